This design comes from an exercise in tuning for a short achievable clock period and few clock cycles per item on the open sky130 flow, not from production work. Where RTL was checked, it was by simulation tests only, not by an equivalence proof against the original. Order is by start time. A run may have started before the one above it ended, and the first run may already hold edits. The series may have gaps, and a smaller design here may also do less where the tests do not look. Function not checked in runs 1 to 3, 5, 6 and 10: the RTL went through the layout flow alone. Power figures rest on the tool's default switching activity, not on a simulated workload.

$ cat flow/design.v
`default_nettype none
package be_isa_pkg;
  localparam int ARCH_IDX_W = $clog2(8);
  typedef enum logic [2:0]
  {
    OP_ADD  = 3'd0,
    OP_SUB  = 3'd1,
    OP_AND  = 3'd2,
    OP_OR   = 3'd3,
    OP_XOR  = 3'd4,
    OP_ADDI = 3'd5,
    OP_BEQ  = 3'd6,
    OP_BNE  = 3'd7
  } be_op_e;
  typedef struct packed {
    logic [2:0]               op;
    logic [ARCH_IDX_W-1:0]    rd;
    logic [ARCH_IDX_W-1:0]    rs1;
    logic [ARCH_IDX_W-1:0]    rs2;
    logic [15:0]              imm;
    logic [32-1:0] pc;
    logic                     writes_rd;
  } decoded_instr_t;
endpackage
`default_nettype wire
`timescale 1ns/1ps
`default_nettype none
module be_top
(
  input  wire logic                  clk_i,
  input  wire logic                  rst_n_i,
  input  wire logic [2:0]            decoded_op_i,
  input  wire logic [2:0]            decoded_rd_i,
  input  wire logic [2:0]            decoded_rs1_i,
  input  wire logic [2:0]            decoded_rs2_i,
  input  wire logic [15:0]           decoded_imm_i,
  input  wire logic [31:0]           decoded_pc_i,
  input  wire logic                  decoded_writes_rd_i,
  input  wire logic                  decoded_v_i,
  output logic                       rename_decode_ready_o,
  output logic                       be_fe_mispredict_o,
  output logic [31:0]                be_fe_redirected_pc_o,
  output logic                       commit_v_o,
  output logic [2:0]                 commit_rd_o,
  output logic                       commit_writes_o,
  output logic [31:0]                commit_data_o,
  output logic [31:0]                commit_pc_o
);
  logic [31:0] arf_q [8];
  logic        e_v_q;
  logic [2:0]  e_rd_q;
  logic        e_wr_q;
  logic [31:0] e_pc_q;
  logic [15:0] e_imm_q;
  logic [7:0]  e_sel1_q;    
  logic [7:0]  e_sel2_q;    
  logic        e_arith_q;   
  logic        e_sub_q;
  logic        e_addi_q;
  logic        e_and_q;
  logic        e_or_q;
  logic        e_xor_q;
  logic        e_beq_q;
  logic        e_bne_q;
  logic        c_v_q;
  logic        c_mp_q;
  logic [2:0]  c_rd_q;
  logic        c_wr_q;
  logic [31:0] c_data_q;
  logic [31:0] c_pc_q;
  logic [31:0] c_target_q;
  logic        fire;
  logic        e_go;
  logic [31:0] a;
  logic [31:0] b;
  logic [31:0] bop;
  logic [31:0] imm_ext;
  logic [31:0] sum;
  logic [31:0] res;
  logic        taken;
  assign rename_decode_ready_o = !c_mp_q;
  assign fire = decoded_v_i && !c_mp_q;
  always_comb
  begin
    a = '0;
    b = '0;
    for (int i = 0; i < 8; i++)
    begin
      a = a | ({32{e_sel1_q[i]}} & arf_q[i]);
      b = b | ({32{e_sel2_q[i]}} & arf_q[i]);
    end
  end
  assign imm_ext = {{16{e_imm_q[15]}}, e_imm_q};
  assign bop     = e_addi_q ? imm_ext : b;
  assign sum     = a + (bop ^ {32{e_sub_q}}) + {31'd0, e_sub_q};
  always_comb
  begin
    res = '0;
    if (e_arith_q) res = res | sum;
    if (e_and_q)   res = res | (a & b);
    if (e_or_q)    res = res | (a | b);
    if (e_xor_q)   res = res | (a ^ b);
  end
  assign taken = (e_beq_q && (a == b)) || (e_bne_q && (a != b));
  assign e_go = e_v_q && !c_mp_q;
  always_ff @(posedge clk_i or negedge rst_n_i)
  begin
    if (!rst_n_i)
    begin
      e_v_q  <= 1'b0;
      c_v_q  <= 1'b0;
      c_mp_q <= 1'b0;
      for (int i = 0; i < 8; i++)
        arf_q[i] <= '0;
    end
    else
    begin
      e_v_q  <= fire;
      c_v_q  <= e_go;
      c_mp_q <= e_go && taken;
      for (int i = 0; i < 8; i++)
        if (e_go && e_wr_q && (e_rd_q == 3'(i)))
          arf_q[i] <= res;
    end
  end
  always_ff @(posedge clk_i)
  begin
    e_rd_q    <= decoded_rd_i;
    e_wr_q    <= decoded_writes_rd_i;
    e_pc_q    <= decoded_pc_i;
    e_imm_q   <= decoded_imm_i;
    for (int i = 0; i < 8; i++)
    begin
      e_sel1_q[i] <= (decoded_rs1_i == 3'(i));
      e_sel2_q[i] <= (decoded_rs2_i == 3'(i)) && (decoded_op_i != be_isa_pkg::OP_ADDI);
    end
    e_arith_q <= (decoded_op_i == be_isa_pkg::OP_ADD) || (decoded_op_i == be_isa_pkg::OP_SUB)
              || (decoded_op_i == be_isa_pkg::OP_ADDI) || (decoded_op_i == be_isa_pkg::OP_BEQ)
              || (decoded_op_i == be_isa_pkg::OP_BNE);
    e_sub_q   <= (decoded_op_i == be_isa_pkg::OP_SUB);
    e_addi_q  <= (decoded_op_i == be_isa_pkg::OP_ADDI);
    e_and_q   <= (decoded_op_i == be_isa_pkg::OP_AND);
    e_or_q    <= (decoded_op_i == be_isa_pkg::OP_OR);
    e_xor_q   <= (decoded_op_i == be_isa_pkg::OP_XOR);
    e_beq_q   <= (decoded_op_i == be_isa_pkg::OP_BEQ);
    e_bne_q   <= (decoded_op_i == be_isa_pkg::OP_BNE);
    c_rd_q     <= e_rd_q;
    c_wr_q     <= e_wr_q;
    c_data_q   <= res;
    c_pc_q     <= e_pc_q;
    c_target_q <= e_pc_q + imm_ext;
  end
  assign be_fe_mispredict_o    = c_mp_q;
  assign be_fe_redirected_pc_o = c_target_q;
  assign commit_v_o            = c_v_q;
  assign commit_rd_o           = c_rd_q;
  assign commit_writes_o       = c_wr_q;
  assign commit_data_o         = c_data_q;
  assign commit_pc_o           = c_pc_q;
endmodule
`default_nettype wire
$ cat flow/config.mk
export PLATFORM = sky130hd
export DESIGN_NAME = be_top
export DESIGN_NICKNAME = be_top
export VERILOG_FILES = /design/flow/design.v
export SDC_FILE = /design/flow/constraint.sdc
export NUM_CORES = 4
export LEC_CHECK = 0
export ABC_CLOCK_PERIOD_IN_PS = 2000
export CAP_MARGIN = 20
export CORE_MARGIN = 2
export CORE_UTILIZATION = 40
export SETUP_SLACK_MARGIN = 5
export SLEW_MARGIN = 20
$ cat flow/run.sh
#!/bin/bash
# synth_recipe.tcl (not shown) runs the flow's synth.tcl, then flattens the netlist and writes it again
# the make line also repeats each setting of config.mk as NAME=value (left out here)
make -C /OpenROAD-flow-scripts/flow DESIGN_CONFIG=/design/flow/config.mk WORK_HOME=/design/flow/orfs CLKGATE_MAP_FILE= SYNTH_SCRIPT=/design/flow/synth_recipe.tcl finish
$ cat flow/constraint.sdc
create_clock -name core_clock -period 8.0 [get_ports {clk_i}]
set_input_delay 1.6000 -clock core_clock [delete_from_list [all_inputs] [get_ports {clk_i}]]
set_output_delay 1.6000 -clock core_clock [all_outputs]
set_load 0.01 [all_outputs]
==> results.cfg, run 1 <==
[timing]
hold_violations = 0
worstMarginPinSlew_ns = 1.07
rsz0062_at_grt = true
final.period_utilization = 0.488
setup_tns_ns = 0
fmax_ghz = 0.256
finClkSkew_ns = 0.0234
setup_slack_ns = 4.09
setup_viol = 0
period_minus_slack_ns = 3.91
drv_slew = 0
slew_headroom = 0.287

[yosys]
syn-num-nets = 2376
synth.distinct_cells = 65
netlist_instances = 2185
async_flop_share = 0.595
yosysWarnings = 2
synth.avg_cell_area_sq_um = 9.60
synth-seq-cells = 435
synthFlopType = dfrtp_1
yosysSeqAreaShare = 0.477
synth_area_sq_mm = 0.0210
synth_edf_count = 0

[min_path]
hold_class = reg2reg
min_to = c_pc_q[24]
min_from = e_pc_q[24]
holdPathStages = 0

[setup_path]
rrSetupSlack_ns = 4.09
required_ns = 8.44
crit_fanout = 8
endpoint_kind = flop
path_class = reg2reg
r2r_end = arf_q[1][25]
cp.arrival_ns = 4.35
r2r-start = e_sel2_q[1]
critPathLaunchType = flop
ff2ff_path_depth = 16

[power_and_ir_drop]
swShare = 0.394
clkPwrFrac = 0.209
combPwrFrac = 0.463
pwr-share-seq = 0.327
ir_drop_mv = 0.203
pwr_density_cell_mw_per_mm2 = 385
switchingPower_mw = 4.23
p_int_mw = 6.49
leakage_nw = 11.9
power.total_mw = 10.7

[place]
dpl.hpwl_mm = 39.7
port_buffers = 166
gp_congestion = 0.874
post-place-ws_ns = 3.41
placedCellCount = 2943

[clock_tree]
clkTransAtPathRegs_ns = 0.06
postCtsHoldBufs = 0
cts.sinks = 435
cts_tree = built
clock_latency_ns = 0.59
cts.path.max_buffers = 3
clock-root-buffer = clkbuf_16
cts_buffers = 47
cts_htree_levels = 2

[detailed_routing]
wl_per_cell_um = 22.7
drc_errors = 0
antenna_left = 0
dr.pass1.iters = 6
vias = 19000
avgViaCountPerCell = 5.96
totalWireLength_mm = 72.0
drt_iter0_markers = 1832

[grt]
grt_overflow = 0
grt_util_all_layers = 0.252
grt_max_degree = 168
antenna_found_initial = 0
grt_first_pass_wirelength_mm = 106
grt_pass1_vias = 18300

[cells_and_area]
final_cell_mix = dfrtp_1 (259), a22oi_1 (242), nand2_1 (170)
final_common_cell = dfrtp_1
final_nets = 2652
n_fill_cell = 4438
regArea_sq_mm = 0.0101
drive_gt1_frac = 0.206
diodes = 0
layout.cells.non_filler = 3179
multiInputGateArea_sq_mm = 0.0114
syn_to_final_growth_pct = 32.8

[floorplanning]
die_w_um = 233
core_sq_mm = 0.0516
rows = 83
dieHeight_um = 233
start_util = 0.406
io_pins = 167
dieArea_sq_mm = 0.0543

[job]
cap_viol_max_count = 0

[status]
outcome = no timing/DRC/antenna violations
[registers in the layout, summed over array words and instances, names as in the netlist, 3 cells and up]
name        flops
e_rd_q          3
e_pc_q         32
c_data_q       32
c_rd_q          3
e_imm_q        16
c_target_q     32
c_pc_q         32
e_sel2_q        8
arf_q         256
e_sel1_q        8
[worst max-delay path by stage]
stage	from	endpoint	slack [ns]	depth (start not counted)
global placement	e_sel2_q[3]	arf_q[2][30]	3.50	15
floorplan	e_sel2_q[3]	arf_q[0][24]	4.64	17
global route	e_sel2_q[5]	arf_q[4][30]	3.85	18
detailed placement	e_sel2_q[3]	arf_q[1][30]	3.41	15
finish	e_sel2_q[1]	arf_q[1][25]	4.09	16
CTS	e_sel2_q[5]	arf_q[7][25]	4.21	16
[metal layers]
metal / vias to the layer above / track usage / wire (um)
met5: - / 0 / 0
met4: 0 / 0.108 / 3790
met3: 269 / 0.0451 / 5910
met2: 951 / 0.411 / 32800
met1: 9211 / 0.327 / 29500
li1: 8528 / - / -
[critical path, cell delays in order (launching register included)]
cell	delay, ns
dfxtp_4	0.41
buf_12	0.17
a22oi_1	0.17
nand4_1	0.17
mux2i_1	0.21
xnor2_1	0.09
ha_1	0.27
a21o_1	0.23
a21oi_2	0.12
nor2b_1	0.07
o21a_1	0.20
o311a_1	0.36
or4b_4	0.54
a31oi_4	0.28
xnor2_4	0.14
a21oi_2	0.25
o21ai_1	0.09
[logic make-up after synthesis]
logic type,after synthesis,share of synthesized area
AOI/OAI and AO/OA,754,0.233
adders and majority gates,127,0.0765
DFF,435,0.477
and+or+nand+nor,495,0.110
buffers and inverters,238,0.0426
xor gates and xnor gates,88,0.0367
muxes,48,0.0244
[cell usage after synthesis, drive strengths merged (4+ instances only)]
cell type | count | area [sq um]
a211oi | 5 | 37.5
a21o | 29 | 218
a21oi | 184 | 936
a221oi | 17 | 193
a22oi | 270 | 2030
a31oi | 9 | 68.8
and3 | 8 | 50.1
and4 | 12 | 105
buf | 6 | 22.5
clkbuf | 114 | 428
dfrtp | 259 | 6480
dfxtp | 176 | 3520
ha | 125 | 1560
inv | 118 | 443
mux2 | 25 | 282
mux2i | 23 | 230
nand2 | 171 | 642
nand2b | 11 | 68.8
nand3 | 12 | 60.1
nand4 | 66 | 413
nor2 | 153 | 577
nor2b | 12 | 75.1
nor3 | 15 | 75.1
nor3b | 9 | 67.6
nor4 | 11 | 68.8
o211ai | 8 | 60.1
o21a | 11 | 82.6
o21ai | 186 | 931
o21bai | 6 | 45.0
or3 | 4 | 25.0
xnor2 | 78 | 683
xor2 | 10 | 87.6
[through the flow]
stage / util / area [sq um] / hold slack, ns
floorplan: - / 21300 / 0.337
global placement: 0.455 / 23500 / 0.344
detailed placement: 0.455 / 23500 / 0.350
CTS: 0.513 / 26500 / 0.359
global route: 0.540 / 27900 / 0.368
finish: 0.540 / 27900 / 0.355
[power by group through the flow]
stage | clock network (mW) | logic, mW | registers [mW]
after floorplan | 0 | 2.44 | 3.41
after global placement | 0 | 3.46 | 3.50
after CTS | 2.28 | 4.15 | 3.48
final | 2.24 | 4.97 | 3.51
after detailed placement | 0 | 3.54 | 3.51
after global routing | 2.37 | 5.37 | 3.59
[area by class of cell]
type | instances | area share
clock buffer | 59 | 0.0474
clock inverter | 28 | 0.00984
inverter | 118 | 0.0160
multi-input combinational | 1518 | 0.410
sequential | 435 | 0.361
tap | 680 | 0.0305
timing repair buffer | 341 | 0.125
[timing repair]
| item | 4_1_cts | 5_1_grt |
|---|---|---|
| setup buffers | 82 | 42 |
| gates resized for setup | 247 | 193 |
| endpoints found under the setup margin | 395 | 294 |
| pin swaps | 58 | 79 |
| gates cloned | 10 | 15 |
==> run 2: changes to the inputs <==
--- a/flow/design.v
+++ b/flow/design.v
@@ -52,11 +52,10 @@
   logic        e_wr_q;
   logic [31:0] e_pc_q;
   logic [15:0] e_imm_q;
-  logic [7:0]  e_sel1_q;    
-  logic [7:0]  e_sel2_q;    
+  logic [31:0] e_a_q;
+  logic [31:0] e_b_q;       
   logic        e_arith_q;   
   logic        e_sub_q;
-  logic        e_addi_q;
   logic        e_and_q;
   logic        e_or_q;
   logic        e_xor_q;
@@ -71,37 +70,61 @@
   logic [31:0] c_target_q;
   logic        fire;
   logic        e_go;
-  logic [31:0] a;
-  logic [31:0] b;
-  logic [31:0] bop;
+  logic        fwd1;
+  logic        fwd2;
+  logic        is_addi;
+  logic [31:0] rd1;
+  logic [31:0] rd2;
+  logic [31:0] imm_in;
   logic [31:0] imm_ext;
   logic [31:0] sum;
   logic [31:0] res;
   logic        taken;
   assign rename_decode_ready_o = !c_mp_q;
   assign fire = decoded_v_i && !c_mp_q;
-  always_comb
-  begin
-    a = '0;
-    b = '0;
-    for (int i = 0; i < 8; i++)
+  assign is_addi = (decoded_op_i == be_isa_pkg::OP_ADDI);
+  assign imm_in  = {{16{decoded_imm_i[15]}}, decoded_imm_i};
+  assign fwd1    = e_v_q && e_wr_q && (e_rd_q == decoded_rs1_i);
+  assign fwd2    = e_v_q && e_wr_q && (e_rd_q == decoded_rs2_i);
+  assign rd1     = arf_q[decoded_rs1_i];
+  assign rd2     = arf_q[decoded_rs2_i];
+  assign imm_ext = {{16{e_imm_q[15]}}, e_imm_q};
+  function automatic logic [31:0] ks_add(input logic [31:0] x, input logic [31:0] y,
+                                         input logic cin);
+    logic [31:0] g;
+    logic [31:0] p;
+    logic [31:0] gn;
+    logic [31:0] pn;
+    logic [32:0] c;
+    g  = x & y;
+    p  = x | y;
+    g[0] = g[0] | (p[0] & cin);
+    for (int d = 1; d < 32; d = d * 2)
     begin
-      a = a | ({32{e_sel1_q[i]}} & arf_q[i]);
-      b = b | ({32{e_sel2_q[i]}} & arf_q[i]);
+      gn = g;
+      pn = p;
+      for (int i = d; i < 32; i++)
+      begin
+        gn[i] = g[i] | (p[i] & g[i-d]);
+        pn[i] = p[i] & p[i-d];
+      end
+      g = gn;
+      p = pn;
     end
-  end
-  assign imm_ext = {{16{e_imm_q[15]}}, e_imm_q};
-  assign bop     = e_addi_q ? imm_ext : b;
-  assign sum     = a + (bop ^ {32{e_sub_q}}) + {31'd0, e_sub_q};
+    c[0] = cin;
+    c[32:1] = g;
+    ks_add = (x ^ c[31:0]) ^ y;
+  endfunction
+  assign sum     = ks_add(e_a_q, e_b_q ^ {32{e_sub_q}}, e_sub_q);
   always_comb
   begin
     res = '0;
     if (e_arith_q) res = res | sum;
-    if (e_and_q)   res = res | (a & b);
-    if (e_or_q)    res = res | (a | b);
-    if (e_xor_q)   res = res | (a ^ b);
+    if (e_and_q)   res = res | (e_a_q & e_b_q);
+    if (e_or_q)    res = res | (e_a_q | e_b_q);
+    if (e_xor_q)   res = res | (e_a_q ^ e_b_q);
   end
-  assign taken = (e_beq_q && (a == b)) || (e_bne_q && (a != b));
+  assign taken = (e_beq_q && (e_a_q == e_b_q)) || (e_bne_q && (e_a_q != e_b_q));
   assign e_go = e_v_q && !c_mp_q;
   always_ff @(posedge clk_i or negedge rst_n_i)
   begin
@@ -129,16 +152,12 @@
     e_wr_q    <= decoded_writes_rd_i;
     e_pc_q    <= decoded_pc_i;
     e_imm_q   <= decoded_imm_i;
-    for (int i = 0; i < 8; i++)
-    begin
-      e_sel1_q[i] <= (decoded_rs1_i == 3'(i));
-      e_sel2_q[i] <= (decoded_rs2_i == 3'(i)) && (decoded_op_i != be_isa_pkg::OP_ADDI);
-    end
+    e_a_q     <= fwd1 ? res : rd1;
+    e_b_q     <= is_addi ? imm_in : (fwd2 ? res : rd2);
     e_arith_q <= (decoded_op_i == be_isa_pkg::OP_ADD) || (decoded_op_i == be_isa_pkg::OP_SUB)
               || (decoded_op_i == be_isa_pkg::OP_ADDI) || (decoded_op_i == be_isa_pkg::OP_BEQ)
               || (decoded_op_i == be_isa_pkg::OP_BNE);
     e_sub_q   <= (decoded_op_i == be_isa_pkg::OP_SUB);
-    e_addi_q  <= (decoded_op_i == be_isa_pkg::OP_ADDI);
     e_and_q   <= (decoded_op_i == be_isa_pkg::OP_AND);
     e_or_q    <= (decoded_op_i == be_isa_pkg::OP_OR);
     e_xor_q   <= (decoded_op_i == be_isa_pkg::OP_XOR);
==> results.cfg, run 2 <==
[grt]
antenna_found_initial = 3
grt_overflow = 0
grt_first_pass_wirelength_mm = 140
grt_max_degree = 182
grt_util_all_layers = 0.274
grt_pass1_vias = 22500

[yosys]
yosysMostFrequentCell = nand2_1
synth.distinct_cells = 86
synthFlopType = dfrtp_1
synth_top_area_share = 0.254
yosysSeqAreaShare = 0.429
synth_area_leaders = dfrtp_1 (25%), dfxtp_1 (17%), o21ai_0 (5.6%), ha_1 (4.7%), a21oi_1 (4.6%)
syn-num-nets = 3037
synthTopCellsByCount = nand2_1 (312), o21ai_0 (285), dfrtp_1 (259)
async_flop_share = 0.537
synth_edf_count = 0
netlist_instances = 2876
synth.avg_cell_area_sq_um = 8.88
synth-seq-cells = 482
yosysWarnings = 2
synth_top_area_cell = dfrtp_1
synth_area_sq_mm = 0.0255

[timing]
period_minus_slack_ns = 3.33
fmax_ghz = 0.300
drv_slew = 0
rsz0062_at_grt = true
final.period_utilization = 0.416
worstMarginPinSlew_ns = 0.950
timing.hold.ws_ns = 0.357
setup_tns_ns = 0
finClkSkew_ns = 0.0395
setup_viol = 0
setup_slack_ns = 4.67
slew_headroom = 0.367
hold_violations = 0

[setup_path]
cp.arrival_ns = 3.78
r2r-start = e_sub_q
worst_path_largest_cell_delay_ns = 0.41
rrSetupSlack_ns = 4.67
critPathSlowestCell = dfxtp_4
required_ns = 8.45
crit_fanout = 7
critPathLaunchType = flop
path_cells = buf_12 > buf_16 > or3_4 > a222oi_1 > buf_4 > and3_4 > a31o_4 > or2_4 > nor2_2 > o31a_1 > a211oi_4 > buf_4 > buf_12 > o221ai_2
critPathLaunch = e_sub_q
endpoint_kind = flop
path_class = reg2reg

[clock_tree]
clock_latency_ns = 0.63
cts.sinks = 482
cts.path.max_buffers = 3
cts_tree = built
cts_htree_levels = 2
cts_buffers = 54
clock-root-buffer = clkbuf_16
clkTransAtPathRegs_ns = 0.07
postCtsHoldBufs = 0

[cells_and_area]
regArea_sq_mm = 0.0110
largest_register = arf_q
drive_gt1_frac = 0.199
multiInputGateArea_sq_mm = 0.0148
diodes = 0
layout.cells.non_filler = 3952
final_nets = 3222
syn_to_final_growth_pct = 28.8
final_cell_mix = nand2_1 (306), dfrtp_1 (258), o21ai_0 (227)
n_fill_cell = 5828
final_common_cell = nand2_1
largest_reg_flops = 256

[floorplanning]
rows = 92
dieArea_sq_mm = 0.0659
start_util = 0.405
dieHeight_um = 257
core_sq_mm = 0.0631
io_pins = 167
die_w_um = 257

[detailed_routing]
vias = 23400
antenna_left = 0
drt_iter0_markers = 2576
drc_errors = 0
wl_per_cell_um = 24.0
avgViaCountPerCell = 5.92
dr.pass1.iters = 6
totalWireLength_mm = 94.7

[job]
cap_viol_max_count = 0

[place]
post-place-ws_ns = 3.44
port_buffers = 166
placedCellCount = 3714
dpl.hpwl_mm = 59.1
gp_congestion = 0.932

[status]
outcome = no timing/DRC/antenna violations

[power_and_ir_drop]
leakage_nw = 13.9
pwr_density_cell_mw_per_mm2 = 407
ir_drop_mv = 0.196

[min_path]
min_from = e_pc_q[30]
hold_class = reg2reg
run 2: cell count changes after synthesis, sizes merged, moves of 30 or more:
cell,change
a211oi,+30
a21oi,+53
a22oi,-236
buf,+47
clkbuf,+48
dfxtp,+47
ha,-30
mux4,+32
nand2,+141
nand4,-62
nor2,+83
o211ai,+30
o21ai,+154
xor2,+34
run 2: per-stage QoR:
stage	util	cell area, sq um	power, mW
after floorplan	-	25700	7.02
after detailed placement	0.440	27800	8.65
after global placement	0.440	27700	8.52
after global routing	0.521	32900	14.1
after CTS	0.498	31400	12.3
final	0.521	32900	13.4
run 2: critical path: cells and delay by family, from the launching register on:
| kind | cells | cell delay (ns) |
|---|---|---|
| and+or+nand+nor | 4 | 0.76 |
| DFF | 1 | 0.41 |
| AOI/OAI and AO/OA | 5 | 1.16 |
| buffers and inverters | 5 | 0.82 |
run 2: cell families (layout without fill, tap and decap cells):
group | after synthesis | in the layout | synth area share
adders and majority gates | 104 | 104 | 0.0509
and+or+nand+nor | 780 | 784 | 0.135
xor gates and xnor gates | 105 | 105 | 0.0363
DFF | 482 | 482 | 0.429
muxes | 122 | 122 | 0.0654
AOI/OAI and AO/OA | 938 | 940 | 0.229
buffers and inverters | 345 | 569 | 0.0546
run 2: final cells by class:
class,instances,area share
multi-input cells,2055,0.449
clock buffers,75,0.0472
clock inverters,26,0.00947
flip-flops and latches,482,0.333
inverters,130,0.0152
well taps,846,0.0322
repair buffers,338,0.114
run 2: layer usage:
layer,track usage,wire length (um)
met2,0.437,42900
met1,0.371,39700
met5,0,24
met3,0.0529,8820
met4,0.0929,3230
run 2: what timing repair did:
item | 4_1_cts | 5_1_grt
gates resized for setup | 309 | 231
gates cloned | 15 | 9
endpoints found under the setup margin | 413 | 262
pin swaps | 45 | 90
setup buffers | 68 | 44
run 2: final timing paths:
path | end | cells after the start
worst min register to register | c_pc_q[30] | 0
worst max register to register | e_b_q[27] | 14
worst min-delay path | c_pc_q[30] | 0
worst max-delay path | e_b_q[27] | 14
min in group asynchronous | arf_q[1][26] | 1
max in group asynchronous | arf_q[3][10] | 3
run 2: report_power, final:
group / total, mW / internal [mW] / switching (mW) / leakage [nW]
clock: 2.60 / 1.53 / 1.07 / 0.917
combinational: 6.56 / 3.08 / 3.48 / 7.93
sequential: 4.24 / 3.30 / 0.938 / 5.07
total: 13.4 / 7.90 / 5.49 / 13.9
==> run 3: changes to the inputs <==
--- a/flow/design.v
+++ b/flow/design.v
@@ -73,6 +73,8 @@
   logic        fwd1;
   logic        fwd2;
   logic        is_addi;
+  logic        is_sub;
+  logic [31:0] b_in;
   logic [31:0] rd1;
   logic [31:0] rd2;
   logic [31:0] imm_in;
@@ -83,11 +85,13 @@
   assign rename_decode_ready_o = !c_mp_q;
   assign fire = decoded_v_i && !c_mp_q;
   assign is_addi = (decoded_op_i == be_isa_pkg::OP_ADDI);
+  assign is_sub  = (decoded_op_i == be_isa_pkg::OP_SUB);
   assign imm_in  = {{16{decoded_imm_i[15]}}, decoded_imm_i};
   assign fwd1    = e_v_q && e_wr_q && (e_rd_q == decoded_rs1_i);
   assign fwd2    = e_v_q && e_wr_q && (e_rd_q == decoded_rs2_i);
   assign rd1     = arf_q[decoded_rs1_i];
   assign rd2     = arf_q[decoded_rs2_i];
+  assign b_in    = is_addi ? imm_in : (fwd2 ? res : rd2);
   assign imm_ext = {{16{e_imm_q[15]}}, e_imm_q};
   function automatic logic [31:0] ks_add(input logic [31:0] x, input logic [31:0] y,
                                          input logic cin);
@@ -115,7 +119,7 @@
     c[32:1] = g;
     ks_add = (x ^ c[31:0]) ^ y;
   endfunction
-  assign sum     = ks_add(e_a_q, e_b_q ^ {32{e_sub_q}}, e_sub_q);
+  assign sum     = ks_add(e_a_q, e_b_q, e_sub_q);
   always_comb
   begin
     res = '0;
@@ -153,7 +157,7 @@
     e_pc_q    <= decoded_pc_i;
     e_imm_q   <= decoded_imm_i;
     e_a_q     <= fwd1 ? res : rd1;
-    e_b_q     <= is_addi ? imm_in : (fwd2 ? res : rd2);
+    e_b_q     <= b_in ^ {32{is_sub}};
     e_arith_q <= (decoded_op_i == be_isa_pkg::OP_ADD) || (decoded_op_i == be_isa_pkg::OP_SUB)
               || (decoded_op_i == be_isa_pkg::OP_ADDI) || (decoded_op_i == be_isa_pkg::OP_BEQ)
               || (decoded_op_i == be_isa_pkg::OP_BNE);
==> flow/flow/run.sh (new file) <==
#!/bin/bash
set -euo pipefail
cd "$(dirname "$0")/.."
bash standard.sh ADDER_MAP_FILE= SETUP_SLACK_MARGIN=5.4 finish > make.log 2>&1
==> flow/standard.sh (new file) <==
#!/bin/bash
# synth_recipe.tcl (not shown) runs the flow's synth.tcl, then flattens the netlist and writes it again
# the make line also repeats each setting of config.mk as NAME=value (left out here)
make -C /OpenROAD-flow-scripts/flow DESIGN_CONFIG=/design/flow/config.mk WORK_HOME=/design/flow/orfs CLKGATE_MAP_FILE= SYNTH_SCRIPT=/design/flow/synth_recipe.tcl "${@:-finish}"
removed: flow/run.sh
==> results.cfg, run 3 <==
[timing]
worstMarginPinSlew_ns = 1.36
hold_violations = 0
final.period_utilization = 0.412
rsz0062_at_grt = true
period_minus_slack_ns = 3.29
setup_tns_ns = 0
slew_headroom = 0.0925
setup_viol = 0
finClkSkew_ns = 0.0352
fmax_ghz = 0.304
drv_slew = 0

[yosys]
synth_top_area_share = 0.282
synth_area_leaders = dfrtp_1 (28%), dfxtp_1 (19%), mux4_2 (6.8%), a21oi_1 (5.5%), o21ai_0 (4.9%)
synth-seq-cells = 482
yosysMostFrequentCell = nand2_1
netlist_instances = 2427
synthTopCellsByCount = nand2_1 (261), dfrtp_1 (259), a21oi_1 (253)
yosysWarnings = 2
synth_top_area_cell = dfrtp_1
synth.distinct_cells = 77
synthFlopType = dfrtp_1
synth.avg_cell_area_sq_um = 9.46
synth_area_sq_mm = 0.0230
synth_edf_count = 0
yosysSeqAreaShare = 0.477
syn-num-nets = 2491
async_flop_share = 0.537

[cells_and_area]
final_common_cell = dfrtp_1
final_nets = 2766
drive_gt1_frac = 0.382
layout.cells.non_filler = 3503
final_cell_mix = dfrtp_1 (259), nand2_1 (249), nor2_1 (199)
largest_register = arf_q
syn_to_final_growth_pct = 40.5
largest_reg_flops = 256

[clock_tree]
clkTransAtPathRegs_ns = 0.06
cts_tree = built
cts.sinks = 482
postCtsHoldBufs = 0
clock-root-buffer = clkbuf_16
clock_latency_ns = 0.63
cts_htree_levels = 2
cts.path.max_buffers = 3
cts_buffers = 53

[floorplanning]
dieHeight_um = 244
dieArea_sq_mm = 0.0594
start_util = 0.406
io_pins = 167
rows = 87
die_w_um = 244
core_sq_mm = 0.0566

[job]
cap_viol_max_count = 0

[place]
placedCellCount = 3169
dpl.hpwl_mm = 44.8
port_buffers = 166
gp_congestion = 0.901

[min_path]
hold_class = reg2reg

[grt]
grt_pass1_vias = 20200
grt_max_degree = 184
antenna_found_initial = 2
grt_first_pass_wirelength_mm = 125
grt_util_all_layers = 0.274
grt_overflow = 0

[setup_path]
cp_top_family = compound AO/OA/AOI/OAI gates
critPathLaunchType = flop
crit_fanout = 4
worst_path_largest_cell_delay_ns = 0.58
path_cells = nor2_2 > or4_4 > nor3b_4 > o21a_4 > a211oi_4 > a21o_4 > buf_6 > buf_6 > and2_4 > buf_6 > o21bai_4 > xnor2_2 > a21oi_4 > inv_2 > a211oi_2 > o32a_1
crit_top_cell = buf_6
critPathSlowestCell = or4_4
cp.arrival_ns = 3.86
path_buf_inv = 4
path_class = reg2reg
required_ns = 8.57
endpoint_kind = flop

[detailed_routing]
dr.pass1.iters = 6
top_layer = met5
drc_errors = 0
avgViaCountPerCell = 6.05
met2_length_mm = 38.1
m1WireLength_mm = 34.2
vias = 21200
drt_iter0_markers = 1973
antenna_left = 0
wl_met3_mm = 9.70
totalWireLength_mm = 86.4
wl_per_cell_um = 24.7

[power_and_ir_drop]
pwr_density_cell_mw_per_mm2 = 422
ir_drop_mv = 0.220
leakage_nw = 13.2

[status]
outcome = no timing/DRC/antenna violations
run 3: changes by cell type in the layout (fill, tap and decap cells not counted), moves of 53 or more:
cell           delta
nand2_1          -57
o21ai_0         -122
ha_1             -92
dfxtp_1          -81
buf_6            +97
dlygate4sd2_1   -103
buf_2            +53
inv_1            -86
dfxtp_2          +56
run 3: path summary, 6_finish.rpt:
path	end	start	slack, ns	cells past startpoint
min	c_wr_q	e_wr_q	0.36	0
max	e_b_q[25]	e_a_q[15]	4.71	16
max reg2reg	e_b_q[25]	e_a_q[15]	4.71	16
min reg2reg	c_wr_q	e_wr_q	0.36	0
max in group asynchronous	arf_q[1][3]	rst_n_i	5.61	2
min in group asynchronous	arf_q[2][21]	rst_n_i	0.96	1
run 3: logic make-up (layout without fill, tap and decap cells):
kind of cell | count (synthesis) | in the layout | synth area share
AO/OA/AOI/OAI | 752 | 752 | 0.194
multiplexers | 169 | 169 | 0.114
other | 0 | 1 | 0
AND/OR/NAND/NOR | 624 | 626 | 0.117
adder cells (fa/ha/maj) | 26 | 26 | 0.0114
XOR/XNOR | 116 | 116 | 0.0442
flip-flops | 482 | 482 | 0.477
buffers and inverters | 258 | 575 | 0.0432
run 3: timing repair:
| item | CTS | global route |
|---|---|---|
| endpoints found under the setup margin | 438 | 455 |
| cloned | 33 | 13 |
| resized for setup | 856 | 369 |
| pin swaps | 113 | 122 |
| setup buffers | 108 | 80 |
run 3: routing by layer:
metal / vias to the layer above / GRT usage
li1: 9263 / -
met1: 10400 / 0.371
met2: 1204 / 0.423
met3: 304 / 0.0646
met4: 4 / 0.112
met5: - / 0
run 3: report_power, final:
| part | internal, mW | switching, mW |
|---|---|---|
| clock network | 1.47 | 1.04 |
| logic | 3.32 | 3.51 |
| registers | 3.36 | 0.915 |
| total | 8.16 | 5.47 |
run 3: area by class of cell:
class                   count  area, sq um
diodes                      1         2.50
fillers                  4687        24300
clock buffers              80         1560
repair buffers            422         4850
inverters                  52          218
flip-flops and latches    482        11100
well taps                 756          946
multi-input cells        1689        13300
repair inverters            2         15.0
clock inverters            19          226
run 3: worst reg2reg max path, delay by kind of cell (launching register included):
kind,cells,cell delay [ns]
xor gates and xnor gates,1,0.11
DFF,1,0.38
buffers and inverters,4,0.43
AOI/OAI and AO/OA,7,1.28
and+or+nand+nor,4,1.06
run 3: through the flow:
stage          hold WS, ns  total power, mW  instance area (sq um)  setup slack [ns]  utilization
6_report             0.357             13.6                  32300              4.71        0.570
5_1_grt              0.369             14.3                  32300              4.62        0.570
4_1_cts              0.359             12.1                  29900              4.67        0.529
3_5_place_dp         0.344             8.20                  25300              3.56        0.448
3_3_place_gp         0.353             8.08                  25300              3.61        0.448
2_1_floorplan        0.329             6.86                  23700              4.77            -
==> run 4: changes to the inputs <==
--- a/flow/design.v
+++ b/flow/design.v
@@ -74,13 +74,22 @@
   logic        fwd2;
   logic        is_addi;
   logic        is_sub;
-  logic [31:0] b_in;
   logic [31:0] rd1;
   logic [31:0] rd2;
   logic [31:0] imm_in;
   logic [31:0] imm_ext;
-  logic [31:0] sum;
+  logic [31:0] carry;
+  logic [31:0] pg;
+  logic [31:0] lres;
+  logic [31:0] res0;        
+  logic [31:0] res1;        
   logic [31:0] res;
+  logic [31:0] a0;
+  logic [31:0] a1;
+  logic [31:0] b0;
+  logic [31:0] b1;
+  logic [31:0] bo;
+  logic [7:0]  we;
   logic        taken;
   assign rename_decode_ready_o = !c_mp_q;
   assign fire = decoded_v_i && !c_mp_q;
@@ -88,18 +97,15 @@
   assign is_sub  = (decoded_op_i == be_isa_pkg::OP_SUB);
   assign imm_in  = {{16{decoded_imm_i[15]}}, decoded_imm_i};
   assign fwd1    = e_v_q && e_wr_q && (e_rd_q == decoded_rs1_i);
-  assign fwd2    = e_v_q && e_wr_q && (e_rd_q == decoded_rs2_i);
+  assign fwd2    = e_v_q && e_wr_q && (e_rd_q == decoded_rs2_i) && !is_addi;
   assign rd1     = arf_q[decoded_rs1_i];
   assign rd2     = arf_q[decoded_rs2_i];
-  assign b_in    = is_addi ? imm_in : (fwd2 ? res : rd2);
-  assign imm_ext = {{16{e_imm_q[15]}}, e_imm_q};
-  function automatic logic [31:0] ks_add(input logic [31:0] x, input logic [31:0] y,
-                                         input logic cin);
+  function automatic logic [31:0] ks_carry(input logic [31:0] x, input logic [31:0] y,
+                                           input logic cin);
     logic [31:0] g;
     logic [31:0] p;
     logic [31:0] gn;
     logic [31:0] pn;
-    logic [32:0] c;
     g  = x & y;
     p  = x | y;
     g[0] = g[0] | (p[0] & cin);
@@ -115,21 +121,26 @@
       g = gn;
       p = pn;
     end
-    c[0] = cin;
-    c[32:1] = g;
-    ks_add = (x ^ c[31:0]) ^ y;
+    ks_carry = {g[30:0], cin};
   endfunction
-  assign sum     = ks_add(e_a_q, e_b_q, e_sub_q);
-  always_comb
-  begin
-    res = '0;
-    if (e_arith_q) res = res | sum;
-    if (e_and_q)   res = res | (e_a_q & e_b_q);
-    if (e_or_q)    res = res | (e_a_q | e_b_q);
-    if (e_xor_q)   res = res | (e_a_q ^ e_b_q);
-  end
+  assign carry = ks_carry(e_a_q, e_b_q, e_sub_q);
+  assign pg    = e_a_q ^ e_b_q;
+  assign lres  = ({32{e_and_q}} & (e_a_q & e_b_q))
+               | ({32{e_or_q}}  & (e_a_q | e_b_q))
+               | ({32{e_xor_q}} & pg);
+  assign res0  = e_arith_q ? pg  : lres;
+  assign res1  = e_arith_q ? ~pg : lres;
+  assign res   = (carry & res1) | (~carry & res0);
+  assign bo    = is_addi ? imm_in : rd2;
+  assign a0    = fwd1 ? res0 : rd1;
+  assign a1    = fwd1 ? res1 : rd1;
+  assign b0    = (fwd2 ? res0 : bo) ^ {32{is_sub}};
+  assign b1    = (fwd2 ? res1 : bo) ^ {32{is_sub}};
   assign taken = (e_beq_q && (e_a_q == e_b_q)) || (e_bne_q && (e_a_q != e_b_q));
   assign e_go = e_v_q && !c_mp_q;
+  always_comb
+    for (int i = 0; i < 8; i++)
+      we[i] = e_go && e_wr_q && (e_rd_q == 3'(i));
   always_ff @(posedge clk_i or negedge rst_n_i)
   begin
     if (!rst_n_i)
@@ -146,7 +157,7 @@
       c_v_q  <= e_go;
       c_mp_q <= e_go && taken;
       for (int i = 0; i < 8; i++)
-        if (e_go && e_wr_q && (e_rd_q == 3'(i)))
+        if (we[i])
           arf_q[i] <= res;
     end
   end
@@ -156,12 +167,12 @@
     e_wr_q    <= decoded_writes_rd_i;
     e_pc_q    <= decoded_pc_i;
     e_imm_q   <= decoded_imm_i;
-    e_a_q     <= fwd1 ? res : rd1;
-    e_b_q     <= b_in ^ {32{is_sub}};
+    e_a_q     <= (carry & a1) | (~carry & a0);
+    e_b_q     <= (carry & b1) | (~carry & b0);
     e_arith_q <= (decoded_op_i == be_isa_pkg::OP_ADD) || (decoded_op_i == be_isa_pkg::OP_SUB)
               || (decoded_op_i == be_isa_pkg::OP_ADDI) || (decoded_op_i == be_isa_pkg::OP_BEQ)
               || (decoded_op_i == be_isa_pkg::OP_BNE);
-    e_sub_q   <= (decoded_op_i == be_isa_pkg::OP_SUB);
+    e_sub_q   <= is_sub;
     e_and_q   <= (decoded_op_i == be_isa_pkg::OP_AND);
     e_or_q    <= (decoded_op_i == be_isa_pkg::OP_OR);
     e_xor_q   <= (decoded_op_i == be_isa_pkg::OP_XOR);
@@ -173,6 +184,7 @@
     c_pc_q     <= e_pc_q;
     c_target_q <= e_pc_q + imm_ext;
   end
+  assign imm_ext = {{16{e_imm_q[15]}}, e_imm_q};
   assign be_fe_mispredict_o    = c_mp_q;
   assign be_fe_redirected_pc_o = c_target_q;
   assign commit_v_o            = c_v_q;
==> flow/flow/run.sh (replaced) <==
#!/bin/bash
set -euo pipefail
cd "$(dirname "$0")/.."
bash standard.sh ADDER_MAP_FILE= SETUP_SLACK_MARGIN=5.5 finish > make.log 2>&1
==> results.cfg, run 4 <==
[power_and_ir_drop]
power.total_mw = 13.1
leakage_nw = 14.4
ir_drop_mv = 0.192
pwr_density_cell_mw_per_mm2 = 386

[floorplanning]
die_w_um = 248
dieHeight_um = 248
rows = 89
io_pins = 167
core_sq_mm = 0.0589
start_util = 0.404
dieArea_sq_mm = 0.0614

[detailed_routing]
drc_errors = 0
antenna_left = 0
avgViaCountPerCell = 6.07
totalWireLength_mm = 95.6
vias = 22700
wl_per_cell_um = 25.5
drt_iter0_markers = 2503
dr.pass1.iters = 15

[yosys]
synthMuxAreaShare = 0.0944
yosysMostFrequentCell = nand2_1
synth_top_area_cell = dfrtp_1
synthTopCellsByCount = nand2_1 (445), o21ai_0 (274), dfrtp_1 (259)
synth_area_sq_mm = 0.0238
synth-seq-cells = 482
netlist_instances = 2640
synth-compound-area-share = 0.196
synthFlopType = dfrtp_1
synth_top_area_share = 0.272
async_flop_share = 0.537
synth.avg_cell_area_sq_um = 9.01
yosysSeqAreaShare = 0.460
synthXorXnorAreaFrac = 0.0523
synth-simple-area-share = 0.136
synth_edf_count = 0
yosysWarnings = 2
synth.distinct_cells = 85
synth_comb_area_leader = compound AO/OA/AOI/OAI gates
synth_fa_ha_area_frac = 0.0118
synth_area_leaders = dfrtp_1 (27%), dfxtp_1 (19%), nand2_1 (7.0%), o21ai_0 (5.8%), a21oi_1 (4.2%)
syn-num-nets = 2704

[grt]
grt_max_degree = 136
grt_first_pass_wirelength_mm = 137
antenna_found_initial = 2
grt_util_all_layers = 0.296
grt_overflow = 0
grt_pass1_vias = 21400

[cells_and_area]
syn_to_final_growth_pct = 42.9
largest_register = arf_q
drive_gt1_frac = 0.409
final_cell_mix = nand2_1 (386), dfrtp_1 (258), a21oi_1 (144), buf_6 (144), buf_4 (137)
largest_reg_flops = 256
final_common_cell = nand2_1
fin_area_sq_mm = 0.0340
final_nets = 2991

[clock_tree]
cts.path.max_buffers = 3
cts.sinks = 482
cts_htree_levels = 2
cts_buffers = 52
clock_latency_ns = 0.62
cts_tree = built
clock-root-buffer = clkbuf_16
clkTransAtPathRegs_ns = 0.06

[timing]
fmax_ghz = 0.342
slew_headroom = 0.402
setup_viol = 0
period_minus_slack_ns = 2.93
setup_tns_ns = 0
final.period_utilization = 0.366
drv_slew = 0
rsz0062_at_grt = true
worstMarginPinSlew_ns = 0.893
finClkSkew_ns = 0.0184
hold_violations = 0

[min_path]
min_from = e_pc_q[31]
hold_class = reg2reg
holdPathStages = 0

[setup_path]
r2r-start = e_a_q[0]
setup.worst_path.end = be_fe_mispredict_o
required_ns = 6.40
cp.arrival_ns = 1.33
rrSetupSlack_ns = 5.12
r2r_end = e_b_q[29]
endpoint_kind = output pin
ff2ff_path_depth = 14
critPathLaunchType = flop
crit_fanout = 2
path_class = reg2out
critPathLaunch = c_mp_q

[status]
outcome = no timing/DRC/antenna violations

[job]
cap_viol_max_count = 0

[place]
placed_area_sq_mm = 0.0261
dpl.hpwl_mm = 54.9
gp_congestion = 0.893
port_buffers = 166
[run 4: changes by cell type in the layout (fill, tap and decap cells not counted), moves of 25 or more]
cell and delta:
a21oi_2 -25, dfxtp_2 +29, dfxtp_1 -38, nand2_2 +37, nand2_1 +137, mux4_2 -28
o21ai_2 +41, nor2_1 -79
[run 4: worst max-delay path: stages, from the launching register on]
cell     delay (ns)
dfrtp_2        0.43
buf_6          0.15
buf_6          0.13
[run 4: per-layer routing]
| layer | routed length, um | vias to the layer above | track usage |
|---|---|---|---|
| li1 | - | 9972 | - |
| met1 | 38000 | 11200 | 0.401 |
| met2 | 43100 | 1259 | 0.458 |
| met3 | 9660 | 292 | 0.0555 |
| met4 | 4840 | 0 | 0.138 |
| met5 | 0 | - | 0 |
[run 4: worst min-delay path by stage]
stage	endpoint	slack (ns)
detailed placement	c_pc_q[31]	0.36
global placement	c_pc_q[31]	0.36
global route	c_pc_q[31]	0.39
finish	c_pc_q[31]	0.37
CTS	c_pc_q[31]	0.38
floorplan	c_pc_q[15]	0.33
[run 4: power by group]
group / switching [mW] / total [mW] / internal [mW]
registers: 0.930 / 4.26 / 3.33
clock network: 1.06 / 2.54 / 1.48
logic: 3.26 / 6.34 / 3.08
total: 5.25 / 13.1 / 7.88
[run 4: cells by family after synthesis]
| group | after synthesis |
|---|---|
| fa+ha+maj | 27 |
| mux | 165 |
| simple gates | 759 |
| xor+xnor | 142 |
| buf+inv | 291 |
| compound gates | 774 |
| flops | 482 |
[run 4: final cells by class]
cell class,instances,area [sq um]
Antenna cell,1,2.50
Timing Repair Buffer,459,5380
Tap cell,773,967
Sequential cell,482,11200
Clock buffer,78,1550
Clock inverter,20,243
Multi-Input combinational cell,1872,14400
Fill cell,4812,24900
Inverter,60,253
[run 4: what timing repair did]
item,in CTS,in global routing
endpoints found under the hold margin,0,0
gates cloned,26,9
hold buffers,0,0
pin swaps,160,171
gates resized for setup,1118,413
endpoints found under the setup margin,457,560
setup buffers,165,57
[run 4: metrics by stage]
step / cells / utilization / hold WS [ns] / worst slack [ns]
final: 3745 / 0.577 / 0.369 / 5.07
after global routing: 3744 / 0.577 / 0.389 / 5.04
after CTS: 3678 / 0.539 / 0.376 / 5.05
after detailed placement: 3389 / 0.443 / 0.365 / 3.58
after global placement: 3386 / 0.442 / 0.360 / 3.63
after floorplan: 2640 / - / 0.329 / 4.93
Testbench counts for the RTL of run 4, summed over its fixed seeds: cycles 4,300, items 3,536.
==> run 5: changes to the inputs <==
--- a/flow/design.v
+++ b/flow/design.v
@@ -62,7 +62,8 @@
   logic        e_beq_q;
   logic        e_bne_q;
   logic        c_v_q;
-  logic        c_mp_q;
+  logic        c_mp_q;      
+  logic        c_rdy_q;     
   logic [2:0]  c_rd_q;
   logic        c_wr_q;
   logic [31:0] c_data_q;
@@ -91,8 +92,8 @@
   logic [31:0] bo;
   logic [7:0]  we;
   logic        taken;
-  assign rename_decode_ready_o = !c_mp_q;
-  assign fire = decoded_v_i && !c_mp_q;
+  assign rename_decode_ready_o = c_rdy_q;
+  assign fire = decoded_v_i && c_rdy_q;
   assign is_addi = (decoded_op_i == be_isa_pkg::OP_ADDI);
   assign is_sub  = (decoded_op_i == be_isa_pkg::OP_SUB);
   assign imm_in  = {{16{decoded_imm_i[15]}}, decoded_imm_i};
@@ -137,7 +138,7 @@
   assign b0    = (fwd2 ? res0 : bo) ^ {32{is_sub}};
   assign b1    = (fwd2 ? res1 : bo) ^ {32{is_sub}};
   assign taken = (e_beq_q && (e_a_q == e_b_q)) || (e_bne_q && (e_a_q != e_b_q));
-  assign e_go = e_v_q && !c_mp_q;
+  assign e_go = e_v_q && c_rdy_q;
   always_comb
     for (int i = 0; i < 8; i++)
       we[i] = e_go && e_wr_q && (e_rd_q == 3'(i));
@@ -148,6 +149,7 @@
       e_v_q  <= 1'b0;
       c_v_q  <= 1'b0;
       c_mp_q <= 1'b0;
+      c_rdy_q <= 1'b1;
       for (int i = 0; i < 8; i++)
         arf_q[i] <= '0;
     end
@@ -156,6 +158,7 @@
       e_v_q  <= fire;
       c_v_q  <= e_go;
       c_mp_q <= e_go && taken;
+      c_rdy_q <= !(e_go && taken);
       for (int i = 0; i < 8; i++)
         if (we[i])
           arf_q[i] <= res;
==> results.cfg, run 5 <==
[status]
outcome = no timing/DRC/antenna violations

[detailed_routing]
antenna_left = 0
drc_errors = 0
wl_per_cell_um = 24.6
totalWireLength_mm = 92.9
vias = 22800
avgViaCountPerCell = 6.05
drt_iter0_markers = 2392
dr.pass1.iters = 5

[place]
placedCellCount = 3428
gp_congestion = 0.924
port_buffers = 166
dpl.hpwl_mm = 53.8

[yosys]
yosysWarnings = 2
synth_comb_area_leader = compound AO/OA/AOI/OAI gates
synth-compound-area-share = 0.195
synthXorXnorAreaFrac = 0.0522
synth_area_sq_mm = 0.0238
synth_fa_ha_area_frac = 0.0118
async_flop_share = 0.538
syn-num-nets = 2745
synth_edf_count = 0
synth_top_area_share = 0.272
synthTopCellsByCount = nand2_1 (499), o21ai_0 (270), dfrtp_1 (259)
yosysSeqAreaShare = 0.461
synth-seq-cells = 483
synth-simple-area-share = 0.145
yosysMostFrequentCell = nand2_1
synth.distinct_cells = 86
synthMuxAreaShare = 0.0864
synth_top_area_cell = dfrtp_1
synth.avg_cell_area_sq_um = 8.88
synthFlopType = dfrtp_1
synth_area_leaders = dfrtp_1 (27%), dfxtp_1 (19%), nand2_1 (7.9%), o21ai_0 (5.7%), a21oi_1 (4.2%)
netlist_instances = 2681

[power_and_ir_drop]
pwr-share-seq = 0.333
clkPwrFrac = 0.202
p_int_mw = 7.67
combPwrFrac = 0.465
ir_drop_mv = 0.251
leakage_nw = 14.3
switchingPower_mw = 5.12
swShare = 0.400
pwr_density_cell_mw_per_mm2 = 378

[clock_tree]
cts_htree_levels = 2
cts_tree = built
cts.path.max_buffers = 3
cts_buffers = 51
postCtsHoldBufs = 0
clock-root-buffer = clkbuf_16
clock_latency_ns = 0.63
cts.sinks = 483
clkTransAtPathRegs_ns = 0.06

[setup_path]
cp.arrival_ns = 3.44
rrSetupSlack_ns = 5.05
endpoint_kind = flop
path_cells = maj3_2 > o211ai_2 > a31oi_2 > maj3_2 > maj3_2 > maj3_2 > xnor2_2 > a21oi_2 > buf_6 > o21ai_2 > xor2_1
r2r-start = e_a_q[0]
path_buf_inv = 1
critPathLaunchType = flop
required_ns = 8.49
critPathSlowestCell = dfxtp_4
r2r_end = e_b_q[8]
path_class = reg2reg
worst_path_largest_cell_delay_ns = 0.35
crit_top_cell = maj3_2
crit_fanout = 4
cp_top_family = adder cells
ff2ff_path_depth = 11

[cells_and_area]
largest_register = arf_q
layout.cells.non_filler = 3772
largest_reg_flops = 256
n_fill_cell = 4838
diodes = 0
final_common_cell = nand2_1
final_cell_mix = nand2_1 (443), dfrtp_1 (259), buf_6 (143)
drive_gt1_frac = 0.393
syn_to_final_growth_pct = 42.2
final_nets = 3020

[min_path]
min_from = e_pc_q[31]
min_to = c_pc_q[31]
hold_class = reg2reg
holdPathStages = 0

[grt]
grt_util_all_layers = 0.293
grt_pass1_vias = 21900
grt_overflow = 0
grt_first_pass_wirelength_mm = 137
grt_max_degree = 124
antenna_found_initial = 1

[timing]
finClkSkew_ns = 0.0340
setup_tns_ns = 0
slew_headroom = 0.356
fmax_ghz = 0.340
drv_slew = 0
period_minus_slack_ns = 2.95
worstMarginPinSlew_ns = 0.967
setup_viol = 0
rsz0062_at_grt = true
hold_violations = 0
final.period_utilization = 0.368

[floorplanning]
io_pins = 167
dieHeight_um = 248
start_util = 0.404
core_sq_mm = 0.0589
die_w_um = 248
dieArea_sq_mm = 0.0615
rows = 89

[job]
cap_viol_max_count = 0
## run 5: through the flow
| stage | setup slack [ns] | cell area [sq um] | hold WS [ns] | utilization | power [mW] |
|---|---|---|---|---|---|
| floorplan | 4.87 | 24600 | 0.329 | - | 6.50 |
| global placement | 3.42 | 26200 | 0.356 | 0.444 | 7.74 |
| detailed placement | 3.37 | 26200 | 0.365 | 0.444 | 7.85 |
| CTS | 5.12 | 31700 | 0.366 | 0.539 | 11.7 |
| global route | 4.96 | 33800 | 0.379 | 0.575 | 13.4 |
| finish | 5.05 | 33800 | 0.361 | 0.575 | 12.8 |
## run 5: logic make-up after synthesis
logic type | after synthesis
AOI/OAI and AO/OA | 770
xor gates and xnor gates | 142
adders and majority gates | 27
buffers and inverters | 296
DFF | 483
muxes | 148
and+or+nand+nor | 815
## run 5: cell type report
| class | instances | area, sq um | share of cell area |
|---|---|---|---|
| Multi-Input combinational cell | 1908 | 14200 | 0.421 |
| Sequential cell | 483 | 11200 | 0.332 |
| Timing Repair Buffer | 450 | 5320 | 0.157 |
| Clock buffer | 69 | 1460 | 0.0430 |
| Tap cell | 773 | 967 | 0.0286 |
| Clock inverter | 27 | 368 | 0.0109 |
| Inverter | 62 | 263 | 0.00776 |
## run 5: power by group through the flow
stage	Combinational, mW	Clock [mW]	Sequential, mW
finish	5.95	2.59	4.26
global route	6.31	2.71	4.35
CTS	4.90	2.60	4.18
detailed placement	3.67	0	4.18
global placement	3.60	0	4.14
floorplan	2.73	0	3.78
## run 5: worst max path at each step
stage,from,end,slack [ns],depth (start not counted)
global placement,decoded_rs2_i[1],e_b_q[23],3.42,10
finish,e_a_q[0],e_b_q[8],5.05,11
global route,e_a_q[0],e_b_q[8],4.96,11
detailed placement,decoded_rs2_i[1],e_b_q[25],3.37,10
CTS,c_rdy_q,rename_decode_ready_o,5.12,1
floorplan,decoded_rs2_i[0],e_b_q[14],4.87,10
## run 5: worst register-to-register path, cell delays in order, from the launching register on
cell and delay, ns:
dfxtp_4 0.35, maj3_2 0.35, o211ai_2 0.22, a31oi_2 0.13, maj3_2 0.34, maj3_2 0.35
maj3_2 0.34, xnor2_2 0.14, a21oi_2 0.20, buf_6 0.19, o21ai_2 0.07, xor2_1 0.14
## run 5: repair_timing
action                                  4_1_cts  5_1_grt
endpoints found under the setup margin      447      414
resized for setup                          1051      391
cloned                                       36        4
setup buffers                               130       78
pin swaps                                   147      157
endpoints found under the hold margin         0        0
## run 5: routing by layer
layer / GRT usage / routed length (um) / part of all wire / vias up
li1: - / - / - / 10000
met1: 0.392 / 36700 / 0.39 / 11200
met2: 0.458 / 42200 / 0.45 / 1301
met3: 0.0636 / 9830 / 0.11 / 300
met4: 0.121 / 4150 / 0.045 / 0
met5: 0 / 0 / 0 / -
==> run 6: changes to the inputs <==
==> flow/flow/run.sh (replaced) <==
#!/bin/bash
# Own layout flow: the standard ORFS flow (standard.sh) with changes only to how the
# layout is made; the clock period, IO delays and loads stay as in constraint.sdc:
#  - synthesis leaves adders to ABC instead of mapping them onto full/half adder cells
#    (ADDER_MAP_FILE empty), so the ALU's carry logic can be timing-optimised;
#  - slow high-stack cells (maj3, or3/or4, nor4) are added to the platform's don't-use
#    list, for synthesis and the resizer alike;
set -euo pipefail
cd "$(dirname "$0")/.."
PL=$(make -s -C "$FLOW_HOME" DESIGN_CONFIG="$PWD/config.mk" print-DONT_USE_CELLS | sed -n 's/^DONT_USE_CELLS: //p')
SLOW=""
for c in maj3 or3 or3b or4 or4b or4bb nor4 nor4b nor4bb; do
  for s in 1 2 4; do SLOW="$SLOW sky130_fd_sc_hd__${c}_$s"; done
done
echo "DONT_USE_CELLS=$PL$SLOW" > dont_use.log
bash standard.sh ADDER_MAP_FILE= SETUP_SLACK_MARGIN=5.5 "DONT_USE_CELLS=$PL$SLOW" finish > make.log 2>&1
==> results.cfg, run 6 <==
[detailed_routing]
drt_iter0_markers = 2883
totalWireLength_mm = 95.8
vias = 23000
drc_errors = 0
wl_per_cell_um = 25.3
dr.pass1.iters = 6
antenna_left = 0
avgViaCountPerCell = 6.10

[place]
placed_area_sq_mm = 0.0259
port_buffers = 166
gp_congestion = 0.904
placedCellCount = 3414
post-place-ws_ns = 3.47
dpl.hpwl_mm = 52.2

[yosys]
synth-seq-cells = 483
synth_area_leaders = dfrtp_1 (27%), dfxtp_1 (19%), nand2_1 (7.5%), o21ai_0 (6.7%), a21oi_1 (4.2%)
async_flop_share = 0.538
synth_top_area_share = 0.274
synth-compound-area-share = 0.208
syn-num-nets = 2740
synth_edf_count = 0
synth.distinct_cells = 75
netlist_instances = 2676
synth_comb_area_leader = compound AO/OA/AOI/OAI gates
synth_top_area_cell = dfrtp_1
yosysWarnings = 2
synth.avg_cell_area_sq_um = 8.84
synthXorXnorAreaFrac = 0.0537
synthFlopType = dfrtp_1
synth-simple-area-share = 0.138
synth_fa_ha_area_frac = 0
synthTopCellsByCount = nand2_1 (476), o21ai_0 (317), dfrtp_1 (259)
yosysSeqAreaShare = 0.464
yosysMostFrequentCell = nand2_1
synthMuxAreaShare = 0.0869
synth_area_sq_mm = 0.0237

[setup_path]
critPathLaunchType = flop
endpoint_kind = flop
required_ns = 8.50
crit_fanout = 5
path_class = reg2reg
cp.arrival_ns = 3.41

[status]
outcome = no timing/DRC/antenna violations

[timing]
setup_tns_ns = 0
rsz0062_at_grt = true
slew_headroom = 0.379
setup_slack_ns = 5.08
drv_slew = 0
period_minus_slack_ns = 2.92
fmax_ghz = 0.343
worstMarginPinSlew_ns = 0.932
final.period_utilization = 0.365
hold_violations = 0
timing.hold.ws_ns = 0.364
setup_viol = 0
finClkSkew_ns = 0.0201

[min_path]
hold_class = reg2reg

[grt]
grt_overflow = 0
grt_pass1_vias = 21800
grt_first_pass_wirelength_mm = 138
grt_max_degree = 191
antenna_found_initial = 1
grt_util_all_layers = 0.300

[floorplanning]
dieArea_sq_mm = 0.0611
die_w_um = 247
dieHeight_um = 247
io_pins = 167
rows = 89
start_util = 0.403
core_sq_mm = 0.0588

[power_and_ir_drop]
ir_drop_mv = 0.229
leakage_nw = 14.4
pwr_density_cell_mw_per_mm2 = 374
power.total_mw = 12.5

[job]
cap_viol_max_count = 0

[cells_and_area]
final_nets = 3025
largest_register = arf_q
layout.cells.non_filler = 3780
fin_area_sq_mm = 0.0335
drive_gt1_frac = 0.356
final_cell_mix = nand2_1 (443), dfrtp_1 (259), a21oi_1 (164)
final_common_cell = nand2_1
postLayoutCoreUtil = 0.571
syn_to_final_growth_pct = 41.7
largest_reg_flops = 256

[clock_tree]
postCtsHoldBufs = 0
cts.sinks = 483
clock_latency_ns = 0.61
cts.path.max_buffers = 3
clkTransAtPathRegs_ns = 0.07
cts_tree = built
cts_htree_levels = 2
clock-root-buffer = clkbuf_16
cts_buffers = 52
## run 6: cell count changes after synthesis, moves of 8 or more
| cell | before | now |
|---|---|---|
| maj3_1 | 18 | 0 |
| or3_1 | 9 | 0 |
| nor4_1 | 13 | 0 |
| xor2_1 | 50 | 62 |
| maj3_2 | 9 | 0 |
| o21ai_0 | 270 | 317 |
| nand3_1 | 27 | 35 |
| xnor2_1 | 92 | 83 |
| a211oi_1 | 37 | 20 |
| o21a_1 | 2 | 10 |
| clkbuf_1 | 178 | 187 |
| nand2_1 | 499 | 476 |
## run 6: layer usage
metal	wire length (um)	GRT usage	share of wire	vias up
met5	0	0	0	-
met4	5830	0.156	0.061	0
met3	11200	0.0861	0.12	423
met2	41900	0.459	0.44	1443
met1	36900	0.386	0.38	11100
li1	-	-	-	10000
## run 6: cell type report
cell class	instances	area [sq um]
fill	4928	25200
timing repair inverter	1	8.76
antenna	2	5.00
multi-input combinational	1895	13500
tap	773	967
clock buffer	75	1560
inverter	61	283
sequential	483	11200
clock inverter	23	290
timing repair buffer	467	5720
## run 6: report_power, final
| group | internal, mW | total, mW | switching [mW] |
|---|---|---|---|
| logic | 2.72 | 5.68 | 2.97 |
| registers | 3.31 | 4.25 | 0.944 |
| clock network | 1.55 | 2.61 | 1.05 |
## run 6: critical path, cell delays in order (launching register included)
cell	delay, ns
dfxtp_4	0.38
o21ai_4	0.14
nand3_2	0.10
buf_6	0.13
buf_6	0.10
a221oi_4	0.32
o21ai_2	0.11
a21oi_4	0.22
buf_6	0.14
o31ai_4	0.07
a21oi_2	0.22
buf_4	0.15
xnor2_2	0.11
a21oi_2	0.07
buf_6	0.15
buf_12	0.13
mux2_2	0.26
## run 6: cells by family after synthesis
group / Yosys count
AOI/OAI and AO/OA: 820
and+or+nand+nor: 779
DFF: 483
buffers and inverters: 300
muxes: 149
xor gates and xnor gates: 145
## run 6: path summary, 6_finish.rpt
check / startpoint / endpoint / slack [ns] / cells after the start
max: e_a_q[0] / arf_q[4][24] / 5.08 / 16
min: e_wr_q / c_wr_q / 0.36 / 0
max reg2reg: e_a_q[0] / arf_q[4][24] / 5.08 / 16
min reg2reg: e_wr_q / c_wr_q / 0.36 / 0
max in group asynchronous: rst_n_i / arf_q[6][27] / 5.81 / 3
min in group asynchronous: rst_n_i / c_mp_q / 0.94 / 1
## run 6: repair_timing
item,in CTS,in global routing
endpoints found under the hold margin,0,0
setup buffers,159,60
setup endpoints to repair,430,539
pin swaps,107,136
gates cloned,34,12
gates resized for setup,974,355
==> run 7: changes to the inputs <==
--- a/flow/design.v
+++ b/flow/design.v
@@ -149,7 +149,7 @@
       e_v_q  <= 1'b0;
       c_v_q  <= 1'b0;
       c_mp_q <= 1'b0;
-      c_rdy_q <= 1'b1;
+      c_rdy_q <= 1'b0;
       for (int i = 0; i < 8; i++)
         arf_q[i] <= '0;
     end
==> flow/flow/run.sh (replaced) <==
#!/bin/bash
set -euo pipefail
cd "$(dirname "$0")/.."
bash standard.sh ADDER_MAP_FILE= SETUP_SLACK_MARGIN=5.5 finish > make.log 2>&1
==> results.cfg, run 7 <==
[yosys]
synth_area_leaders = dfrtp_1 (27%), dfxtp_1 (19%), nand2_1 (7.9%), o21ai_0 (5.7%), a21oi_1 (4.2%)
synth_top_area_cell = dfrtp_1
synth-seq-cells = 483
syn-num-nets = 2745
synth_top_area_share = 0.273
yosysWarnings = 2
synth.distinct_cells = 85
yosysSeqAreaShare = 0.461
synth_edf_count = 0
synthTopCellsByCount = nand2_1 (499), o21ai_0 (270), dfrtp_1 (260)
synth_area_sq_mm = 0.0238
netlist_instances = 2681
synthFlopType = dfrtp_1
synth.avg_cell_area_sq_um = 8.88
yosysMostFrequentCell = nand2_1
async_flop_share = 0.538

[cells_and_area]
layout.cells.non_filler = 3783
postLayoutCoreUtil = 0.572
final_cell_mix = nand2_1 (457), dfrtp_1 (260), buf_4 (154)
final_common_cell = nand2_1
regArea_sq_mm = 0.0112
fin_area_sq_mm = 0.0337
largest_register = arf_q
final_nets = 3028
syn_to_final_growth_pct = 41.6
multiInputGateArea_sq_mm = 0.0140
largest_reg_flops = 256
n_fill_cell = 4820
drive_gt1_frac = 0.383

[place]
post-place-ws_ns = 2.88
placed_area_sq_mm = 0.0262
port_buffers = 166
gp_congestion = 0.912
dpl.hpwl_mm = 53.5
placedCellCount = 3431

[timing]
rsz0062_at_grt = true
setup_slack_ns = 5.09
slew_headroom = 0.409
fmax_ghz = 0.343
setup_tns_ns = 0
setup_viol = 0
timing.hold.ws_ns = 0.400
worstMarginPinSlew_ns = 0.887
hold_violations = 0
period_minus_slack_ns = 2.91
final.period_utilization = 0.364
drv_slew = 0
finClkSkew_ns = 0.0338

[setup_path]
rrSetupSlack_ns = 5.15
r2r-start = e_a_q[0]
cp_top_family = compound AO/OA/AOI/OAI gates
path_depth = 12
crit_fanout = 7
critPathLaunch = decoded_rs2_i[0]
path_class = in2reg
path_cells = buf_16 > buf_16 > clkinvlp_4 > buf_12 > nor2_4 > nand2_1 > o21ai_2 > a221oi_2 > o21ai_2 > o21ai_2 > a21oi_2 > xor2_1
ff2ff_path_depth = 11
endpoint_kind = flop
critPathSlowestCell = o21ai_2
cp.arrival_ns = 3.44
setup.worst_path.end = e_b_q[11]
required_ns = 8.52
crit_top_cell = o21ai_2
path_buf_inv = 4
worst_path_largest_cell_delay_ns = 0.32
critPathLaunchType = primary input
r2r_end = arf_q[3][8]

[floorplanning]
io_pins = 167
rows = 89
start_util = 0.404
core_sq_mm = 0.0589
dieHeight_um = 248
dieArea_sq_mm = 0.0615
die_w_um = 248

[grt]
grt_max_degree = 114
antenna_found_initial = 0
grt_util_all_layers = 0.288
grt_overflow = 0
grt_pass1_vias = 21800
grt_first_pass_wirelength_mm = 134

[power_and_ir_drop]
power.total_mw = 12.6
pwr_density_cell_mw_per_mm2 = 373
ir_drop_mv = 0.220
leakage_nw = 14.2

[clock_tree]
postCtsHoldBufs = 0
clock_latency_ns = 0.63
cts_tree = built
cts_buffers = 53
cts.path.max_buffers = 3
clkTransAtPathRegs_ns = 0.06
cts.sinks = 483
cts_htree_levels = 2
clock-root-buffer = clkbuf_16

[detailed_routing]
avgViaCountPerCell = 5.98
wl_per_cell_um = 24.2
vias = 22600
drt_iter0_markers = 2139
drc_errors = 0
totalWireLength_mm = 91.4
dr.pass1.iters = 5
antenna_left = 0

[status]
outcome = no timing/DRC/antenna violations

[job]
cap_viol_max_count = 0

[min_path]
holdPathStages = 0
hold_class = reg2reg
run 7: cell count changes after synthesis, sizes merged, moves of 8 or more:
cell    previous run  this run
maj3               0        27
or3                0         9
xnor2             83        92
o21ai            336       286
nor4               0        13
o221ai            22        14
nand2            476       499
xor2              62        50
a211oi            21        37
nand3             36        27
clkbuf           188       179
run 7: how the worst min path moves through the flow:
stage,from,to
detailed placement,e_pc_q[13],c_pc_q[13]
CTS,e_pc_q[13],c_pc_q[13]
global placement,e_pc_q[1],c_pc_q[1]
global route,e_pc_q[11],c_pc_q[11]
floorplan,e_pc_q[15],c_pc_q[15]
finish,e_pc_q[31],c_pc_q[31]
run 7: cell families after synthesis:
group                    Yosys count  share of synthesized area
buffers and inverters            296                     0.0488
AND/OR/NAND/NOR                  815                      0.145
adder cells (fa/ha/maj)           27                     0.0118
multiplexers                     148                     0.0864
flip-flops                       483                      0.461
AO/OA/AOI/OAI                    770                      0.195
XOR/XNOR                         142                     0.0522
run 7: power breakdown:
| part | internal, mW | total (mW) | switching, mW |
|---|---|---|---|
| logic | 2.67 | 5.69 | 3.02 |
| registers | 3.33 | 4.19 | 0.865 |
| clock network | 1.61 | 2.69 | 1.07 |
| total | 7.61 | 12.6 | 4.95 |
run 7: cell type report:
class | instances | share of cell area
Sequential cell | 483 | 0.333
Inverter | 62 | 0.00761
Clock buffer | 70 | 0.0442
Timing Repair Buffer | 460 | 0.156
Clock inverter | 29 | 0.0131
Tap cell | 773 | 0.0287
Antenna cell | 2 | 0.000149
Multi-Input combinational cell | 1904 | 0.417
run 7: timing repair:
item,in CTS,in global routing
setup buffers,165,55
endpoints found under the setup margin,468,424
gates resized for setup,1105,269
cloned,24,7
pin swaps,171,119
run 7: per-layer routing:
layer	GRT usage	vias up	routed length [um]
met2	0.448	1205	41700
met3	0.0688	263	8720
met1	0.382	11100	37000
li1	-	10100	-
met5	0	-	0
met4	0.123	0	3960
Testbench counts for the RTL of run 7, summed over its fixed seeds: cycles 4,300, items 3,536.
==> run 8: changes to the inputs <==
--- a/flow/config.mk
+++ b/flow/config.mk
@@ -8,6 +8,7 @@
 export ABC_CLOCK_PERIOD_IN_PS = 2000
 export CAP_MARGIN = 20
 export CORE_MARGIN = 2
-export CORE_UTILIZATION = 40
+export CORE_UTILIZATION = 50
+export PLACE_DENSITY = 0.65
 export SETUP_SLACK_MARGIN = 5
 export SLEW_MARGIN = 20
==> results.cfg, run 8 <==
[status]
outcome = no timing/DRC/antenna violations

[power_and_ir_drop]
power.total_mw = 12.5
leakage_nw = 13.9
ir_drop_mv = 0.255
pwr_density_cell_mw_per_mm2 = 384

[clock_tree]
cts_tree = built
cts_htree_levels = 2
clkTransAtPathRegs_ns = 0.06
cts_buffers = 52
cts.sinks = 483
postCtsHoldBufs = 0
clock-root-buffer = clkbuf_16
cts.path.max_buffers = 3
clock_latency_ns = 0.62

[cells_and_area]
drive_gt1_frac = 0.351
final_nets = 2988
largest_reg_flops = 256
largest_register = arf_q
syn_to_final_growth_pct = 37.1
fin_area_sq_mm = 0.0326
final_cell_mix = nand2_1 (459), dfrtp_1 (260), a21oi_1 (154)
diodes = 0
n_fill_cell = 3429
layout.cells.non_filler = 3575
postLayoutCoreUtil = 0.698
final_common_cell = nand2_1

[timing]
final.period_utilization = 0.362
period_minus_slack_ns = 2.89
fmax_ghz = 0.346
finClkSkew_ns = 0.0181
slew_headroom = 0.363
timing.hold.ws_ns = 0.382
rsz0062_at_grt = true
hold_violations = 0
drv_slew = 0
worstMarginPinSlew_ns = 0.955
setup_viol = 0
setup_slack_ns = 5.11
setup_tns_ns = 0

[detailed_routing]
antenna_left = 0
dr.pass1.iters = 5
drc_errors = 0
vias = 22700
wl_per_cell_um = 25.0
avgViaCountPerCell = 6.35
totalWireLength_mm = 89.5
drt_iter0_markers = 2554

[yosys]
yosysSeqAreaShare = 0.461
synth_fa_ha_area_frac = 0.0118
syn-num-nets = 2745
synth_area_leaders = dfrtp_1 (27%), dfxtp_1 (19%), nand2_1 (7.9%), o21ai_0 (5.7%), a21oi_1 (4.2%)
netlist_instances = 2681
async_flop_share = 0.538
yosysWarnings = 2
synth-seq-cells = 483
synth_top_area_cell = dfrtp_1
synth_area_sq_mm = 0.0238
synth_comb_area_leader = compound AO/OA/AOI/OAI gates
synth_top_area_share = 0.273
synth.avg_cell_area_sq_um = 8.88
synth-compound-area-share = 0.195
synthTopCellsByCount = nand2_1 (499), o21ai_0 (270), dfrtp_1 (260)
synthFlopType = dfrtp_1
synthXorXnorAreaFrac = 0.0522
synth_edf_count = 0
synth-simple-area-share = 0.145
synth.distinct_cells = 85
synthMuxAreaShare = 0.0864
yosysMostFrequentCell = nand2_1

[place]
gp_congestion = 0.902
placedCellCount = 3261
post-place-ws_ns = 3.30
dpl.hpwl_mm = 51.7
port_buffers = 166
placed_area_sq_mm = 0.0260

[min_path]
min_from = e_pc_q[31]
holdPathStages = 0
hold_class = reg2reg
min_to = c_pc_q[31]

[setup_path]
ff2ff_path_depth = 11
critPathLaunchType = flop
required_ns = 8.47
r2r-start = e_a_q[0]
r2r_end = e_a_q[8]
endpoint_kind = flop
rrSetupSlack_ns = 5.11
cp.arrival_ns = 3.37
crit_fanout = 5
path_class = reg2reg

[grt]
antenna_found_initial = 1
grt_max_degree = 171
grt_first_pass_wirelength_mm = 130
top_usage_layer = met2
grt_use_met2 = 0.523
use_met1 = 0.472
grt_pass1_vias = 21200
grt_util_all_layers = 0.344
use_met3 = 0.0919
grt_overflow = 0

[floorplanning]
dieArea_sq_mm = 0.0494
rows = 79
core_sq_mm = 0.0468
io_pins = 167
start_util = 0.509
die_w_um = 222
dieHeight_um = 222

[job]
cap_viol_max_count = 0
[run 8: cell counts after synthesis]
No cell type changed its count.
[run 8: worst max-delay path: stages, from the launching register on]
cell	delay (ns)
dfxtp_4	0.36
maj3_2	0.35
o211ai_2	0.22
a31oi_2	0.12
maj3_2	0.32
maj3_2	0.33
maj3_2	0.33
xnor2_2	0.14
a21oi_2	0.18
buf_6	0.17
clkbuf_16	0.16
a21oi_4	0.06
[run 8: worst max path at each step]
stage | end | start | slack, ns | cells past startpoint
after floorplan | e_b_q[14] | decoded_rs2_i[0] | 4.87 | 10
after global placement | e_b_q[26] | decoded_op_i[2] | 3.19 | 10
after detailed placement | e_b_q[16] | decoded_rs2_i[0] | 3.30 | 9
after CTS | e_b_q[17] | e_a_q[0] | 5.16 | 11
after global routing | arf_q[2][24] | e_a_q[0] | 5.04 | 12
final | e_a_q[8] | e_a_q[0] | 5.11 | 11
[run 8: power by group]
part	leakage (nW)	switching, mW	internal [mW]
combinational	7.67	2.93	2.70
sequential	5.26	0.915	3.32
clock	0.950	1.05	1.63
[run 8: logic make-up (layout without fill, tap and decap cells)]
group | count (synthesis) | after routing
adder cells (fa/ha/maj) | 27 | 27
multiplexers | 148 | 148
flip-flops | 483 | 483
XOR/XNOR | 142 | 142
AND/OR/NAND/NOR | 815 | 817
AO/OA/AOI/OAI | 770 | 770
buffers and inverters | 296 | 581
[run 8: routing by layer]
metal  share of wire  vias up
met5         0.00012        -
met4           0.048        2
met3            0.12      307
met2            0.44     1349
met1            0.40    11100
li1                -     9972
[run 8: layout make-up]
cell class | instances | area (sq um) | share of cell area
Multi-Input combinational cell | 1904 | 13600 | 0.418
Sequential cell | 483 | 11200 | 0.343
Timing Repair Buffer | 420 | 4840 | 0.148
Clock buffer | 76 | 1610 | 0.0494
Tap cell | 607 | 759 | 0.0233
Clock inverter | 22 | 319 | 0.00977
Inverter | 62 | 260 | 0.00797
Timing Repair inverter | 1 | 7.51 | 0.000230
[run 8: repair_timing]
| item | CTS | global route |
|---|---|---|
| gates resized for setup | 939 | 296 |
| cloned | 18 | 12 |
| endpoints found under the setup margin | 464 | 578 |
| pin swaps | 128 | 106 |
| setup buffers | 135 | 51 |
==> run 9: changes to the inputs <==
==> flow/flow/run.sh (replaced) <==
#!/bin/bash
# Own layout flow: the standard ORFS flow (standard.sh) with changes only to how the
# layout is made; the clock period, IO delays and loads stay as in constraint.sdc:
#  - synthesis leaves adders to ABC instead of mapping them onto full/half adder cells
#    (ADDER_MAP_FILE empty), so the ALU's carry logic can be timing-optimised;
#  - slow high-stack cells (maj3, or3/or4, nor4) are added to the platform's don't-use
#    list, for synthesis and the resizer alike;
set -euo pipefail
cd "$(dirname "$0")/.."
PL=$(make -s -C "$FLOW_HOME" DESIGN_CONFIG="$PWD/config.mk" print-DONT_USE_CELLS | sed -n 's/^DONT_USE_CELLS: //p')
SLOW=""
for c in maj3 or3 or3b or4 or4b or4bb nor4 nor4b nor4bb; do
  for s in 1 2 4; do SLOW="$SLOW sky130_fd_sc_hd__${c}_$s"; done
done
echo "DONT_USE_CELLS=$PL$SLOW" > dont_use.log
bash standard.sh ADDER_MAP_FILE= SETUP_SLACK_MARGIN=5.5 "DONT_USE_CELLS=$PL$SLOW" finish > make.log 2>&1
--- a/flow/config.mk
+++ b/flow/config.mk
@@ -8,7 +8,6 @@
 export ABC_CLOCK_PERIOD_IN_PS = 2000
 export CAP_MARGIN = 20
 export CORE_MARGIN = 2
-export CORE_UTILIZATION = 50
-export PLACE_DENSITY = 0.65
+export CORE_UTILIZATION = 40
 export SETUP_SLACK_MARGIN = 5
 export SLEW_MARGIN = 20
==> results.cfg, run 9 <==
[status]
outcome = no timing/DRC/antenna violations

[job]
cap_viol_max_count = 0

[cells_and_area]
largest_reg_flops = 256
final_cell_mix = nand2_1 (453), dfrtp_1 (260), a21oi_1 (149)
drive_gt1_frac = 0.354
final_common_cell = nand2_1
syn_to_final_growth_pct = 39.8
diodes = 0
postLayoutCoreUtil = 0.563
fin_area_sq_mm = 0.0331
largest_register = arf_q
final_nets = 3000

[setup_path]
critPathSlowestCell = dfxtp_4
setup.worst_path.end = e_b_q[25]
path_cells = buf_6 > o31ai_4 > nand2_1 > a21oi_2 > nor3_2 > a21oi_4 > buf_6 > o31ai_4 > a21oi_4 > a21oi_4 > o311a_4 > a22oi_2 > xor2_1
crit_fanout = 7
cp.arrival_ns = 3.31
path_class = reg2reg
required_ns = 8.48
r2r-start = e_a_q[5]
rrSetupSlack_ns = 5.17
cp_top_family = compound AO/OA/AOI/OAI gates
critPathLaunch = e_a_q[5]
ff2ff_path_depth = 13
r2r_end = e_b_q[25]
worst_path_largest_cell_delay_ns = 0.44
crit_top_cell = a21oi_4
path_buf_inv = 2
path_depth = 13
endpoint_kind = flop
critPathLaunchType = flop

[yosys]
synthTopCellsByCount = nand2_1 (476), o21ai_0 (317), dfrtp_1 (260)
synth-seq-cells = 483
synth_area_sq_mm = 0.0237
synth_area_leaders = dfrtp_1 (27%), dfxtp_1 (19%), nand2_1 (7.5%), o21ai_0 (6.7%), a21oi_1 (4.2%)
synth_edf_count = 0
yosysMostFrequentCell = nand2_1
synth_top_area_share = 0.275
netlist_instances = 2676
syn-num-nets = 2740
async_flop_share = 0.538
yosysSeqAreaShare = 0.464
synth.avg_cell_area_sq_um = 8.84
synth_top_area_cell = dfrtp_1
synthFlopType = dfrtp_1
yosysWarnings = 2
synth.distinct_cells = 74

[floorplanning]
rows = 89
dieHeight_um = 247
start_util = 0.403
dieArea_sq_mm = 0.0611
die_w_um = 247
core_sq_mm = 0.0588
io_pins = 167

[place]
gp_congestion = 0.951
placed_area_sq_mm = 0.0259
dpl.hpwl_mm = 53.7
port_buffers = 166

[timing]
setup_viol = 0
fmax_ghz = 0.354
hold_violations = 0
period_minus_slack_ns = 2.83
slew_headroom = 0.336
setup_tns_ns = 0
rsz0062_at_grt = true
final.period_utilization = 0.353
drv_slew = 0
worstMarginPinSlew_ns = 0.996
finClkSkew_ns = 0.0481

[detailed_routing]
dr.pass1.iters = 7
drc_errors = 0
vias = 23100
antenna_left = 0
wl_per_cell_um = 25.4
avgViaCountPerCell = 6.15
drt_iter0_markers = 3017
totalWireLength_mm = 95.1

[power_and_ir_drop]
p_int_mw = 7.49
clkPwrFrac = 0.200
ir_drop_mv = 0.219
switchingPower_mw = 5.02
pwr-share-seq = 0.347
combPwrFrac = 0.453
pwr_density_cell_mw_per_mm2 = 378
swShare = 0.401
leakage_nw = 14.1

[grt]
grt_first_pass_wirelength_mm = 135
grt_overflow = 0
grt_util_all_layers = 0.293
use_met1 = 0.383
top_usage_layer = met2
antenna_found_initial = 3
use_met3 = 0.0885
grt_pass1_vias = 21500
grt_max_degree = 112
grt_use_met2 = 0.447

[clock_tree]
cts.sinks = 483
cts_buffers = 52
cts_htree_levels = 2
postCtsHoldBufs = 0
clock_latency_ns = 0.64
clkTransAtPathRegs_ns = 0.06
cts_tree = built
clock-root-buffer = clkbuf_16
cts.path.max_buffers = 3

[min_path]
hold_class = reg2reg
==> run 9: cell types whose count changed in the layout (fill, tap and decap cells not counted), sizes merged, moves of 8 or more <==
cell and change:
o21ai +50, nand2 -23, xor2 +12, or3 -10
nand3 +9, xnor2 -9, buf +20, maj3 -27
nor4 -13, a211oi -16, o221ai +8
==> run 9: worst min-delay path by stage <==
| stage | from | end | cells after the start |
|---|---|---|---|
| after floorplan | e_pc_q[18] | c_pc_q[18] | 0 |
| after CTS | e_pc_q[31] | c_pc_q[31] | 0 |
| after detailed placement | e_pc_q[31] | c_pc_q[31] | 0 |
| after global placement | e_wr_q | c_wr_q | 0 |
| after global routing | e_pc_q[31] | c_pc_q[31] | 0 |
| final | e_pc_q[31] | c_pc_q[31] | 0 |
==> run 9: per-layer routing <==
metal / up-vias / part of all wire
met4: 2 / 0.055
li1: 9974 / -
met5: - / 0.00012
met1: 11200 / 0.38
met3: 391 / 0.13
met2: 1523 / 0.44
==> run 9: layout make-up <==
type	count	area (sq um)
Fill cell	4944	25700
Multi-Input combinational cell	1895	13700
Timing Repair Buffer	442	5210
Sequential cell	483	11200
Timing Repair inverter	1	8.76
Clock buffer	76	1530
Clock inverter	20	230
Inverter	61	282
Tap cell	773	967
==> run 9: stage by stage <==
step	std cells	power [mW]	worst slack, ns	hold slack (ns)
final	3751	12.5	5.17	0.364
after global routing	3751	13.0	5.10	0.379
after CTS	3683	11.4	5.18	0.372
after global placement	3413	7.60	3.54	0.362
after detailed placement	3413	7.70	3.50	0.359
after floorplan	2676	6.32	4.99	0.329
==> run 9: cell families after synthesis <==
logic type | after synthesis | share of synthesized area
buf+inv | 300 | 0.0496
flops | 483 | 0.464
xor+xnor | 145 | 0.0537
mux | 149 | 0.0869
simple gates | 779 | 0.138
compound gates | 820 | 0.208
==> run 9: power by group through the flow <==
stage	Combinational, mW	Sequential [mW]	Clock [mW]
after global routing	5.97	4.41	2.63
after CTS	4.69	4.22	2.53
after detailed placement	3.49	4.20	0
after global placement	3.42	4.18	0
after floorplan	2.57	3.76	0
final	5.66	4.34	2.51
==> run 9: what timing repair did <==
action	CTS	global route
endpoints found under the setup margin	599	518
pin swaps	120	120
resized for setup	994	347
cloned	28	7
setup buffers	146	61
==> run 10: changes to the inputs <==
--- a/flow/design.v
+++ b/flow/design.v
@@ -22,6 +22,18 @@
     logic                     writes_rd;
   } decoded_instr_t;
 endpackage
+`default_nettype wire
+`timescale 1ns/1ps
+`default_nettype none
+module be_csel
+(
+  input  wire logic [31:0] c,
+  input  wire logic [31:0] d1,
+  input  wire logic [31:0] d0,
+  output logic [31:0]      o
+);
+  assign o = (c & d1) | (~c & d0);
+endmodule
 `default_nettype wire
 `timescale 1ns/1ps
 `default_nettype none
@@ -131,7 +143,11 @@
                | ({32{e_xor_q}} & pg);
   assign res0  = e_arith_q ? pg  : lres;
   assign res1  = e_arith_q ? ~pg : lres;
-  assign res   = (carry & res1) | (~carry & res0);
+  logic [31:0] a_d;
+  logic [31:0] b_d;
+  be_csel u_res (.c(carry), .d1(res1), .d0(res0), .o(res));
+  be_csel u_a   (.c(carry), .d1(a1),   .d0(a0),   .o(a_d));
+  be_csel u_b   (.c(carry), .d1(b1),   .d0(b0),   .o(b_d));
   assign bo    = is_addi ? imm_in : rd2;
   assign a0    = fwd1 ? res0 : rd1;
   assign a1    = fwd1 ? res1 : rd1;
@@ -170,8 +186,8 @@
     e_wr_q    <= decoded_writes_rd_i;
     e_pc_q    <= decoded_pc_i;
     e_imm_q   <= decoded_imm_i;
-    e_a_q     <= (carry & a1) | (~carry & a0);
-    e_b_q     <= (carry & b1) | (~carry & b0);
+    e_a_q     <= a_d;
+    e_b_q     <= b_d;
     e_arith_q <= (decoded_op_i == be_isa_pkg::OP_ADD) || (decoded_op_i == be_isa_pkg::OP_SUB)
               || (decoded_op_i == be_isa_pkg::OP_ADDI) || (decoded_op_i == be_isa_pkg::OP_BEQ)
               || (decoded_op_i == be_isa_pkg::OP_BNE);
--- a/flow/config.mk
+++ b/flow/config.mk
@@ -11,3 +11,4 @@
 export CORE_UTILIZATION = 40
 export SETUP_SLACK_MARGIN = 5
 export SLEW_MARGIN = 20
+export SYNTH_HIERARCHICAL = 1
==> results.cfg, run 10 <==
[status]
outcome = no timing/DRC/antenna violations

[yosys]
synth_area_sq_mm = 0.0263
netlist_instances = 2623
async_flop_share = 0.538
synthMuxAreaShare = 0.233
synth-simple-area-share = 0.103
syn-num-nets = 2687
synth_top_area_cell = dfrtp_1
synth.distinct_cells = 76
synth_top_area_share = 0.248
synth_comb_area_leader = multiplexers
synth.avg_cell_area_sq_um = 10.0
synthXorXnorAreaFrac = 0.0506
synthFlopType = dfrtp_1
synth-seq-cells = 483
synth_edf_count = 0
synth_area_leaders = dfrtp_1 (25%), dfxtp_1 (17%), mux2_2 (11%), mux2_4 (5.5%), mux4_2 (5.0%)
synth_fa_ha_area_frac = 0
synth-compound-area-share = 0.159
yosysWarnings = 8
synthTopCellsByCount = dfrtp_1 (260), mux2_2 (255), nor2_1 (240)
yosysMostFrequentCell = dfrtp_1
yosysSeqAreaShare = 0.417

[power_and_ir_drop]
ir_drop_mv = 0.202
pwr_density_cell_mw_per_mm2 = 359
leakage_nw = 15.5
power.total_mw = 13.2

[timing]
period_minus_slack_ns = 3.17
finClkSkew_ns = 0.0576
fmax_ghz = 0.316
final.period_utilization = 0.396
setup_viol = 0
hold_violations = 0
setup_tns_ns = 0
slew_headroom = 0.341
worstMarginPinSlew_ns = 0.980
drv_slew = 0
rsz0062_at_grt = true

[floorplanning]
dieArea_sq_mm = 0.0678
start_util = 0.406
die_w_um = 260
io_pins = 167
core_sq_mm = 0.0647
rows = 93
dieHeight_um = 260

[detailed_routing]
met2_length_mm = 42.7
drc_errors = 0
dr.pass1.iters = 6
antenna_left = 0
avgViaCountPerCell = 6.04
top_layer = met4
totalWireLength_mm = 96.2
drt_iter0_markers = 2126
wl_met3_mm = 9.32
m1WireLength_mm = 39.7
vias = 23200
wl_per_cell_um = 25.0

[setup_path]
path_class = reg2reg
crit_fanout = 5
ff2ff_path_depth = 14
rrSetupSlack_ns = 4.83
required_ns = 8.49
r2r-start = e_a_q[1]
cp.arrival_ns = 3.66
critPathLaunchType = flop
r2r_end = arf_q[4][16]
endpoint_kind = flop

[clock_tree]
clock_latency_ns = 0.66
cts.sinks = 483
cts_htree_levels = 2
clkTransAtPathRegs_ns = 0.07
cts_buffers = 54
clock-root-buffer = clkbuf_16
cts_tree = built
cts.path.max_buffers = 3

[place]
dpl.hpwl_mm = 49.7
gp_congestion = 0.820
placed_area_sq_mm = 0.0290
port_buffers = 166
placedCellCount = 3464

[grt]
grt_pass1_vias = 23100
grt_overflow = 0
grt_util_all_layers = 0.275
grt_max_degree = 154
grt_first_pass_wirelength_mm = 143
antenna_found_initial = 2

[min_path]
min_from = e_wr_q
min_to = c_wr_q
holdPathStages = 0
hold_class = reg2reg

[cells_and_area]
n_fill_cell = 5219
final_nets = 3011
largest_register = arf_q
layout.cells.non_filler = 3848
postLayoutCoreUtil = 0.567
drive_gt1_frac = 0.454
final_cell_mix = dfrtp_1 (259), mux2_4 (208), nand2_1 (200), nor2_1 (200), mux2_2 (163)
diodes = 0
fin_area_sq_mm = 0.0367
final_common_cell = dfrtp_1
largest_reg_flops = 256
syn_to_final_growth_pct = 39.7

[job]
cap_viol_max_count = 0
-- run 10: what timing repair did --
action | 4_1_cts | 5_1_grt
cloned | 55 | 5
pin swaps | 140 | 101
resized for setup | 1058 | 214
hold buffers | 0 | 0
setup buffers | 183 | 39
endpoints found under the setup margin | 434 | 568
-- run 10: worst max-delay path, stage by stage (launching register included) --
cell and delay, ns:
dfxtp_4 0.38, nor2_4 0.05, o32ai_2 0.27, o211a_4 0.20, and3_4 0.22, buf_6 0.11, o21ai_4 0.05, a31oi_4 0.27
nand2_2 0.12, a31oi_4 0.28, buf_6 0.17, a21oi_4 0.06, nor2_4 0.18, mux2_4 0.37, mux2_2 0.27
-- run 10: logic make-up after synthesis --
family	Yosys count
buffers and inverters	242
AND/OR/NAND/NOR	622
flip-flops	483
XOR/XNOR	152
AO/OA/AOI/OAI	664
multiplexers	460
-- run 10: power by group --
part	internal [mW]	switching, mW
Clock	1.64	1.11
Combinational	3.18	3.02
Sequential	3.34	0.907
Total	8.15	5.04
-- run 10: final cells by class --
type                            count  area (sq um)  share of cell area
Timing Repair Buffer              449          5190               0.141
Clock buffer                       75          1560              0.0425
Clock inverter                     27           415              0.0113
Inverter                           35           206             0.00562
Multi-Input combinational cell   1924         17100               0.466
Tap cell                          855          1070              0.0291
Sequential cell                   483         11100               0.304
-- run 10: worst max path at each step --
stage	start	to	slack [ns]	cells after the start
final	e_a_q[1]	arf_q[4][16]	4.83	14
after global routing	e_a_q[1]	arf_q[4][16]	4.73	14
after CTS	e_a_q[23]	arf_q[7][31]	4.83	12
after detailed placement	decoded_op_i[2]	e_b_q[31]	2.73	12
after global placement	decoded_op_i[2]	e_b_q[15]	2.92	12
after floorplan	decoded_op_i[1]	e_b_q[21]	4.57	12
-- run 10: modules after synthesis, one instance, submodules excluded --
module | flops+latches | cells | cell area (sq um)
be_top | 483 | 2527 | 24800
be_csel | 0 | 32 | 480
-- run 10: through the flow --
stage / hold WS, ns / setup slack, ns
after floorplan: 0.323 / 4.57
after global placement: 0.330 / 2.92
after detailed placement: 0.335 / 2.73
after CTS: 0.349 / 4.83
after global routing: 0.357 / 4.73
final: 0.351 / 4.83
-- run 10: per-layer routing --
| metal | track usage | vias up |
|---|---|---|
| met5 | 0 | - |
| met4 | 0.122 | 0 |
| met3 | 0.0659 | 265 |
| met2 | 0.424 | 1208 |
| met1 | 0.366 | 11600 |
| li1 | - | 10200 |

## re-timing with driven ports
Ports are ideal in the flow. The routed layouts listed here were re-timed in OpenROAD.
Step 1 sets driving cells, clkbuf_16 on the clock port and buf_2 on the other inputs (assumed; they add their load-dependent delay and slew).
Step 2, shift: input delay + t, output delay - t, t = (earliest + latest rising clock arrival at the registers) / 2. This alone moves slack from input paths to output paths.
Three values: ideal, step 1, step 2; two values: the first two.
run	shift t [ns]	slack for setup (ns)	worst setup path at the end
run 1	0.639	4.094 / 4.094 / 4.094	register to register
run 2	0.666	4.671 / 4.671 / 4.278	input to register
run 3	0.673	4.707 / 4.707 / 4.342	input to register
run 4	0.669	5.075 / 5.016 / 4.372	input to register
run 5	0.676	5.055 / 5.016 / 4.340	input to register
run 6	0.667	5.083 / 5.078 / 4.412	input to register
run 7	0.684	5.086 / 4.949 / 4.265	input to register
run 8	0.667	5.107 / 5.046 / 4.379	input to register
run 9	0.676	5.174 / 5.101 / 4.424	input to register
run 10	0.692	4.831 / 4.814 / 4.122	input to register
After both steps setup and hold are still met in every run listed. The setup slack of run 7, which loses most, moves by -0.137 ns with the drivers and by -0.821 ns with both steps.
